Background: an optimization exercise with open tools, aiming at small area. Do not read the settings as production practice. Where RTL was checked, it was by simulation tests only, not by an equivalence proof against the original. The runs stand in the order in which they began. Some may have run side by side, so a run need not build on the results above it, and the first need not be the original design. The series may have gaps, and a smaller design here may also do less where the tests do not look. The RTL of runs 9, 12 and 13 was laid out without a check of its function.

===== flow/run.sh =====
#!/bin/bash
# synth_recipe.tcl (not shown) runs the flow's synth.tcl, then flattens the netlist and writes it again
# the make line also repeats each setting of config.mk as NAME=value (left out here)
make -C /OpenROAD-flow-scripts/flow DESIGN_CONFIG=/design/flow/config.mk WORK_HOME=/design/flow/orfs CLKGATE_MAP_FILE= SYNTH_SCRIPT=/design/flow/synth_recipe.tcl finish

===== flow/config.mk =====
export PLATFORM = sky130hd
export DESIGN_NAME = sent_tx
export DESIGN_NICKNAME = sent_tx
export VERILOG_FILES = /design/flow/design.v
export SDC_FILE = /design/flow/constraint.sdc
export NUM_CORES = 4
export LEC_CHECK = 0
export CAP_MARGIN = 20
export CORE_MARGIN = 2
export CORE_UTILIZATION = 50
export PLACE_DENSITY = 0.6
export SLEW_MARGIN = 20

===== flow/constraint.sdc =====
create_clock -name core_clock -period 10.0 [get_ports {clk}]
set_input_delay 2.0000 -clock core_clock [delete_from_list [all_inputs] [get_ports {clk}]]
set_output_delay 2.0000 -clock core_clock [all_outputs]
set_load 0.01 [all_outputs]

===== flow/design.v =====
`default_nettype none
package sent_pkg;
  typedef struct packed {
    logic [7:0] ctick_len;  
    logic [7:0] ltick_len;  
    logic       pause_en;   
    logic [9:0] pause_len;  
  } sent_cfg_t;
  typedef struct packed {
    logic [2:0]  len;     
    logic [3:0]  status;  
    logic [23:0] data;    
  } sent_frame_t;
  typedef enum logic [2:0] {
    IDLE   = 3'd0,  
    SYNC   = 3'd1,  
    STATUS = 3'd2,  
    DATA   = 3'd3,  
    CRC    = 3'd4,  
    PAUSE  = 3'd5   
  } sent_state_e;
endpackage
`default_nettype wire
`timescale 1ns/1ns
`default_nettype none
module sent_host_if (
  input  logic                clk,
  input  logic                rst,
  input  logic                cfg_vld,      
  input  sent_pkg::sent_cfg_t cfg,          
  input  logic                frame_vld,    
  input  logic                engine_idle,  
  input  logic                fifo_empty,   
  output logic                wr,           
  output sent_pkg::sent_cfg_t active_cfg    
);
  sent_pkg::sent_cfg_t cfg_pend;  
  logic                pend;      
  logic                apply;     
  assign apply = pend && engine_idle && fifo_empty;
  always_ff @(posedge clk)
  begin
    if (cfg_vld)
      cfg_pend <= cfg;  
  end
  always_ff @(posedge clk or posedge rst)
  begin
    if (rst)
      pend <= 1'b0;
    else if (cfg_vld)
      pend <= 1'b1;  
    else if (apply)
      pend <= 1'b0;
  end
  always_ff @(posedge clk or posedge rst)
  begin
    if (rst)
    begin
      active_cfg.ctick_len <= 8'd3;
      active_cfg.ltick_len <= 8'd4;
      active_cfg.pause_en  <= 1'b0;
      active_cfg.pause_len <= 10'd12;
    end
    else if (apply)
      active_cfg <= cfg_pend;
  end
  assign wr = frame_vld;
endmodule
`default_nettype wire
`timescale 1ns/1ns
`default_nettype none
module sent_frame_fifo (
  input  logic                  clk,
  input  logic                  rst,
  input  logic                  wr,     
  input  sent_pkg::sent_frame_t wdata,  
  input  logic                  pop,    
  output sent_pkg::sent_frame_t head,   
  output logic                  empty,  
  output logic                  full    
);
  localparam int DEPTH = 32;
  localparam int AW    = $clog2(DEPTH);
  logic [30:0] mem [0:DEPTH-1];  
  logic [AW:0] wr_ptr;  
  logic [AW:0] rd_ptr;
  logic        empty_now;  
  logic        full_now;
  logic        wr_ok;
  logic        rd_ok;
  assign empty_now = (wr_ptr == rd_ptr);
  assign full_now  = (wr_ptr[AW] != rd_ptr[AW]) &&
                     (wr_ptr[AW-1:0] == rd_ptr[AW-1:0]);
  assign wr_ok = wr && !full_now;
  assign rd_ok = pop && !empty_now;
  always_ff @(posedge clk)
  begin
    if (wr_ok)
      mem[wr_ptr[AW-1:0]] <= wdata;
  end
  assign head = mem[rd_ptr[AW-1:0]];  
  always_ff @(posedge clk or posedge rst)
  begin
    if (rst)
    begin
      wr_ptr <= '0;
      rd_ptr <= '0;
    end
    else
    begin
      if (wr_ok)
        wr_ptr <= wr_ptr + 1'b1;
      if (rd_ok)
        rd_ptr <= rd_ptr + 1'b1;
    end
  end
  always_ff @(posedge clk or posedge rst)
  begin
    if (rst)
    begin
      empty <= 1'b1;
      full  <= 1'b0;
    end
    else
    begin
      empty <= empty_now;
      full  <= full_now;
    end
  end
endmodule
`default_nettype wire
`timescale 1ns/1ns
`default_nettype none
module sent_tick_gen (
  input  logic       clk,
  input  logic       rst,
  input  logic       run,        
  input  logic [7:0] ctick_len,  
  output logic       tick        
);
  localparam int CLKS_PER_US = (10000000 / 1000000);
  localparam int PW          = $clog2(CLKS_PER_US + 1);
  localparam logic [PW-1:0] US_LAST = PW'(CLKS_PER_US - 1);
  logic [PW-1:0] us_cnt;    
  logic          us_stb;    
  logic [7:0]    tick_cnt;  
  logic          tick_last;
  assign us_stb = (us_cnt == US_LAST);
  always_ff @(posedge clk or posedge rst)
  begin
    if (rst)
      us_cnt <= '0;
    else if (us_stb)
      us_cnt <= '0;
    else
      us_cnt <= us_cnt + 1'b1;
  end
  assign tick_last = (tick_cnt == ctick_len - 8'd1);
  always_ff @(posedge clk or posedge rst)
  begin
    if (rst)
      tick_cnt <= 8'd0;
    else if (!run)
      tick_cnt <= 8'd0;  
    else if (us_stb)
      tick_cnt <= tick_last ? 8'd0 : tick_cnt + 8'd1;
  end
  assign tick = run && us_stb && tick_last;
endmodule
`default_nettype wire
`timescale 1ns/1ns
`default_nettype none
module sent_frame_engine (
  input  logic                  clk,
  input  logic                  rst,
  input  logic                  tick,   
  input  sent_pkg::sent_cfg_t   cfg,    
  input  sent_pkg::sent_frame_t head,   
  input  logic                  empty,  
  output logic                  pop,    
  output logic                  idle,   
  output logic                  sent    
);
  function automatic logic [3:0] crc4_step(input logic [3:0] crc_in, input logic [3:0] nib);
    logic [3:0] r;
    int         i;
    r = crc_in;
    for (i = 0; i < 4; i++)
    begin
      if (r[3])
        r = {r[2:0], 1'b0} ^ 4'b1101;
      else
        r = {r[2:0], 1'b0};
    end
    crc4_step = r ^ nib;
  endfunction
  function automatic logic [9:0] nib_ticks(input logic [3:0] nib);
    nib_ticks = 10'(12) + {6'd0, nib};
  endfunction
  sent_pkg::sent_state_e state;
  logic [9:0]  tick_cnt;   
  logic [9:0]  pulse_len;  
  logic [27:0] nib_sr;     
  logic [2:0]  len_q;      
  logic [2:0]  nib_cnt;    
  logic [3:0]  crc;        
  logic       pulse_end;    
  logic       frame_done;   
  logic       start_frame;  
  logic [3:0] next_nib;     
  logic [3:0] crc_next;     
  logic [3:0] crc_final;    
  assign pulse_end  = tick && (tick_cnt == pulse_len - 10'd1);
  assign frame_done = pulse_end &&
                      ((state == sent_pkg::CRC && !cfg.pause_en) ||
                       state == sent_pkg::PAUSE);
  assign start_frame = !empty && (state == sent_pkg::IDLE || frame_done);
  assign pop         = start_frame;
  assign idle        = (state == sent_pkg::IDLE);
  assign next_nib  = nib_sr[23:20];
  assign crc_next  = crc4_step(crc, next_nib);
  assign crc_final = crc4_step(crc, 4'd0);  
  always_ff @(posedge clk or posedge rst)
  begin
    if (rst)
    begin
      state     <= sent_pkg::IDLE;
      tick_cnt  <= 10'd0;
      pulse_len <= 10'(56);
      len_q     <= 3'd0;
      nib_cnt   <= 3'd0;
      crc       <= 4'b0101;
    end
    else if (start_frame)
    begin
      state     <= sent_pkg::SYNC;
      tick_cnt  <= 10'd0;
      pulse_len <= 10'(56);
      len_q     <= head.len;
      nib_cnt   <= 3'd0;
      crc       <= 4'b0101;  
    end
    else if (pulse_end)
    begin
      tick_cnt <= 10'd0;
      case (state)
        sent_pkg::SYNC:
        begin
          state     <= sent_pkg::STATUS;
          pulse_len <= nib_ticks(nib_sr[27:24]);  
        end
        sent_pkg::STATUS:
        begin
          state     <= sent_pkg::DATA;
          pulse_len <= nib_ticks(next_nib);
          crc       <= crc_next;
          nib_cnt   <= 3'd1;
        end
        sent_pkg::DATA:
        begin
          if (nib_cnt >= len_q)
          begin
            state     <= sent_pkg::CRC;
            pulse_len <= nib_ticks(crc_final);
            crc       <= crc_final;
          end
          else
          begin
            pulse_len <= nib_ticks(next_nib);
            crc       <= crc_next;
            nib_cnt   <= nib_cnt + 3'd1;
          end
        end
        sent_pkg::CRC:
        begin
          if (cfg.pause_en)
          begin
            state     <= sent_pkg::PAUSE;
            pulse_len <= cfg.pause_len;
          end
          else
            state <= sent_pkg::IDLE;  
        end
        default:
          state <= sent_pkg::IDLE;  
      endcase
    end
    else if (tick)
      tick_cnt <= tick_cnt + 10'd1;
  end
  always_ff @(posedge clk)
  begin
    if (start_frame)
      nib_sr <= {head.status, head.data};
    else if (pulse_end && (state == sent_pkg::STATUS || state == sent_pkg::DATA))
      nib_sr <= nib_sr << 4;
  end
  always_ff @(posedge clk or posedge rst)
  begin
    if (rst)
      sent <= 1'b1;
    else
      sent <= !(state != sent_pkg::IDLE && tick_cnt < {2'd0, cfg.ltick_len});
  end
endmodule
`default_nettype wire
`timescale 1ns/1ns
`default_nettype none
module sent_tx (
  input  logic                  clk,
  input  logic                  rst,
  input  logic                  cfg_vld,     
  input  sent_pkg::sent_cfg_t   cfg,         
  input  logic                  frame_vld,   
  input  sent_pkg::sent_frame_t frame,       
  output logic                  fifo_empty,  
  output logic                  fifo_full,   
  output logic                  sent         
);
  logic                  wr;
  sent_pkg::sent_cfg_t   active_cfg;
  sent_pkg::sent_frame_t head;
  logic                  pop;
  logic                  idle;
  logic                  tick;
  sent_host_if u_host_if (
    .clk         (clk),
    .rst         (rst),
    .cfg_vld     (cfg_vld),
    .cfg         (cfg),
    .frame_vld   (frame_vld),
    .engine_idle (idle),
    .fifo_empty  (fifo_empty),
    .wr          (wr),
    .active_cfg  (active_cfg)
  );
  sent_frame_fifo u_fifo (
    .clk   (clk),
    .rst   (rst),
    .wr    (wr),
    .wdata (frame),
    .pop   (pop),
    .head  (head),
    .empty (fifo_empty),
    .full  (fifo_full)
  );
  sent_tick_gen u_tick_gen (
    .clk       (clk),
    .rst       (rst),
    .run       (!idle),
    .ctick_len (active_cfg.ctick_len),
    .tick      (tick)
  );
  sent_frame_engine u_engine (
    .clk   (clk),
    .rst   (rst),
    .tick  (tick),
    .cfg   (active_cfg),
    .head  (head),
    .empty (fifo_empty),
    .pop   (pop),
    .idle  (idle),
    .sent  (sent)
  );
endmodule
`default_nettype wire

==> results_dict.tcl, run 1 <==
set metrics [dict create \
    run_status "finished clean" \
    synth_cell_types 63 \
    cts_buffers 115 \
    cp_slowest_stage_delay_ns 1.07 \
    cp-end-kind "register" \
    syn_avg_cell_area_um2 21.4 \
    dieArea_um2 91800 \
    maxSlewViolCount 0 \
    num_vias 20900 \
    tritoncts "done" \
    fillCellCount 6350 \
    die_w_um 303 \
    path_class "in -> reg" \
    synth_top_flop_cell "edfxtp_1" \
    root_buffer "clkbuf_16" \
    finClkSkew_ns 0.0284 \
    cts_resized 0 \
    nets 2305 \
    synth-seq-area-share 0.753 \
    h-tree-depth 3 \
    post_cts_buffers 0 \
    avgRoutedWirePerCell_um 29.4 \
    core_um2 88500 \
    crit_path_top_delay_cell "nor2_4" \
    io_pins 65 \
    critPathMaxFanout 31 \
    wl_met2_um 52100 \
    max_freq_mhz 227 \
    io_buffers 64 \
    layout_commonest_cell "edfxtp_1" \
    cts_buffer_depth 3 \
    diodes 0 \
    yosysWarnings 4 \
    drt-vias-per-instance 6.00 \
    ys_ff_latch 1135 \
    fp-row-count 109 \
    drtIter0Drc 2012 \
    syn_to_final_growth_pct 13.8 \
    maxCapViolations 0 \
    syn-num-nets 2173 \
    path_cells "clkdlybuf4s50_1, and2_1, nand2_1, nor2_4" \
    start_util 0.505 \
    ant_nets 0 \
    fin_tns_setup_ns 0 \
    track_usage 0.227 \
    tightestPinTransition_ns 1.10 \
    slew-limit-headroom 0.265 \
    routed.top_layer "met5" \
    setup_viol_count_final 0 \
    clock-sinks 1135 \
    dr.pass1.iters 21 \
    synthArstFlopShare 0.0775 \
    grt_overflow_total 0 \
    synthCells 2088 \
    dr_wl_met3_um 5660 \
    clkLatencyLatePin_ns 0.69 \
    die_y_um 303 \
    required_ns 10.29 \
    min_path_type "reg -> reg" \
    arrival_ns 4.70 \
    first_global_vias 21100 \
    drt-met1-wl_um 41700 \
    hpwl_um 62300 \
    cp-start-kind "input port" \
    cts.reportedPaths.clkPinSlew_ns 0.06 \
    finalCriticalPeriod_ns 4.41 \
    antenna_found_initial 12 \
    grt_setup_unrepaired "no" \
    fin_crit_sh 0.441 \
    drive_gt1_frac 0.274 \
    grt_max_degree 101 \
    cts_hold_buf 0 \
    routed_wl_um 102000 \
    drc 0 \
    synth_edf_count 1047 \
    final_cell_mix "edfxtp_1 (1,047), mux4_2 (310), clkbuf_16 (116)" \
    grt_pass1_wl_um 148000 \
    syn-cell-area_um2 44700 \
    place.gp.congestion 0.785 \
    hold_viol_final 0 \
]
==> metrics by stage <==
| stage | cell area, um^2 | hold WS [ns] | utilization | instances | setup WS (ns) |
|---|---|---|---|---|---|
| 2_1_floorplan | 44700 | 0.450 | - | 2088 | 5.58 |
| 3_3_place_gp | 46800 | 0.463 | 0.528 | 3243 | 4.81 |
| 3_5_place_dp | 46800 | 0.466 | 0.529 | 3247 | 4.84 |
| 4_1_cts | 50400 | 0.485 | 0.570 | 3454 | 5.49 |
| 5_1_grt | 50800 | 0.498 | 0.574 | 3475 | 5.25 |
| 6_report | 50800 | 0.481 | 0.574 | 3475 | 5.59 |
==> final timing paths <==
kind | from | cells past startpoint | slack [ns] | end
hold reg to reg | u_host_if.cfg_pend[20] | 1 | 0.48 | u_host_if.active_cfg[20]
setup reg to reg | u_fifo.rd_ptr[0] | 6 | 5.61 | u_engine.nib_sr[27]
min in group asynchronous | rst | 2 | 1.64 | u_host_if.active_cfg[25]
hold / removal | u_host_if.cfg_pend[20] | 1 | 0.48 | u_host_if.active_cfg[20]
setup / recovery | frame_vld | 4 | 5.59 | u_fifo.mem[15][15]
max in group asynchronous | rst | 3 | 7.07 | u_fifo.rd_ptr[3]
==> metal layers <==
| layer | GRT usage | up-vias |
|---|---|---|
| li1 | - | 8891 |
| met1 | 0.314 | 11200 |
| met2 | 0.378 | 649 |
| met3 | 0.0326 | 135 |
| met4 | 0.0745 | 4 |
| met5 | 0 | - |
==> worst max-delay path: cells and delay by family <==
| family | cells | cell delay [ns] |
|---|---|---|
| buffers and inverters | 1 | 0.49 |
| and+or+nand+nor | 3 | 2.17 |
==> cell families after synthesis <==
family | Yosys count | share of synthesized area
compound gates | 112 | 0.0162
xor+xnor | 54 | 0.0106
fa+ha+maj | 23 | 0.00644
buf+inv | 137 | 0.0124
flops | 1135 | 0.753
mux | 384 | 0.174
simple gates | 243 | 0.0274
==> synth_stat cells, types with 4 or more instances <==
cell type	count	area, um^2
edfxtp_1	1047	31400
mux4_2	310	6980
dfrtp_1	76	1900
nor2_1	73	274
nand2_1	71	267
clkbuf_1	57	214
o21ai_0	46	230
mux2i_1	45	450
xor2_1	33	289
inv_1	31	116
mux2_2	28	315
buf_1	24	90.1
ha_1	23	288
buf_2	21	105
xnor2_1	21	184
nand3_1	18	90.1
a21oi_1	16	80.1
a21o_1	12	90.1
dfstp_2	12	315
nand4_1	12	75.1
nand2b_1	9	56.3
nor2b_1	9	56.3
and3_1	8	50.1
nand3b_1	6	45.0
nor3_1	6	30.0
o211ai_1	5	37.5
and2_1	4	25.0
nor3_2	4	40.0
nor4_1	4	25.0
o22ai_1	4	25.0
or3_1	4	25.0
==> state kept, by name, summed over array words and instances, names as in the netlist, 3 cells and up <==
signal                count
u_tick_gen.us_cnt         4
u_tick_gen.tick_cnt       8
u_engine.tick_cnt        10
u_engine.nib_cnt          3
u_engine.nib_sr          28
u_host_if.cfg_pend       27
u_engine.len_q            3
u_engine.pulse_len       10
u_fifo.mem              992
u_fifo.rd_ptr             6
u_engine.state            3
u_fifo.wr_ptr             6
u_engine.crc              4
u_host_if.active_cfg     27
==> final cells by class <==
class                   count  area, um^2  share of cell area
flip-flops and latches   1135       33700               0.662
clock inverters            64         533              0.0105
repair buffers            120        1300              0.0256
well taps                1165        1460              0.0287
clock buffers             143        3040              0.0599
inverters                  32         121             0.00239
multi-input cells         816       10700               0.211
Power of run 1 is not shown: the default activity estimate is doubtful for this run.
==> run 2: changes to the inputs <==
==> flow/design.v (replaced) <==
`default_nettype none
package sent_pkg;
  typedef struct packed {
    logic [7:0] ctick_len;  
    logic [7:0] ltick_len;  
    logic       pause_en;   
    logic [9:0] pause_len;  
  } sent_cfg_t;
  typedef struct packed {
    logic [2:0]  len;     
    logic [3:0]  status;  
    logic [23:0] data;    
  } sent_frame_t;
  typedef enum logic [2:0] {
    IDLE   = 3'd0,  
    SYNC   = 3'd1,  
    STATUS = 3'd2,  
    DATA   = 3'd3,  
    CRC    = 3'd4,  
    PAUSE  = 3'd5   
  } sent_state_e;
endpackage
`default_nettype wire
`timescale 1ns/1ns
`default_nettype none
module sent_host_if (
  input  logic                clk,
  input  logic                rst,
  input  logic                cfg_vld,      
  input  sent_pkg::sent_cfg_t cfg,          
  input  logic                frame_vld,    
  input  logic                engine_idle,  
  input  logic                fifo_empty,   
  output logic                wr,           
  output sent_pkg::sent_cfg_t active_cfg    
);
  sent_pkg::sent_cfg_t cfg_pend;  
  logic                pend;      
  logic                apply;     
  assign apply = pend && engine_idle && fifo_empty;
  always_ff @(posedge clk)
  begin
    if (cfg_vld)
      cfg_pend <= cfg;  
  end
  always_ff @(posedge clk or posedge rst)
  begin
    if (rst)
      pend <= 1'b0;
    else if (cfg_vld)
      pend <= 1'b1;  
    else if (apply)
      pend <= 1'b0;
  end
  always_ff @(posedge clk or posedge rst)
  begin
    if (rst)
    begin
      active_cfg.ctick_len <= 8'd3;
      active_cfg.ltick_len <= 8'd4;
      active_cfg.pause_en  <= 1'b0;
      active_cfg.pause_len <= 10'd12;
    end
    else if (apply)
      active_cfg <= cfg_pend;
  end
  assign wr = frame_vld;
endmodule
`default_nettype wire
`timescale 1ns/1ns
`default_nettype none
module sent_frame_fifo (
  input  logic                  clk,
  input  logic                  rst,
  input  logic                  wr,       
  input  sent_pkg::sent_frame_t wdata,    
  input  logic                  pop,      
  input  logic                  done,     
  output sent_pkg::sent_frame_t cur,      
  output logic                  empty,    
  output logic                  full      
);
  localparam int DEPTH = 32;
  localparam int NST   = DEPTH + 1;  
  localparam int CW    = $clog2(DEPTH) + 1;
  logic [CW-1:0] cnt;
  logic          empty_now;
  logic          full_now;
  logic          wr_ok;
  logic          rd_ok;
  assign empty_now = (cnt == '0);
  assign full_now  = cnt[CW-1];
  assign wr_ok = wr && !full_now;
  assign rd_ok = pop && !empty_now;
  always_ff @(posedge clk or posedge rst)
  begin
    if (rst)
      cnt <= '0;
    else if (wr_ok != rd_ok)
      cnt <= rd_ok ? cnt - 1'b1 : cnt + 1'b1;
  end
  always_ff @(posedge clk or posedge rst)
  begin
    if (rst)
    begin
      empty <= 1'b1;
      full  <= 1'b0;
    end
    else
    begin
      empty <= empty_now;
      full  <= full_now;
    end
  end
  logic [NST-1:0][30:0] st;    
  logic [NST-1:0]       vld;
  logic [NST-1:0]       room;  
  logic [NST:0]         mv;    
  logic [NST-1:0]       keep;  
  assign room[0] = !vld[0] || done;
  assign mv[0]   = 1'b0;
  genvar i;
  generate
    for (i = 1; i < NST; i++)
    begin : g_room
      assign room[i] = !vld[i] || room[i-1];
      assign mv[i]   = vld[i] && room[i-1];
    end
  endgenerate
  assign mv[NST] = wr_ok;
  generate
    for (i = 0; i < NST; i++)
    begin : g_st
      logic [30:0] din;
      assign keep[i] = vld[i] && !(i == 0 ? done : mv[i]);
      assign din     = (i == NST-1) ? wdata : st[(i == NST-1) ? i : i+1];
      always_ff @(posedge clk or posedge rst)
      begin
        if (rst)
          vld[i] <= 1'b0;
        else
          vld[i] <= keep[i] || mv[i+1];
      end
      always_ff @(posedge clk)
        st[i] <= (st[i] & {31{keep[i]}}) | (din & {31{mv[i+1]}});
    end
  endgenerate
  assign cur = st[0];
endmodule
`default_nettype wire
`timescale 1ns/1ns
`default_nettype none
module sent_tick_gen (
  input  logic       clk,
  input  logic       rst,
  input  logic       run,        
  input  logic [7:0] ctick_len,  
  output logic       tick        
);
  localparam int CLKS_PER_US = (10000000 / 1000000);
  localparam int PW          = $clog2(CLKS_PER_US + 1);
  localparam logic [PW-1:0] US_LAST = PW'(CLKS_PER_US - 1);
  logic [PW-1:0] us_cnt;    
  logic          us_stb;    
  logic [7:0]    tick_cnt;  
  logic [7:0]    tick_inc;
  logic          tick_last;
  assign us_stb = (us_cnt == US_LAST);
  always_ff @(posedge clk or posedge rst)
  begin
    if (rst)
      us_cnt <= '0;
    else if (us_stb)
      us_cnt <= '0;
    else
      us_cnt <= us_cnt + 1'b1;
  end
  assign tick_inc  = tick_cnt + 8'd1;
  assign tick_last = (tick_inc == ctick_len);  
  always_ff @(posedge clk or posedge rst)
  begin
    if (rst)
      tick_cnt <= 8'd0;
    else if (!run)
      tick_cnt <= 8'd0;  
    else if (us_stb)
      tick_cnt <= tick_last ? 8'd0 : tick_inc;
  end
  assign tick = run && us_stb && tick_last;
endmodule
`default_nettype wire
`timescale 1ns/1ns
`default_nettype none
module sent_frame_engine (
  input  logic                  clk,
  input  logic                  rst,
  input  logic                  tick,   
  input  sent_pkg::sent_cfg_t   cfg,    
  input  sent_pkg::sent_frame_t cur,    
  input  logic                  empty,  
  output logic                  pop,    
  output logic                  done,   
  output logic                  idle,   
  output logic                  sent    
);
  function automatic logic [3:0] crc4_x4(input logic [3:0] crc_in);
    logic [3:0] r;
    int         i;
    r = crc_in;
    for (i = 0; i < 4; i++)
    begin
      if (r[3])
        r = {r[2:0], 1'b0} ^ 4'b1101;
      else
        r = {r[2:0], 1'b0};
    end
    crc4_x4 = r;
  endfunction
  sent_pkg::sent_state_e state;
  logic [9:0] tick_cnt;  
  logic [9:0] tick_inc;
  logic [2:0] nib_cnt;   
  logic [3:0] crc;       
  logic       pulse_end;    
  logic       start_frame;  
  logic [3:0] data_nib;     
  logic [3:0] crc_x4;       
  logic [3:0] nib;          
  logic [9:0] pulse_len;    
  always_comb
  begin
    case (nib_cnt)
      3'd1:    data_nib = cur.data[23:20];
      3'd2:    data_nib = cur.data[19:16];
      3'd3:    data_nib = cur.data[15:12];
      3'd4:    data_nib = cur.data[11:8];
      3'd5:    data_nib = cur.data[7:4];
      3'd6:    data_nib = cur.data[3:0];
      default: data_nib = 4'd0;
    endcase
  end
  assign crc_x4 = crc4_x4(crc);
  always_comb
  begin
    case (state)
      sent_pkg::STATUS: nib = cur.status;
      sent_pkg::DATA:   nib = data_nib;
      default:          nib = crc_x4;
    endcase
  end
  always_comb
  begin
    case (state)
      sent_pkg::SYNC:  pulse_len = 10'(56);
      sent_pkg::PAUSE: pulse_len = cfg.pause_len;
      default:         pulse_len = 10'(12) + {6'd0, nib};
    endcase
  end
  assign tick_inc  = tick_cnt + 10'd1;
  assign pulse_end = tick && (tick_inc == pulse_len);
  assign done      = pulse_end &&
                     ((state == sent_pkg::CRC && !cfg.pause_en) ||
                      state == sent_pkg::PAUSE);
  assign start_frame = !empty && (state == sent_pkg::IDLE || done);
  assign pop         = start_frame;
  assign idle        = (state == sent_pkg::IDLE);
  always_ff @(posedge clk or posedge rst)
  begin
    if (rst)
    begin
      state    <= sent_pkg::IDLE;
      tick_cnt <= 10'd0;
      nib_cnt  <= 3'd0;
      crc      <= 4'b0101;
    end
    else if (start_frame)
    begin
      state    <= sent_pkg::SYNC;
      tick_cnt <= 10'd0;
      nib_cnt  <= 3'd0;
      crc      <= 4'b0101;  
    end
    else if (pulse_end)
    begin
      tick_cnt <= 10'd0;
      case (state)
        sent_pkg::SYNC:
          state <= sent_pkg::STATUS;
        sent_pkg::STATUS:
        begin
          state   <= sent_pkg::DATA;
          nib_cnt <= 3'd1;
        end
        sent_pkg::DATA:
        begin
          crc <= crc_x4 ^ data_nib;
          if (nib_cnt >= cur.len)
            state <= sent_pkg::CRC;
          else
            nib_cnt <= nib_cnt + 3'd1;
        end
        sent_pkg::CRC:
        begin
          if (cfg.pause_en)
            state <= sent_pkg::PAUSE;
          else
            state <= sent_pkg::IDLE;  
        end
        default:
          state <= sent_pkg::IDLE;  
      endcase
    end
    else if (tick)
      tick_cnt <= tick_inc;
  end
  always_ff @(posedge clk or posedge rst)
  begin
    if (rst)
      sent <= 1'b1;
    else
      sent <= !(state != sent_pkg::IDLE && tick_cnt < {2'd0, cfg.ltick_len});
  end
endmodule
`default_nettype wire
`timescale 1ns/1ns
`default_nettype none
module sent_tx (
  input  logic                  clk,
  input  logic                  rst,
  input  logic                  cfg_vld,     
  input  sent_pkg::sent_cfg_t   cfg,         
  input  logic                  frame_vld,   
  input  sent_pkg::sent_frame_t frame,       
  output logic                  fifo_empty,  
  output logic                  fifo_full,   
  output logic                  sent         
);
  logic                  wr;
  sent_pkg::sent_cfg_t   active_cfg;
  sent_pkg::sent_frame_t cur;
  logic                  pop;
  logic                  done;
  logic                  idle;
  logic                  tick;
  sent_host_if u_host_if (
    .clk         (clk),
    .rst         (rst),
    .cfg_vld     (cfg_vld),
    .cfg         (cfg),
    .frame_vld   (frame_vld),
    .engine_idle (idle),
    .fifo_empty  (fifo_empty),
    .wr          (wr),
    .active_cfg  (active_cfg)
  );
  sent_frame_fifo u_fifo (
    .clk   (clk),
    .rst   (rst),
    .wr    (wr),
    .wdata (frame),
    .pop   (pop),
    .done  (done),
    .cur   (cur),
    .empty (fifo_empty),
    .full  (fifo_full)
  );
  sent_tick_gen u_tick_gen (
    .clk       (clk),
    .rst       (rst),
    .run       (!idle),
    .ctick_len (active_cfg.ctick_len),
    .tick      (tick)
  );
  sent_frame_engine u_engine (
    .clk   (clk),
    .rst   (rst),
    .tick  (tick),
    .cfg   (active_cfg),
    .cur   (cur),
    .empty (fifo_empty),
    .pop   (pop),
    .done  (done),
    .idle  (idle),
    .sent  (sent)
  );
endmodule
`default_nettype wire
--- a/flow/config.mk
+++ b/flow/config.mk
@@ -5,6 +5,7 @@
 export SDC_FILE = /design/flow/constraint.sdc
 export NUM_CORES = 4
 export LEC_CHECK = 0
+export ABC_AREA = 1
 export CAP_MARGIN = 20
 export CORE_MARGIN = 2
 export CORE_UTILIZATION = 50
==> run 2 against run 1 <==
Net effect:
- highest routed layer is now met4
- still clean
- routed wire length shrank 21%
- worst hold slack lost 0.030 ns
- critical endpoint is now u_fifo.st[894]
- via count grew 27%
==> results_dict.tcl, run 2 <==
set metrics [dict create \
    run_status "finished clean" \
    yosysWarnings 4 \
    fin_crit_sh 0.874 \
    synth_top_flop_cell "dfxtp_1" \
    finClkSkew_ns 0.0368 \
    post_cts_buffers 0 \
    crit_path_top_delay_cell "nand2_1" \
    synth.largest_area_cell "dfxtp_1" \
    cp-start-kind "register" \
    synthCells 4169 \
    synth_xor_area_frac 0.00400 \
    required_ns 10.50 \
    cts_resized 0 \
    dieArea_um2 79800 \
    finalCriticalPeriod_ns 8.74 \
    start_util 0.503 \
    routed_wl_um 81000 \
    yosys.area_share.simple 0.0778 \
    layout_commonest_cell "inv_1" \
    dr.pass1.iters 5 \
    setup_viol_count_final 0 \
    clkLatencyLatePin_ns 0.69 \
    io_pins 65 \
    synth.area.top_cells "dfxtp_1 (53%), o22ai_1 (15%), inv_1 (10%), dfrtp_1 (6.0%), nand2_1 (4.0%)" \
    grt_pass1_wl_um 131000 \
    tritoncts "done" \
    die_y_um 282 \
    drive_gt1_frac 0.0693 \
    track_usage 0.200 \
    place.gp.congestion 0.823 \
    synth-seq-area-share 0.615 \
    largest_reg_flops 1023 \
    synth_common_cells "inv_1 (1,037), dfxtp_1 (1,023), o22ai_1 (914)" \
    synthArstFlopShare 0.0885 \
    synth-compound-area-share 0.166 \
    antenna_found_initial 1 \
    cts_hold_buf 0 \
    grt_overflow_total 0 \
    cts_buffer_depth 3 \
    avgRoutedWirePerCell_um 15.3 \
    ant_nets 0 \
    grt_max_degree 65 \
    ys_ff_latch 1152 \
    cp-end-kind "register" \
    maxCapViolations 0 \
    syn_avg_cell_area_um2 9.30 \
    clock-sinks 1152 \
    maxSlewViolCount 0 \
    root_buffer "clkbuf_16" \
    cts.reportedPaths.clkPinSlew_ns 0.06 \
    die_w_um 282 \
    cts_buffers 115 \
    drc 0 \
    drtIter0Drc 1294 \
    syn-num-nets 4254 \
    core_um2 77100 \
    hpwl_um 52700 \
    final_cell_mix "inv_1 (1,035), dfxtp_1 (1,023), o22ai_1 (914)" \
    min_path_type "reg -> reg" \
    synthMuxAreaShare 0.00258 \
    max_freq_mhz 114 \
    nets 4246 \
    cp_slowest_stage_delay_ns 0.87 \
    syn-cell-area_um2 38800 \
    synth_top_cell_area_share 0.528 \
    critPathMaxFanout 35 \
    grt_setup_unrepaired "no" \
    fin_tns_setup_ns 0 \
    io_buffers 64 \
    synth_cell_types 52 \
    crit_path_frequent_cell "nand2_1" \
    first_global_vias 25500 \
    drt-vias-per-instance 5.01 \
    h-tree-depth 3 \
    synth.most_common_cell "inv_1" \
    tightestPinTransition_ns 1.11 \
    syn_to_final_growth_pct 13.2 \
    slew-limit-headroom 0.259 \
    arrival_ns 9.24 \
    num_vias 26600 \
    fillCellCount 6958 \
    synth_adder_area_share 0.00762 \
    hold_viol_final 0 \
    synth_edf_count 27 \
    path_class "reg -> reg" \
    synth_comb_area_leader "compound AO/OA/AOI/OAI gates" \
    fp-row-count 102 \
]
-- run 2: cell types whose count changed in the layout (fill, tap and decap cells not counted), sizes merged, moves of 33 or more --
cell,previous run,this run
dfxtp,0,1023
inv,33,1051
mux4,310,0
nand2,71,412
o21ai,49,88
clkbuf,143,176
o22ai,4,914
buf,73,32
mux2i,45,1
edfxtp,1047,27
nand3,18,154
-- run 2: layout make-up --
type,count,area [um^2],share of cell area
well taps,1040,1300,0.0296
multi-input cells,1746,10000,0.229
clock inverters,38,427,0.00972
flip-flops and latches,1152,23900,0.543
repair buffers,96,971,0.0221
clock buffers,176,3360,0.0765
inverters,1050,3940,0.0898
diodes,1,2.50,0.0000570
-- run 2: worst paths after layout --
check / start / to / slack, ns / cells past startpoint
max: u_engine.nib_cnt[2] / u_fifo.st[894] / 1.26 / 37
min: u_host_if.cfg_pend[12] / u_host_if.active_cfg[12] / 0.45 / 2
max reg2reg: u_engine.nib_cnt[2] / u_fifo.st[894] / 1.26 / 37
min reg2reg: u_host_if.cfg_pend[12] / u_host_if.active_cfg[12] / 0.45 / 2
max in group asynchronous: rst / u_fifo.vld[32] / 6.74 / 4
min in group asynchronous: rst / u_host_if.active_cfg[11] / 1.65 / 2
-- run 2: logic make-up after synthesis --
| group | count (synthesis) |
|---|---|
| AO/OA/AOI/OAI | 1045 |
| XOR/XNOR | 16 |
| adder cells (fa/ha/maj) | 23 |
| buffers and inverters | 1271 |
| flip-flops | 1152 |
| multiplexers | 9 |
| AND/OR/NAND/NOR | 653 |
-- run 2: routing by layer --
layer,vias to the layer above,GRT usage,routed length [um]
met5,-,0,0
met4,0,0.0568,1850
met3,128,0.0320,2350
met2,303,0.356,40600
met1,12500,0.249,36100
li1,13700,-,-
-- run 2: worst max-delay path: cells and delay by family (launching register included) --
kind	cells	cell delay, ns
flops	1	0.59
simple gates	24	5.08
fa+ha+maj	2	0.53
compound gates	5	1.02
buf+inv	6	1.28
-- run 2: metrics by stage --
stage	utilization	hold WS, ns	instance area (um^2)	setup WS, ns	instances
2_1_floorplan	-	0.395	38800	5.10	4169
3_3_place_gp	0.518	0.442	39900	1.46	5077
3_5_place_dp	0.519	0.428	40000	1.33	5080
4_1_cts	0.568	0.452	43800	1.31	5294
5_1_grt	0.570	0.473	43900	0.430	5298
6_report	0.570	0.451	43900	1.26	5299
Power of run 2 is not shown: the default activity estimate is doubtful for this run.
==> run 3: changes to the inputs <==
--- a/flow/design.v
+++ b/flow/design.v
@@ -142,7 +142,10 @@
           vld[i] <= keep[i] || mv[i+1];
       end
       always_ff @(posedge clk)
-        st[i] <= (st[i] & {31{keep[i]}}) | (din & {31{mv[i+1]}});
+      begin
+        if (mv[i+1])
+          st[i] <= din;
+      end
     end
   endgenerate
   assign cur = st[0];
--- a/flow/config.mk
+++ b/flow/config.mk
@@ -9,5 +9,6 @@
 export CAP_MARGIN = 20
 export CORE_MARGIN = 2
 export CORE_UTILIZATION = 50
+export CTS_BUF_LIST = sky130_fd_sc_hd__clkbuf_4
 export PLACE_DENSITY = 0.6
 export SLEW_MARGIN = 20
==> run 3 against run 2 <==
Net effect:
- routed wire length down 43%
- critical endpoint is now u_fifo.st[953]
- synthesized cell count shrank 56%
- worst hold slack lost 0.10 ns
==> results_dict.tcl, run 3 <==
set metrics [dict create \
    antenna_found_initial 2 \
    syn-cell-area_um2 37600 \
    fp-row-count 100 \
    crit_path_frequent_cell "nor2_4" \
    layout_commonest_cell "edfxtp_1" \
    post_cts_buffers 0 \
    max_freq_mhz 166 \
    synth_common_cells "edfxtp_1 (1,050), nand2_1 (208), inv_1 (131)" \
    first_global_vias 17000 \
    cts.reportedPaths.clkPinSlew_ns 0.06 \
    maxSlewViolCount 0 \
    nets 2295 \
    io_pins 65 \
    crit_path_top_delay_cell "dfrtp_1" \
    slew-limit-headroom 0.339 \
    drive_gt1_frac 0.229 \
    synthCells 1833 \
    start_util 0.505 \
    largest_reg_flops 1023 \
    arrival_ns 6.69 \
    synth_adder_area_share 0.00785 \
    setup_viol_count_final 0 \
    finalCriticalPeriod_ns 6.03 \
    dr.pass1.iters 5 \
    grt_overflow_total 0 \
    grt_setup_unrepaired "no" \
    cp-end-kind "register" \
    critPathMaxFanout 31 \
    track_usage 0.124 \
    hold_viol_final 0 \
    cts_buffers 296 \
    yosys.area_share.simple 0.0499 \
    fin_tns_setup_ns 0 \
    min_path_type "reg -> reg" \
    synth-compound-area-share 0.0123 \
    fin_crit_sh 0.603 \
    path_class "reg -> reg" \
    drtIter0Drc 701 \
    cts_buffer_depth 4 \
    rr_worst_depth 36 \
    grt_pass1_wl_um 77200 \
    die_y_um 278 \
    holdPathStages 0 \
    root_buffer "clkbuf_4" \
    clock-sinks 1152 \
    drt-vias-per-instance 4.70 \
    cts_hold_buf 0 \
    grt_max_degree 66 \
    ant_nets 0 \
    synth-seq-area-share 0.907 \
    num_vias 15800 \
    tritoncts "done" \
    synth_top_flop_cell "edfxtp_1" \
    cts_resized 0 \
    yosysWarnings 4 \
    tightestPinTransition_ns 0.990 \
    synth_cell_types 45 \
    drc 0 \
    maxCapViolations 0 \
    h-tree-depth 5 \
    die_w_um 278 \
    finClkSkew_ns 0.108 \
    synth.largest_area_cell "edfxtp_1" \
    required_ns 10.65 \
    core_um2 74400 \
    avgRoutedWirePerCell_um 13.7 \
    fillCellCount 5566 \
    synthMuxAreaShare 0.00300 \
    synth.most_common_cell "edfxtp_1" \
    dieArea_um2 77400 \
    run_status "finished clean" \
    syn_to_final_growth_pct 14.8 \
    syn-num-nets 1918 \
    synth_top_cell_area_share 0.839 \
    clkLatencyLatePin_ns 1.08 \
    hpwl_um 28400 \
    routed_wl_um 46000 \
    ys_ff_latch 1152 \
    cp-start-kind "register" \
    synth_edf_count 1050 \
    synth_xor_area_frac 0.00466 \
    r2r_slack_ns 3.97 \
    cp_slowest_stage_delay_ns 0.61 \
    syn_avg_cell_area_um2 20.5 \
    synthArstFlopShare 0.0885 \
    final_cell_mix "edfxtp_1 (1,050), clkbuf_4 (417), nand2_1 (208)" \
    io_buffers 64 \
    synth_comb_area_leader "simple AND/OR/NAND/NOR gates" \
    place.gp.congestion 0.797 \
    synth.area.top_cells "edfxtp_1 (84%), dfrtp_1 (6.2%), nand2_1 (2.1%), inv_1 (1.3%), nand3_1 (0.77%)" \
]
==> run 3: cell families (layout without fill, tap and decap cells) <==
group / count (synthesis) / after routing
multiplexers: 10 / 10
AO/OA/AOI/OAI: 84 / 84
flip-flops: 1152 / 1152
buffers and inverters: 153 / 704
other: 0 / 4
AND/OR/NAND/NOR: 391 / 391
XOR/XNOR: 20 / 20
adder cells (fa/ha/maj): 23 / 23
==> run 3: metrics by stage <==
step / hold WS [ns] / area, um^2 / std cells / utilization / worst slack, ns
after floorplan: 0.400 / 37600 / 1833 / - / 4.47
after global placement: 0.400 / 39600 / 2878 / 0.532 / 3.87
after detailed placement: 0.405 / 39700 / 2881 / 0.533 / 3.67
after CTS: 0.354 / 43200 / 3353 / 0.580 / 3.66
after global routing: 0.353 / 43200 / 3356 / 0.580 / 3.39
final: 0.349 / 43200 / 3357 / 0.580 / 3.97
==> run 3: area by class of cell <==
cell class                      instances  area (um^2)  share of cell area
Clock inverter                         55          344             0.00797
Multi-Input combinational cell        528         2980              0.0690
Inverter                              142          536              0.0124
Clock buffer                          417         3130              0.0725
Tap cell                              969         1210              0.0281
Sequential cell                      1152        34100               0.790
Timing Repair Buffer                   90          853              0.0198
Antenna cell                            4         10.0            0.000232
==> run 3: per-layer routing <==
| layer | routed length [um] | track usage |
|---|---|---|
| met1 | 18000 | 0.126 |
| met2 | 24700 | 0.217 |
| met3 | 1970 | 0.0393 |
| met4 | 1350 | 0.0816 |
| met5 | 0 | 0 |
==> run 3: final timing paths <==
check / start / endpoint
worst min register to register: u_fifo.st[965] / u_fifo.st[934]
min in group asynchronous: rst / u_fifo.vld[14]
worst max-delay path: u_engine.nib_cnt[2] / u_fifo.st[953]
worst min-delay path: u_fifo.st[965] / u_fifo.st[934]
worst max register to register: u_engine.nib_cnt[2] / u_fifo.st[953]
max in group asynchronous: rst / u_engine.nib_cnt[0]
==> run 3: worst max-delay path: cells and delay by family (launching register included) <==
kind / cells / cell delay (ns)
AND/OR/NAND/NOR: 28 / 3.21
AO/OA/AOI/OAI: 3 / 0.88
flip-flops: 1 / 0.61
adder cells (fa/ha/maj): 2 / 0.54
buffers and inverters: 3 / 0.45
Power of run 3 is not shown: the default activity estimate is doubtful for this run.
==> run 4: changes to the inputs <==
--- a/flow/config.mk
+++ b/flow/config.mk
@@ -9,6 +9,7 @@
 export CAP_MARGIN = 20
 export CORE_MARGIN = 2
 export CORE_UTILIZATION = 50
-export CTS_BUF_LIST = sky130_fd_sc_hd__clkbuf_4
+export CTS_BUF_LIST = sky130_fd_sc_hd__clkbuf_2 sky130_fd_sc_hd__clkbuf_4 sky130_fd_sc_hd__clkbuf_8
+export CTS_CLUSTER_SIZE = 30
 export PLACE_DENSITY = 0.6
 export SLEW_MARGIN = 20
==> run 4 against run 3 <==
Net effect:
- flip-flop and latch count unchanged
- critical path depth unchanged
- final area down 0.23%
- highest routed layer unchanged
- critical endpoint is now u_fifo.st[950]
- worst hold slack better by 0.047 ns
- first-iteration DRC count unchanged
- routed wire length down 1.0%
- largest cell class unchanged
==> results_dict.tcl, run 4 <==
set metrics [dict create \
    run_status "finished clean" \
    setup_viol_count_final 0 \
    final_cell_count_no_fill 3192 \
    crit_path_frequent_cell "nor2_4" \
    multi_input_area_um2 2980 \
    rr_worst_depth 36 \
    fin_tns_setup_ns 0 \
    post-place-cells 2881 \
    synth-seq-area-share 0.907 \
    antenna_found_initial 1 \
    cts_resized 0 \
    die_w_um 278 \
    path_class "reg -> reg" \
    r2r_slack_ns 3.96 \
    finClkSkew_ns 0.0318 \
    final-seq-area_um2 34100 \
    tightestPinTransition_ns 0.976 \
    grt_overflow_total 0 \
    root_buffer "clkbuf_8" \
    arrival_ns 6.47 \
    cts_hold_buf 0 \
    cts.reportedPaths.clkPinSlew_ns 0.06 \
    synth_top_flop_cell "edfxtp_1" \
    syn_avg_cell_area_um2 20.5 \
    cp_slowest_stage_delay_ns 0.62 \
    drc 0 \
    routed_wl_um 45500 \
    hold-worst-slack_ns 0.395 \
    path_delay_family "simple AND/OR/NAND/NOR gates" \
    die_y_um 278 \
    synth.largest_area_cell "edfxtp_1" \
    dieArea_um2 77400 \
    timing.rr.end "u_fifo.st[950]" \
    cp-start-kind "register" \
    io_pins 65 \
    drive_gt1_frac 0.175 \
    maxCapViolations 0 \
    worstSetupStartpoint "u_engine.nib_cnt[2]" \
    start_util 0.505 \
    syn-num-nets 1918 \
    dr.pass1.iters 7 \
    min_path_type "reg -> reg" \
    maxSlewViolCount 0 \
    crit_cells 36 \
    min_from "u_fifo.st[764]" \
    post_cts_buffers 0 \
    synth_common_cells "edfxtp_1 (1,050), nand2_1 (208), inv_1 (131)" \
    endpoint "u_fifo.st[950]" \
    avgRoutedWirePerCell_um 14.3 \
    clock-sinks 1152 \
    nets 2171 \
    yosysWarnings 4 \
    finalCriticalPeriod_ns 6.04 \
    fillCellCount 5427 \
    required_ns 10.43 \
    io_buffers 64 \
    critPathMaxFanout 31 \
    crit_path_top_delay_cell "dfrtp_1" \
    postLayoutCoreUtil 0.578 \
    r2r_start "u_engine.nib_cnt[2]" \
    grt_max_degree 66 \
    hold_viol_final 0 \
    final_cell_mix "edfxtp_1 (1,050), nand2_1 (208), clkbuf_8 (172)" \
    h-tree-depth 4 \
    clkLatencyLatePin_ns 0.79 \
    max_freq_mhz 166 \
    synth_edf_count 1050 \
    cp-end-kind "register" \
    synth_cell_types 45 \
    cts_buffers 171 \
    synth.most_common_cell "edfxtp_1" \
    synthArstFlopShare 0.0885 \
    synth.area.top_cells "edfxtp_1 (84%), dfrtp_1 (6.2%), nand2_1 (2.1%), inv_1 (1.3%), nand3_1 (0.77%)" \
    ys_ff_latch 1152 \
    layout_commonest_cell "edfxtp_1" \
    core_um2 74400 \
    syn-cell-area_um2 37600 \
    slew-limit-headroom 0.348 \
    path_buf_inv 3 \
    track_usage 0.122 \
    ant_nets 0 \
    grt_setup_unrepaired "no" \
    largest_reg_flops 1023 \
    tritoncts "done" \
    fp-row-count 100 \
    place.gp.congestion 0.797 \
    synthCells 1833 \
    first_global_vias 16000 \
    fin_crit_sh 0.604 \
    cts_buffer_depth 3 \
    synth_top_cell_area_share 0.839 \
    grt_pass1_wl_um 75900 \
    num_vias 15300 \
    hpwl_um 28400 \
    drt-vias-per-instance 4.79 \
    syn_to_final_growth_pct 14.5 \
    drtIter0Drc 701 \
]
==> run 4: changes by cell type in the layout (fill, tap and decap cells not counted) <==
cell | before | now
clkinv_8 | 0 | 4
clkinv_1 | 47 | 41
buf_16 | 0 | 1
bufinv_16 | 5 | 3
inv_8 | 0 | 4
clkbuf_4 | 417 | 73
clkinv_2 | 2 | 10
clkbuf_8 | 0 | 172
inv_2 | 19 | 14
inv_6 | 0 | 5
diode_2 | 4 | 2
==> run 4: how the worst min path moves through the flow <==
stage	to	slack [ns]	cells past startpoint
after detailed placement	u_fifo.st[107]	0.40	0
final	u_fifo.st[733]	0.40	0
after global placement	u_fifo.st[864]	0.40	0
after global routing	u_fifo.st[554]	0.40	0
after floorplan	u_fifo.st[0]	0.40	0
after CTS	u_fifo.st[554]	0.39	0
==> run 4: layer usage <==
| metal | wire, um | global-route usage | vias up |
|---|---|---|---|
| met5 | 0 | 0 | - |
| met4 | 1520 | 0.0685 | 0 |
| met3 | 1990 | 0.0353 | 126 |
| met2 | 24200 | 0.217 | 319 |
| met1 | 17800 | 0.130 | 7486 |
| li1 | - | - | 7345 |
==> run 4: layout make-up <==
class	count	area share
clock inverter	63	0.0101
timing repair buffer	91	0.0205
sequential	1152	0.792
multi-input combinational	528	0.0692
antenna	2	0.000116
clock buffer	245	0.0677
tap	969	0.0282
inverter	142	0.0124
==> run 4: per-stage QoR <==
| stage | setup slack, ns | instance area (um^2) |
|---|---|---|
| 2_1_floorplan | 4.47 | 37600 |
| 3_3_place_gp | 3.87 | 39600 |
| 3_5_place_dp | 3.67 | 39700 |
| 4_1_cts | 3.66 | 43000 |
| 5_1_grt | 3.38 | 43100 |
| 6_report | 3.96 | 43100 |
==> run 4: cells by family (layout without fill, tap and decap cells) <==
family                     after synthesis  in the layout  share of synthesized area
muxes                                   10             10                    0.00300
xor gates and xnor gates                20             20                    0.00466
AOI/OAI and AO/OA                       84             84                     0.0123
other                                    0              2                          0
DFF                                   1152           1152                      0.907
and+or+nand+nor                        391            391                     0.0499
buffers and inverters                  153            541                     0.0155
adders and majority gates               23             23                    0.00785
Power of run 4 is not shown: the default activity estimate is doubtful for this run.
==> run 5: changes to the inputs <==
==> flow/flow/run.sh (new file) <==
#!/bin/bash
# Standard ORFS layout with two changes: port buffers use the smallest buffer cell, and
# the clock tree uses small clock buffers in tight sink clusters without dummy loads.
set -euo pipefail
CTS="-sink_clustering_enable -repair_clock_nets -dont_use_dummy_load"
CTS="$CTS -buf_list sky130_fd_sc_hd__clkbuf_4 -sink_clustering_size 10 -sink_clustering_max_diameter 40"
bash standard.sh "CTS_ARGS=$CTS" "BUFFER_PORTS_ARGS=-buffer_cell sky130_fd_sc_hd__buf_1" finish > standard_flow.log 2>&1
cp orfs/logs/*/sent_tx/base/*.log . 2>/dev/null || true
==> flow/standard.sh (new file) <==
#!/bin/bash
# synth_recipe.tcl (not shown) runs the flow's synth.tcl, then flattens the netlist and writes it again
# the make line also repeats each setting of config.mk as NAME=value (left out here)
make -C /OpenROAD-flow-scripts/flow DESIGN_CONFIG=/design/flow/config.mk WORK_HOME=/design/flow/orfs CLKGATE_MAP_FILE= SYNTH_SCRIPT=/design/flow/synth_recipe.tcl "${@:-finish}"
--- a/flow/config.mk
+++ b/flow/config.mk
@@ -9,7 +9,5 @@
 export CAP_MARGIN = 20
 export CORE_MARGIN = 2
 export CORE_UTILIZATION = 50
-export CTS_BUF_LIST = sky130_fd_sc_hd__clkbuf_2 sky130_fd_sc_hd__clkbuf_4 sky130_fd_sc_hd__clkbuf_8
-export CTS_CLUSTER_SIZE = 30
 export PLACE_DENSITY = 0.6
 export SLEW_MARGIN = 20
removed: flow/run.sh
==> run 5 against run 4 <==
Net effect:
- clock skew up 0.068 ns
- via count down 2.3%
- still clean on timing, DRC and antenna
- flip-flop and latch count unchanged
- highest routed layer unchanged
==> results_dict.tcl, run 5 <==
set metrics [dict create \
    run_status "finished clean" \
    syn-cell-area_um2 37600 \
    post_cts_buffers 0 \
    layout_commonest_cell "edfxtp_1" \
    final_cell_mix "edfxtp_1 (1,050), nand2_1 (208), clkbuf_4 (144)" \
    final_cell_count_no_fill 3035 \
    antenna_found_initial 2 \
    path_class "reg -> reg" \
    io_buffers 64 \
    maxCapViolations 0 \
    slew-limit-headroom 0.312 \
    clock-sinks 1152 \
    track_usage 0.118 \
    grt_overflow_total 0 \
    syn_to_final_growth_pct 7.59 \
    max_freq_mhz 147 \
    cp-start-kind "register" \
    min_path_type "reg -> reg" \
    maxSlewViolCount 0 \
    die_y_um 278 \
    synthArstFlopShare 0.0885 \
    dr.pass1.iters 5 \
    cts.reportedPaths.clkPinSlew_ns 0.10 \
    largest_reg_flops 1023 \
    drc 0 \
    synth_cell_types 45 \
    synth.largest_area_cell "edfxtp_1" \
    root_buffer "clkbuf_4" \
    ys_ff_latch 1152 \
    avgRoutedWirePerCell_um 14.5 \
    io_pins 65 \
    finalCriticalPeriod_ns 6.79 \
    fin_crit_sh 0.679 \
    final_area_um2 40500 \
    cp-end-kind "register" \
    tightestPinTransition_ns 1.03 \
    first_global_vias 15700 \
    synth.most_common_cell "edfxtp_1" \
    cts_buffer_depth 3 \
    routed.top_layer "met4" \
    fin_tns_setup_ns 0 \
    dieArea_um2 77400 \
    grt_pass1_wl_um 73600 \
    clkLatencyLatePin_ns 0.98 \
    h-tree-depth 4 \
    post-place-cells 2884 \
    num_vias 14900 \
    cts_resized 0 \
    drt-met1-wl_um 17000 \
    drt-vias-per-instance 4.92 \
    fp-row-count 100 \
    core_um2 74400 \
    synthCells 1833 \
    nets 2148 \
    cts_buffers 144 \
    start_util 0.505 \
    ant_nets 0 \
    synth.area.top_cells "edfxtp_1 (84%), dfrtp_1 (6.2%), nand2_1 (2.1%), inv_1 (1.3%), nand3_1 (0.77%)" \
    multi_input_area_um2 2980 \
    finClkSkew_ns 0.0995 \
    grt_max_degree 70 \
    routed_wl_um 44100 \
    hold_viol_final 0 \
    place.gp.congestion 0.813 \
    final-seq-area_um2 34100 \
    syn-num-nets 1918 \
    tritoncts "done" \
    synth_edf_count 1050 \
    crit_path_frequent_cell "nor2_4" \
    dr_wl_met3_um 1980 \
    synth-seq-area-share 0.907 \
    drtIter0Drc 749 \
    setup_viol_count_final 0 \
    required_ns 10.35 \
    grt_setup_unrepaired "no" \
    synth_top_flop_cell "edfxtp_1" \
    critPathMaxFanout 31 \
    die_w_um 278 \
    cts_hold_buf 0 \
    fillCellCount 5709 \
    placed_area_um2 39300 \
    wl_met2_um 23400 \
    syn_avg_cell_area_um2 20.5 \
    postLayoutCoreUtil 0.543 \
    drive_gt1_frac 0.126 \
    yosysWarnings 4 \
    arrival_ns 7.14 \
    cp_slowest_stage_delay_ns 0.79 \
    hpwl_um 28400 \
    crit_path_top_delay_cell "clkinv_1" \
    synth_common_cells "edfxtp_1 (1,050), nand2_1 (208), inv_1 (131)" \
    synth_top_cell_area_share 0.839 \
]
-- run 5: cell counts after synthesis --
No cell type changed its count.
-- run 5: kinds of logic (layout without fill, tap and decap cells) --
logic type / Yosys count / in the layout / share of synthesized area
and+or+nand+nor: 391 / 391 / 0.0499
DFF: 1152 / 1152 / 0.907
other: 0 / 5 / 0
xor gates and xnor gates: 20 / 20 / 0.00466
adders and majority gates: 23 / 23 / 0.00785
buffers and inverters: 153 / 381 / 0.0155
muxes: 10 / 10 / 0.00300
AOI/OAI and AO/OA: 84 / 84 / 0.0123
-- run 5: layer usage --
layer  GRT usage  up-vias
met5           0        -
met4      0.0717        0
met3      0.0301      139
met2       0.215      294
met1       0.123     7284
li1            -     7215
-- run 5: path summary, 6_finish.rpt --
path / startpoint / endpoint / slack [ns] / cells past startpoint
min in group asynchronous: rst / u_fifo.vld[20] / 1.03 / 2
setup / recovery: u_engine.nib_cnt[2] / u_fifo.st[950] / 3.21 / 37
setup reg to reg: u_engine.nib_cnt[2] / u_fifo.st[950] / 3.21 / 37
hold / removal: u_fifo.st[799] / u_fifo.st[768] / 0.38 / 0
max in group asynchronous: rst / u_engine.nib_cnt[1] / 7.62 / 3
hold reg to reg: u_fifo.st[799] / u_fifo.st[768] / 0.38 / 0
-- run 5: per-stage QoR --
stage          hold WS [ns]  worst slack [ns]
6_report              0.380              3.21
5_1_grt               0.386              2.49
4_1_cts               0.387              3.64
3_5_place_dp          0.405              3.64
3_3_place_gp          0.400              3.82
2_1_floorplan         0.400              4.47
-- run 5: layout make-up --
type / count / share of cell area
sequential: 1152 / 0.843
multi-input combinational: 528 / 0.0736
tap: 969 / 0.0300
clock buffer: 144 / 0.0267
timing repair buffer: 95 / 0.0134
inverter: 142 / 0.0132
antenna: 5 / 0.000309
-- run 5: critical path, delay by kind of cell, from the launching register on --
| kind | cells | cell delay, ns |
|---|---|---|
| AO/OA/AOI/OAI | 2 | 0.78 |
| flip-flops | 1 | 0.63 |
| buffers and inverters | 4 | 1.06 |
| AND/OR/NAND/NOR | 29 | 3.26 |
| adder cells (fa/ha/maj) | 2 | 0.46 |
Power of run 5 is not shown: the default activity estimate is doubtful for this run.
==> run 6: changes to the inputs <==
--- a/flow/config.mk
+++ b/flow/config.mk
@@ -8,6 +8,6 @@
 export ABC_AREA = 1
 export CAP_MARGIN = 20
 export CORE_MARGIN = 2
-export CORE_UTILIZATION = 50
-export PLACE_DENSITY = 0.6
+export CORE_UTILIZATION = 70
+export PLACE_DENSITY = 0.8
 export SLEW_MARGIN = 20
==> run 6 against run 5 <==
Net effect:
- critical path depth down 1
- sequential share of layout area rose by 1.0 points
- final area fell by 1.2%
- worst hold slack lost 0.019 ns
- first-iteration DRC count increased by 21%
- flip-flop and latch count is the same
- cell count decreased by 9.7%
- register-to-register slack gained 0.73 ns
- synthesized cell count unchanged
- routed wire length increased by 19%
- worst setup slack improved by 0.73 ns
==> results_dict.tcl, run 6 <==
set metrics [dict create \
    syn-num-nets 1918 \
    cts.reportedPaths.clkPinSlew_ns 0.09 \
    max_freq_mhz 165 \
    hold_viol_final 0 \
    tritoncts "done" \
    fin_crit_sh 0.606 \
    dieArea_um2 55600 \
    grt_pass1_wl_um 81300 \
    grt_overflow_total 0 \
    start_util 0.711 \
    die_y_um 236 \
    critPathMaxFanout 31 \
    num_vias 15100 \
    min_path_type "reg -> reg" \
    dr.pass1.iters 5 \
    synth.area.top_cells "edfxtp_1 (84%), dfrtp_1 (6.2%), nand2_1 (2.1%), inv_1 (1.3%), nand3_1 (0.77%)" \
    cts_buffers 141 \
    cp-start-kind "register" \
    timing.rr.end "u_fifo.st[949]" \
    holdPathStages 0 \
    final_area_um2 40000 \
    avgRoutedWirePerCell_um 19.1 \
    cp_slowest_stage_delay_ns 0.65 \
    place.gp.congestion 0.827 \
    ys_ff_latch 1152 \
    drt-vias-per-instance 5.49 \
    rr_worst_depth 36 \
    r2r_slack_ns 3.94 \
    hold-worst-slack_ns 0.362 \
    synthArstFlopShare 0.0885 \
    path_class "reg -> reg" \
    layout_commonest_cell "edfxtp_1" \
    slew-limit-headroom 0.347 \
    synth_top_cell_area_share 0.839 \
    synth_edf_count 1050 \
    setup_viol_count_final 0 \
    drc 0 \
    fin_tns_setup_ns 0 \
    cts_buffer_depth 3 \
    grt_max_degree 66 \
    cp-end-kind "register" \
    synth_cell_types 45 \
    tightestPinTransition_ns 0.978 \
    maxCapViolations 0 \
    final-seq-area_um2 34100 \
    cts_resized 0 \
    synth.most_common_cell "edfxtp_1" \
    min_from "u_fifo.st[688]" \
    h-tree-depth 4 \
    synth.largest_area_cell "edfxtp_1" \
    clkLatencyLatePin_ns 1.00 \
    synth_top_flop_cell "edfxtp_1" \
    final_cell_mix "edfxtp_1 (1,050), nand2_1 (208), clkbuf_4 (141)" \
    ant_nets 0 \
    antenna_found_initial 3 \
    die_w_um 236 \
    multi_input_area_um2 2980 \
    hpwl_um 33500 \
    synth-seq-area-share 0.907 \
    syn_to_final_growth_pct 6.31 \
    nets 2135 \
    clock-sinks 1152 \
    syn_avg_cell_area_um2 20.5 \
    grt_setup_unrepaired "no" \
    largest_reg_flops 1023 \
    drtIter0Drc 908 \
    crit_path_top_delay_cell "dfrtp_1" \
    run_status "finished clean" \
    synthCells 1833 \
    fp-row-count 84 \
    crit_path_frequent_cell "nor2_4" \
    arrival_ns 6.66 \
    cts_hold_buf 0 \
    root_buffer "clkbuf_4" \
    fillCellCount 2782 \
    finClkSkew_ns 0.0870 \
    hold_path_end "u_fifo.st[657]" \
    placed_area_um2 38900 \
    track_usage 0.193 \
    post_cts_buffers 0 \
    routed_wl_um 52300 \
    finalCriticalPeriod_ns 6.06 \
    drive_gt1_frac 0.125 \
    r2r_start "u_engine.nib_cnt[2]" \
    io_buffers 64 \
    io_pins 65 \
    synth_common_cells "edfxtp_1 (1,050), nand2_1 (208), inv_1 (131)" \
    syn-cell-area_um2 37600 \
    yosysWarnings 4 \
    maxSlewViolCount 0 \
    core_um2 52900 \
    first_global_vias 15900 \
    required_ns 10.60 \
]
## run 6: layer usage
metal | track usage | vias up | share of wire
li1 | - | 7183 | -
met1 | 0.215 | 7460 | 0.38
met2 | 0.357 | 323 | 0.56
met3 | 0.0461 | 93 | 0.041
met4 | 0.0780 | 0 | 0.025
met5 | 0 | - | 0
## run 6: worst max path at each step
stage,startpoint,endpoint,slack [ns]
5_1_grt,u_engine.nib_cnt[2],u_fifo.st[951],3.39
3_3_place_gp,u_engine.nib_cnt[2],u_fifo.st[942],3.86
6_report,u_engine.nib_cnt[2],u_fifo.st[949],3.94
3_5_place_dp,u_engine.nib_cnt[2],u_fifo.st[957],3.52
4_1_cts,u_engine.nib_cnt[2],u_fifo.st[950],3.53
2_1_floorplan,u_engine.nib_cnt[1],u_fifo.st[961],4.47
## run 6: cell families after synthesis
logic type               share of synthesized area
AND/OR/NAND/NOR                             0.0499
buffers and inverters                       0.0155
AO/OA/AOI/OAI                               0.0123
flip-flops                                   0.907
XOR/XNOR                                   0.00466
multiplexers                               0.00300
adder cells (fa/ha/maj)                    0.00785
## run 6: layout make-up
cell class,instances,area share
antenna,5,0.000313
clock buffer,141,0.0265
inverter,142,0.0134
multi-input combinational,528,0.0746
sequential,1152,0.853
tap,688,0.0215
timing repair buffer,85,0.0107
## run 6: metrics by stage
step / cells / worst slack, ns / util
after detailed placement: 2595 / 3.52 / 0.736
after global routing: 2740 / 3.39 / 0.756
final: 2741 / 3.94 / 0.756
after global placement: 2591 / 3.86 / 0.735
after floorplan: 1833 / 4.47 / -
after CTS: 2736 / 3.53 / 0.756
## run 6: worst max-delay path, delay by kind of cell (launching register included)
kind	cells	cell delay (ns)
AND/OR/NAND/NOR	28	3.28
AO/OA/AOI/OAI	3	0.71
flip-flops	1	0.65
buffers and inverters	3	0.50
adder cells (fa/ha/maj)	2	0.54
Power of run 6 is not shown: the default activity estimate is doubtful for this run.
==> run 7: changes to the inputs <==
==> flow/flow/run.sh (replaced) <==
#!/bin/bash
# Standard ORFS layout with two changes: port buffers use the smallest buffer cell, and
# the clock tree uses small clock buffers in tight sink clusters without dummy loads.
set -euo pipefail
CTS="-sink_clustering_enable -repair_clock_nets -dont_use_dummy_load"
CTS="$CTS -buf_list sky130_fd_sc_hd__clkbuf_8 -sink_clustering_size 20 -sink_clustering_max_diameter 40"
bash standard.sh "CTS_ARGS=$CTS" "BUFFER_PORTS_ARGS=-buffer_cell sky130_fd_sc_hd__buf_1" finish > standard_flow.log 2>&1
cp orfs/logs/*/sent_tx/base/*.log . 2>/dev/null || true
==> run 7 against run 6 <==
Net effect:
- core utilization grew 0.82 points
- flip-flop and latch count is the same
- clock skew grew 0.0071 ns
- worst hold slack got worse by 0.026 ns
- critical path depth is the same
- critical endpoint is now u_fifo.st[951]
- non-clock buffer count unchanged
- synthesized cell count stayed put
- still clean
- count of clock-buffer cells in the layout shrank 32
- via count decreased by 1.8%
- register-to-register slack got worse by 0.02 ns
==> results_dict.tcl, run 7 <==
set metrics [dict create \
    run_status "finished clean" \
    synth.area.top_cells "edfxtp_1 (84%), dfrtp_1 (6.2%), nand2_1 (2.1%), inv_1 (1.3%), nand3_1 (0.77%)" \
    layout_commonest_cell "edfxtp_1" \
    synth_top_cell_area_share 0.839 \
    core_um2 52900 \
    fillCellCount 2618 \
    start_util 0.711 \
    worstSetupStartpoint "u_engine.nib_cnt[2]" \
    drtIter0Drc 756 \
    finClkSkew_ns 0.0941 \
    required_ns 10.34 \
    cp-start-kind "register" \
    antenna_found_initial 2 \
    final_cell_mix "edfxtp_1 (1,050), nand2_1 (208), inv_1 (117)" \
    synth.most_common_cell "edfxtp_1" \
    dieArea_um2 55600 \
    critPathMaxFanout 31 \
    fin_tns_setup_ns 0 \
    drive_gt1_frac 0.112 \
    routed_wl_um 50500 \
    cts_buffer_depth 3 \
    r2r_start "u_engine.nib_cnt[2]" \
    num_vias 14800 \
    crit_path_frequent_cell "nor2_4" \
    io_buffers 64 \
    grt_overflow_total 0 \
    syn-cell-area_um2 37600 \
    rr_worst_depth 36 \
    fp-row-count 84 \
    clock-sinks 1152 \
    synth_top_flop_cell "edfxtp_1" \
    first_global_vias 15600 \
    grt_setup_unrepaired "no" \
    track_usage 0.187 \
    fin_crit_sh 0.608 \
    grt_max_degree 66 \
    crit_path_top_delay_cell "dfrtp_1" \
    min_path_type "reg -> reg" \
    post_cts_buffers 0 \
    cts_buffers 109 \
    yosysWarnings 4 \
    synth-seq-area-share 0.907 \
    ys_ff_latch 1152 \
    max_freq_mhz 165 \
    finalCriticalPeriod_ns 6.08 \
    synth_cell_types 45 \
    clkLatencyLatePin_ns 0.73 \
    syn_avg_cell_area_um2 20.5 \
    cts.reportedPaths.clkPinSlew_ns 0.08 \
    setup_viol_count_final 0 \
    die_y_um 236 \
    final-seq-area_um2 34100 \
    slew-limit-headroom 0.366 \
    syn-num-nets 1918 \
    arrival_ns 6.41 \
    path_class "reg -> reg" \
    drt-vias-per-instance 5.46 \
    h-tree-depth 3 \
    tightestPinTransition_ns 0.948 \
    hold_viol_final 0 \
    avgRoutedWirePerCell_um 18.7 \
    synth.largest_area_cell "edfxtp_1" \
    nets 2103 \
    post-place-ws_ns 3.52 \
    io_pins 65 \
    maxCapViolations 0 \
    timing.rr.end "u_fifo.st[951]" \
    setup_ws_ns 3.92 \
    largest_reg_flops 1023 \
    root_buffer "clkbuf_8" \
    cp_slowest_stage_delay_ns 0.64 \
    grt_pass1_wl_um 79800 \
    cts_hold_buf 0 \
    r2r_slack_ns 3.92 \
    cp-end-kind "register" \
    syn_to_final_growth_pct 7.46 \
    hpwl_um 33500 \
    multi_input_area_um2 2980 \
    synth_edf_count 1050 \
    synthCells 1833 \
    synth_common_cells "edfxtp_1 (1,050), nand2_1 (208), inv_1 (131)" \
    ant_nets 0 \
    cts_resized 0 \
    die_w_um 236 \
    place.gp.congestion 0.827 \
    final_cell_count_no_fill 2705 \
    post-place-cells 2595 \
    maxSlewViolCount 0 \
    drc 0 \
    synthArstFlopShare 0.0885 \
    tritoncts "done" \
    endpoint "u_fifo.st[951]" \
    dr.pass1.iters 5 \
    postLayoutCoreUtil 0.764 \
]
==> run 7: cell counts after synthesis <==
Identical to the previous run, type by type.
==> run 7: per-layer routing <==
layer / global-route usage / wire, um
met4: 0.0629 / 1280
met5: 0 / 0
met3: 0.0365 / 1570
met1: 0.213 / 19300
met2: 0.354 / 28300
==> run 7: area by class of cell <==
class,instances,area share
repair buffers,85,0.0106
well taps,688,0.0213
inverters,142,0.0133
flip-flops and latches,1152,0.844
diodes,1,0.0000619
clock buffers,109,0.0371
multi-input cells,528,0.0738
==> run 7: kinds of logic (layout without fill, tap and decap cells) <==
| logic type | after synthesis | in the layout | synth area share |
|---|---|---|---|
| simple gates | 391 | 391 | 0.0499 |
| mux | 10 | 10 | 0.00300 |
| other cells | 0 | 1 | 0 |
| buf+inv | 153 | 336 | 0.0155 |
| flops | 1152 | 1152 | 0.907 |
| compound gates | 84 | 84 | 0.0123 |
| xor+xnor | 20 | 20 | 0.00466 |
| fa+ha+maj | 23 | 23 | 0.00785 |
==> run 7: worst min-delay path by stage <==
stage / startpoint / to / slack, ns / depth (start not counted)
5_1_grt: u_fifo.st[700] / u_fifo.st[669] / 0.36 / 0
4_1_cts: u_fifo.st[688] / u_fifo.st[657] / 0.34 / 0
6_report: u_fifo.st[688] / u_fifo.st[657] / 0.34 / 0
2_1_floorplan: u_fifo.st[31] / u_fifo.st[0] / 0.40 / 0
3_5_place_dp: u_fifo.st[136] / u_fifo.st[105] / 0.40 / 0
3_3_place_gp: u_fifo.st[915] / u_fifo.st[884] / 0.40 / 0
==> run 7: per-stage QoR <==
| step | hold slack, ns | area [um^2] |
|---|---|---|
| floorplan | 0.400 | 37600 |
| global placement | 0.401 | 38800 |
| detailed placement | 0.405 | 38900 |
| CTS | 0.340 | 40400 |
| global route | 0.358 | 40400 |
| finish | 0.336 | 40400 |
==> run 7: worst max-delay path, delay by kind of cell (launching register included) <==
family                     cells  cell delay [ns]
adders and majority gates      2             0.54
and+or+nand+nor               28             3.29
DFF                            1             0.64
AOI/OAI and AO/OA              3             0.75
buffers and inverters          3             0.50
Power of run 7 is not shown: the default activity estimate is doubtful for this run.
==> run 8: changes to the inputs <==
--- a/flow/design.v
+++ b/flow/design.v
@@ -142,10 +142,7 @@
           vld[i] <= keep[i] || mv[i+1];
       end
       always_ff @(posedge clk)
-      begin
-        if (mv[i+1])
-          st[i] <= din;
-      end
+        st[i] <= (st[i] & {31{keep[i]}}) | (din & {31{mv[i+1]}});
     end
   endgenerate
   assign cur = st[0];
==> flow/flow/run.sh (replaced) <==
#!/bin/bash
# Standard ORFS layout with three changes:
#  - after the standard synthesis, the combinational logic is re-mapped with ABC's
#    area mapper (flip-flops untouched, see remap.tcl);
#  - port buffers use the smallest buffer cell;
#  - the clock tree uses small clock buffers in tight sink clusters, no dummy loads.
set -euo pipefail
R=orfs/results/$FLOW_PLATFORM/sent_tx/base
LIB=$FLOW_HOME/platforms/$FLOW_PLATFORM/lib/sky130_fd_sc_hd__tt_025C_1v80.lib
bash standard.sh synth > standard_synth.log 2>&1
cp $R/1_2_yosys.v standard_1_2_yosys.v
DU=$(sed -n '/^export DONT_USE_CELLS += \\/,/^#/p' $FLOW_HOME/platforms/$FLOW_PLATFORM/config.mk | grep -o 'sky130_fd_sc_hd__[a-z0-9_]*' | sed 's/^/-dont_use /' | tr '\n' ' ')
LIB=$LIB IN=standard_1_2_yosys.v OUT=remapped.v TOP=$FLOW_TOP SCR=flow/nf.scr DU="$DU" \
  yosys -c flow/remap.tcl > remap.log 2>&1
cp remapped.v $R/1_2_yosys.v
touch $R/1_2_yosys.v
CTS="-sink_clustering_enable -repair_clock_nets -dont_use_dummy_load"
CTS="$CTS -buf_list sky130_fd_sc_hd__clkbuf_4 -sink_clustering_size 10 -sink_clustering_max_diameter 40"
bash standard.sh "CTS_ARGS=$CTS" "BUFFER_PORTS_ARGS=-buffer_cell sky130_fd_sc_hd__buf_1" finish > standard_flow.log 2>&1
cp orfs/logs/*/sent_tx/base/*.log . 2>/dev/null || true
==> flow/flow/nf.scr (new file) <==
strash
&get -n
&dch
&nf -a -R 1000
&put
topo
==> flow/flow/remap.tcl (new file) <==
# Re-map the combinational cells of the standard synthesis netlist with ABC's
# area-oriented &nf mapper. Flip-flops and tie cells stay as they are (same
# instances, names and cell types); only the logic between them is re-mapped.
yosys -import
set lib $::env(LIB)
read_liberty -ignore_miss_func -overwrite $lib
read_verilog $::env(IN)
hierarchy -top $::env(TOP)
foreach c [split [string trim [tee -q -s result.string select -list-mod =A:*]] "\n"] { }
set seq {}
foreach m [split [string trim [tee -q -s result.string select -list-mod =*]] "\n"] {
  if {[string match "sky130_fd_sc_hd__*df*" $m] || [string match "sky130_fd_sc_hd__conb*" $m] || [string match "sky130_fd_sc_hd__dl*" $m]} {
    blackbox $m
  }
}
flatten
opt_clean
abc -liberty $lib -script $::env(SCR) {*}$::env(DU)
opt_clean -purge
stat -liberty $lib
write_verilog -noattr $::env(OUT)
==> run 8 against run 7 <==
Net effect:
- still clean
- first-iteration DRC count up 84%
- critical path depth down 6
- sequential share of layout area down 22 points
- maximum frequency down 34%
- core utilization down 0.13 points
- synthesized cell count up 42%
==> results_dict.tcl, run 8 <==
set metrics [dict create \
    io_pins 65 \
    grt_max_degree 81 \
    r2r_start "u_engine.tick_cnt[0]" \
    cts_buffer_depth 3 \
    drt-vias-per-instance 6.38 \
    tightestPinTransition_ns 0.943 \
    max_freq_mhz 109 \
    hold_path_end "u_host_if.active_cfg[17]" \
    run_status "finished clean" \
    cp-start-kind "register" \
    grt_overflow_total 0 \
    ant_nets 0 \
    dr.pass1.iters 5 \
    crit_path_top_delay_cell "and3_4" \
    finalCriticalPeriod_ns 9.19 \
    io_buffers 64 \
    root_buffer "clkbuf_4" \
    required_ns 10.94 \
    largest_reg_flops 1023 \
    syn-cell-area_um2 35500 \
    maxSlewViolCount 0 \
    nets 2905 \
    maxCapViolations 0 \
    rr_worst_depth 30 \
    min_path_type "reg -> reg" \
    cts_buffers 138 \
    r2r_slack_ns 0.81 \
    fin_tns_setup_ns 0 \
    dr_wl_met3_um 2470 \
    clkLatencyLatePin_ns 1.01 \
    die_w_um 229 \
    critPathMaxFanout 36 \
    place.gp.congestion 0.860 \
    cp-end-kind "register" \
    post-place-ws_ns 0.236 \
    final_cell_mix "a22o_1 (1,027), dfxtp_1 (1,023), clkbuf_4 (138)" \
    setup_viol_count_final 0 \
    grt_pass1_wl_um 114000 \
    cts.reportedPaths.clkPinSlew_ns 0.09 \
    timing.rr.end "u_fifo.st[1004]" \
    cp_slowest_stage_delay_ns 0.51 \
    hpwl_um 44500 \
    h-tree-depth 4 \
    avgRoutedWirePerCell_um 19.3 \
    start_util 0.709 \
    hold_viol_final 0 \
    routed_wl_um 68000 \
    tritoncts "done" \
    finClkSkew_ns 0.0880 \
    postLayoutCoreUtil 0.763 \
    yosysWarnings 4 \
    final_area_um2 38200 \
    min_from "u_host_if.cfg_pend[17]" \
    arrival_ns 10.14 \
    routed.top_layer "met4" \
    drtIter0Drc 1388 \
    dieArea_um2 52500 \
    fillCellCount 3302 \
    crit_path_frequent_cell "and3_4" \
    drt-met1-wl_um 32000 \
    slew-limit-headroom 0.370 \
    setup_ws_ns 0.806 \
    num_vias 22400 \
    synthCells 2603 \
    layout_commonest_cell "a22o_1" \
    multi_input_area_um2 11900 \
    grt_setup_unrepaired "no" \
    placed_area_um2 37000 \
    fin_crit_sh 0.919 \
    path_class "reg -> reg" \
    core_um2 50100 \
    final-seq-area_um2 23900 \
    wl_met2_um 32100 \
    track_usage 0.260 \
    antenna_found_initial 2 \
    first_global_vias 22600 \
    syn_to_final_growth_pct 7.67 \
    die_y_um 229 \
    drive_gt1_frac 0.0841 \
    fp-row-count 82 \
    clock-sinks 1152 \
    holdPathStages 1 \
    syn-num-nets 2665 \
    syn_avg_cell_area_um2 13.6 \
    drc 0 \
]
==> run 8: critical path, delay by kind of cell (launching register included) <==
family | cells | cell delay (ns)
xor+xnor | 1 | 0.19
compound gates | 2 | 0.44
flops | 1 | 0.47
simple gates | 27 | 8.02
==> run 8: cell type report <==
cell class | count | area share
Sequential cell | 1152 | 0.624
Multi-Input combinational cell | 1437 | 0.311
Clock buffer | 138 | 0.0271
Tap cell | 672 | 0.0220
Timing Repair Buffer | 98 | 0.0132
Inverter | 16 | 0.00164
Antenna cell | 5 | 0.000328
==> run 8: how the worst max path moves through the flow <==
stage / slack (ns) / to / cells past startpoint / from
final: 0.81 / u_fifo.st[1004] / 30 / u_engine.tick_cnt[0]
after global routing: 0.11 / u_fifo.st[994] / 32 / u_engine.nib_cnt[0]
after detailed placement: 0.24 / u_fifo.st[1020] / 28 / u_engine.nib_cnt[2]
after floorplan: 0.08 / u_fifo.st[1000] / 28 / u_engine.nib_cnt[2]
after CTS: 0.30 / u_fifo.st[1020] / 28 / u_engine.nib_cnt[2]
after global placement: 0.67 / u_fifo.st[1016] / 28 / u_engine.nib_cnt[2]
==> run 8: routing by layer <==
metal | vias to the layer above | track usage
met5 | - | 0
met4 | 0 | 0.0921
met3 | 137 | 0.0426
met2 | 400 | 0.413
met1 | 11200 | 0.365
li1 | 10700 | -
==> run 8: timing repair <==
item,CTS,global route
endpoints found under the setup margin,0,317
hold endpoints to repair,0,0
gates resized for setup,0,1
hold buffers,0,0
setup buffers,0,4
==> run 8: per-stage QoR <==
stage                     hold slack, ns  instances
after floorplan                    0.390       2603
after global placement             0.436       3367
after detailed placement           0.444       3368
after CTS                          0.453       3506
after global routing               0.468       3517
final                              0.457       3518
Power of run 8 is not shown: the default activity estimate is doubtful for this run.
==> run 9: changes to the inputs <==
--- a/flow/design.v
+++ b/flow/design.v
@@ -52,9 +52,17 @@
     else if (apply)
       pend <= 1'b0;
   end
+  logic dflt;  
   always_ff @(posedge clk or posedge rst)
   begin
     if (rst)
+      dflt <= 1'b1;
+    else
+      dflt <= 1'b0;
+  end
+  always_ff @(posedge clk)
+  begin
+    if (dflt)
     begin
       active_cfg.ctick_len <= 8'd3;
       active_cfg.ltick_len <= 8'd4;
@@ -117,7 +125,7 @@
   logic [NST-1:0]       room;  
   logic [NST:0]         mv;    
   logic [NST-1:0]       keep;  
-  assign room[0] = !vld[0] || done;
+  assign room[0] = !vld[0];  
   assign mv[0]   = 1'b0;
   genvar i;
   generate
==> run 9 against run 8 <==
Net effect:
- area after synthesis is 0.29% lower
- final area is 0.50% lower
- clock skew is 0.0025 ns lower
- synthesized cell count is 1.7% higher
- routed wire length is 0.81% higher
- count of clock-buffer cells in the layout stayed put
- core utilization is 0.38 points lower
- flip-flop and latch count is 1 higher
- worst setup slack better by 0.63 ns
- critical path depth is 10 lower
- global-route usage is 0.42 points higher
- maximum frequency is 7.4% higher
==> results_dict.tcl, run 9 <==
set metrics [dict create \
    start_util 0.707 \
    post_cts_buffers 0 \
    cts.reportedPaths.clkPinSlew_ns 0.10 \
    setup_viol_count_final 0 \
    clkLatencyLatePin_ns 1.04 \
    die_w_um 229 \
    cts_buffers 138 \
    syn-cell-area_um2 35400 \
    fin_crit_sh 0.856 \
    holdPathStages 1 \
    num_vias 22600 \
    routed_wl_um 68600 \
    min_from "u_fifo.st[810]" \
    critPathMaxFanout 35 \
    required_ns 10.90 \
    run_status "finished clean" \
    placed_area_um2 36900 \
    syn_avg_cell_area_um2 13.4 \
    grt_overflow_total 0 \
    maxCapViolations 0 \
    min_path_type "reg -> reg" \
    slew-limit-headroom 0.317 \
    maxSlewViolCount 0 \
    finClkSkew_ns 0.0856 \
    first_global_vias 22900 \
    hold_viol_final 0 \
    arrival_ns 9.46 \
    die_y_um 229 \
    fp-row-count 82 \
    dr.pass1.iters 5 \
    tritoncts "done" \
    antenna_found_initial 2 \
    avgRoutedWirePerCell_um 19.3 \
    drive_gt1_frac 0.0785 \
    track_usage 0.265 \
    max_freq_mhz 117 \
    fillCellCount 3336 \
    yosysWarnings 4 \
    layout_commonest_cell "dfxtp_1" \
    final_area_um2 38000 \
    hpwl_um 44500 \
    nets 2944 \
    largest_reg_flops 1023 \
    r2r_start "u_fifo.vld[0]" \
    fin_tns_setup_ns 0 \
    cts_buffer_depth 3 \
    clock-sinks 1153 \
    io_buffers 64 \
    grt_setup_unrepaired "no" \
    final_cell_mix "dfxtp_1 (1,050), a22o_1 (1,030), clkbuf_4 (138)" \
    root_buffer "clkbuf_4" \
    finalCriticalPeriod_ns 8.56 \
    r2r_slack_ns 1.44 \
    place.gp.congestion 0.845 \
    cts_resized 0 \
    post-place-cells 3414 \
    synthCells 2648 \
    grt_max_degree 48 \
    drt-vias-per-instance 6.36 \
    timing.rr.end "u_fifo.st[891]" \
    drtIter0Drc 1321 \
    cp-end-kind "register" \
    post-place-ws_ns 1.21 \
    path_class "reg -> reg" \
    dieArea_um2 52400 \
    syn-num-nets 2710 \
    grt_pass1_wl_um 116000 \
    cts_hold_buf 0 \
    hold_path_end "u_fifo.st[779]" \
    drc 0 \
    ant_nets 0 \
    setup_ws_ns 1.44 \
    syn_to_final_growth_pct 7.44 \
    tightestPinTransition_ns 1.02 \
    cp-start-kind "register" \
    core_um2 50100 \
    final_cell_count_no_fill 3559 \
    h-tree-depth 4 \
    rr_worst_depth 20 \
    io_pins 65 \
]
run 9: how the worst max path moves through the flow:
stage                              from        endpoint  slack (ns)  cells past startpoint
final                     u_fifo.vld[0]  u_fifo.st[891]        1.44                     20
after CTS                 u_fifo.vld[0]  u_fifo.st[891]        1.15                     20
after detailed placement  u_fifo.vld[0]  u_fifo.st[891]        1.21                     20
after floorplan           u_fifo.vld[0]  u_fifo.st[961]        0.06                     18
after global routing      u_fifo.vld[0]  u_fifo.st[891]        0.81                     20
after global placement    u_fifo.vld[0]  u_fifo.st[895]        1.58                     20
run 9: layout make-up:
cell class / instances / area [um^2] / share of cell area
clock buffer: 138 / 1040 / 0.0273
multi-input combinational: 1481 / 11900 / 0.312
inverter: 14 / 53.8 / 0.00142
tap: 672 / 841 / 0.0221
timing repair buffer: 94 / 473 / 0.0124
antenna: 7 / 17.5 / 0.000461
sequential: 1153 / 23700 / 0.625
run 9: metal layers:
| metal | up-vias | share of wire | GRT usage |
|---|---|---|---|
| met1 | 11200 | 0.47 | 0.368 |
| met3 | 114 | 0.040 | 0.0444 |
| li1 | 10900 | - | - |
| met2 | 459 | 0.47 | 0.422 |
| met5 | - | 0 | 0 |
| met4 | 0 | 0.020 | 0.0952 |
run 9: worst max-delay path: stages (launching register included):
cell	delay, ns
dfrtp_1	0.44
and3_2	0.62
and3_2	0.70
and3_2	0.27
buf_4	0.33
and2_2	0.65
and3_2	0.27
buf_4	0.36
and3_2	0.68
and3_2	0.72
and3_2	0.75
and3_2	0.29
and3_2	0.19
and3_2	0.19
and3_2	0.20
and3_2	0.19
and3_2	0.19
buf_4	0.33
and2_1	0.51
nor2b_4	0.26
a22o_1	0.25
run 9: through the flow:
| step | hold slack (ns) | util |
|---|---|---|
| after floorplan | 0.390 | - |
| after global placement | 0.442 | 0.735 |
| after detailed placement | 0.444 | 0.736 |
| after CTS | 0.446 | 0.757 |
| after global routing | 0.470 | 0.759 |
| final | 0.454 | 0.759 |
Power of run 9 is not shown: the default activity estimate is doubtful for this run.
==> run 10: changes to the inputs <==
--- a/flow/design.v
+++ b/flow/design.v
@@ -171,7 +171,6 @@
   logic [PW-1:0] us_cnt;    
   logic          us_stb;    
   logic [7:0]    tick_cnt;  
-  logic [7:0]    tick_inc;
   logic          tick_last;
   assign us_stb = (us_cnt == US_LAST);
   always_ff @(posedge clk or posedge rst)
@@ -183,16 +182,13 @@
     else
       us_cnt <= us_cnt + 1'b1;
   end
-  assign tick_inc  = tick_cnt + 8'd1;
-  assign tick_last = (tick_inc == ctick_len);  
-  always_ff @(posedge clk or posedge rst)
+  assign tick_last = (tick_cnt == 8'd1);
+  always_ff @(posedge clk)
   begin
-    if (rst)
-      tick_cnt <= 8'd0;
-    else if (!run)
-      tick_cnt <= 8'd0;  
+    if (!run || (us_stb && tick_last))
+      tick_cnt <= ctick_len;
     else if (us_stb)
-      tick_cnt <= tick_last ? 8'd0 : tick_inc;
+      tick_cnt <= tick_cnt - 8'd1;
   end
   assign tick = run && us_stb && tick_last;
 endmodule
@@ -275,15 +271,31 @@
   always_ff @(posedge clk or posedge rst)
   begin
     if (rst)
+      state <= sent_pkg::IDLE;
+    else if (start_frame)
+      state <= sent_pkg::SYNC;
+    else if (pulse_end)
     begin
-      state    <= sent_pkg::IDLE;
-      tick_cnt <= 10'd0;
-      nib_cnt  <= 3'd0;
-      crc      <= 4'b0101;
+      case (state)
+        sent_pkg::SYNC:   state <= sent_pkg::STATUS;
+        sent_pkg::STATUS: state <= sent_pkg::DATA;
+        sent_pkg::DATA:
+          if (nib_cnt >= cur.len)
+            state <= sent_pkg::CRC;
+        sent_pkg::CRC:
+          if (cfg.pause_en)
+            state <= sent_pkg::PAUSE;
+          else
+            state <= sent_pkg::IDLE;  
+        default:
+          state <= sent_pkg::IDLE;  
+      endcase
     end
-    else if (start_frame)
+  end
+  always_ff @(posedge clk)
+  begin
+    if (start_frame)
     begin
-      state    <= sent_pkg::SYNC;
       tick_cnt <= 10'd0;
       nib_cnt  <= 3'd0;
       crc      <= 4'b0101;  
@@ -292,30 +304,15 @@
     begin
       tick_cnt <= 10'd0;
       case (state)
-        sent_pkg::SYNC:
-          state <= sent_pkg::STATUS;
         sent_pkg::STATUS:
-        begin
-          state   <= sent_pkg::DATA;
           nib_cnt <= 3'd1;
-        end
         sent_pkg::DATA:
         begin
           crc <= crc_x4 ^ data_nib;
-          if (nib_cnt >= cur.len)
-            state <= sent_pkg::CRC;
-          else
+          if (nib_cnt < cur.len)
             nib_cnt <= nib_cnt + 3'd1;
         end
-        sent_pkg::CRC:
-        begin
-          if (cfg.pause_en)
-            state <= sent_pkg::PAUSE;
-          else
-            state <= sent_pkg::IDLE;  
-        end
-        default:
-          state <= sent_pkg::IDLE;  
+        default: ;
       endcase
     end
     else if (tick)
--- a/flow/config.mk
+++ b/flow/config.mk
@@ -8,6 +8,6 @@
 export ABC_AREA = 1
 export CAP_MARGIN = 20
 export CORE_MARGIN = 2
-export CORE_UTILIZATION = 70
-export PLACE_DENSITY = 0.8
+export CORE_UTILIZATION = 80
+export PLACE_DENSITY = 0.9
 export SLEW_MARGIN = 20
==> run 10 against run 9 <==
Net effect:
- first-iteration DRC count is 32% higher
- die area is 13% lower
- highest routed layer unchanged
- critical path type unchanged
- register-to-register slack worse by 0.92 ns
- cell count is 3.3% lower
- worst hold slack worse by 0.0047 ns
- core utilization is 11 points higher
- area after synthesis is 0.34% lower
- critical path depth is 2 higher
==> results_dict.tcl, run 10 <==
set metrics [dict create \
    drive_gt1_frac 0.0774 \
    cp-end-kind "register" \
    syn-cell-area_um2 35300 \
    largest_reg_flops 1023 \
    place.gp.congestion 0.855 \
    hpwl_um 47100 \
    syn_avg_cell_area_um2 13.4 \
    dieArea_um2 45800 \
    path_class "reg -> reg" \
    run_status "finished clean" \
    required_ns 10.87 \
    setup_viol_count_final 0 \
    drt-vias-per-instance 6.70 \
    final_cell_mix "dfxtp_1 (1,067), a22o_1 (1,023), clkbuf_4 (136)" \
    slew-limit-headroom 0.291 \
    nets 2919 \
    max_freq_mhz 105 \
    start_util 0.815 \
    tritoncts "done" \
    avgRoutedWirePerCell_um 21.2 \
    antenna_found_initial 2 \
    grt_setup_unrepaired "no" \
    track_usage 0.318 \
    finalCriticalPeriod_ns 9.48 \
    critPathMaxFanout 35 \
    die_w_um 214 \
    cts_buffers 136 \
    cp-start-kind "register" \
    die_y_um 214 \
    fillCellCount 2080 \
    io_pins 65 \
    drc 0 \
    layout_commonest_cell "dfxtp_1" \
    hold_viol_final 0 \
    min_path_type "reg -> reg" \
    post_cts_buffers 0 \
    root_buffer "clkbuf_4" \
    grt_pass1_wl_um 120000 \
    dr.pass1.iters 5 \
    fin_crit_sh 0.948 \
    fp-row-count 76 \
    yosysWarnings 4 \
    clkLatencyLatePin_ns 1.00 \
    cts_buffer_depth 3 \
    ant_nets 0 \
    h-tree-depth 4 \
    num_vias 23100 \
    tightestPinTransition_ns 1.06 \
    syn_to_final_growth_pct 7.07 \
    syn-num-nets 2688 \
    grt_max_degree 52 \
    arrival_ns 10.35 \
    grt_overflow_total 0 \
    maxSlewViolCount 0 \
    cts_hold_buf 0 \
    maxCapViolations 0 \
    finClkSkew_ns 0.0846 \
    drtIter0Drc 1739 \
    fin_tns_setup_ns 0 \
    r2r_slack_ns 0.52 \
    routed_wl_um 72900 \
    core_um2 43300 \
    cts.reportedPaths.clkPinSlew_ns 0.10 \
    synthCells 2626 \
    postLayoutCoreUtil 0.872 \
    first_global_vias 23400 \
    io_buffers 64 \
    clock-sinks 1153 \
]
run 10: metal layers:
metal	GRT usage	routed length [um]	vias to the layer above
met5	0	0	-
met4	0.124	2200	0
met3	0.0555	3030	157
met2	0.539	36900	637
met1	0.409	30800	11500
li1	-	-	10800
run 10: path summary, 6_finish.rpt:
path,cells after the start,from,end
worst max-delay path,22,u_fifo.vld[0],u_fifo.st[932]
worst min-delay path,1,u_fifo.st[567],u_fifo.st[536]
worst max register to register,22,u_fifo.vld[0],u_fifo.st[932]
worst min register to register,1,u_fifo.st[567],u_fifo.st[536]
max in group asynchronous,3,rst,u_tick_gen.us_cnt[0]
min in group asynchronous,3,rst,u_fifo.vld[7]
run 10: layout make-up:
cell class,instances,area (um^2),share of cell area
Antenna cell,3,7.51,0.000199
Tap cell,585,732,0.0194
Timing Repair Buffer,93,458,0.0121
Multi-Input combinational cell,1459,11800,0.312
Sequential cell,1153,23700,0.628
Inverter,14,52.6,0.00139
Clock buffer,136,1020,0.0270
run 10: metrics by stage:
step / setup WS (ns) / area (um^2) / instances / hold WS, ns
after floorplan: 0.0634 / 35300 / 2626 / 0.390
after global placement: 1.14 / 36600 / 3304 / 0.427
after detailed placement: 0.503 / 36600 / 3304 / 0.434
after CTS: 0.504 / 37600 / 3440 / 0.446
after global routing: 0.0545 / 37700 / 3443 / 0.444
final: 0.520 / 37700 / 3443 / 0.449
run 10: critical path, stage by stage (launching register included):
cell and delay, ns:
dfrtp_1 0.43, and3_1 0.19, buf_4 0.35, and3_2 0.75
and3_4 0.58, and2_2 0.65, and3_2 0.74, and3_2 0.74
and3_2 0.29, buf_4 0.36, and3_2 0.70, and3_2 0.28
buf_4 0.36, and3_2 0.31, and3_2 0.20, and3_2 0.21
and3_2 0.20, and3_2 0.20, and3_2 0.21, buf_4 0.34
and2_2 0.63, nor2b_4 0.28, a22o_1 0.26
run 10: repair_timing:
item	in CTS	in global routing
endpoints found under the hold margin	0	0
resized for setup	0	1
endpoints found under the setup margin	0	63
Power of run 10 is not shown: the default activity estimate is doubtful for this run.
==> run 11: changes to the inputs <==
--- a/flow/config.mk
+++ b/flow/config.mk
@@ -8,6 +8,6 @@
 export ABC_AREA = 1
 export CAP_MARGIN = 20
 export CORE_MARGIN = 2
-export CORE_UTILIZATION = 80
-export PLACE_DENSITY = 0.9
+export CORE_UTILIZATION = 70
+export PLACE_DENSITY = 0.8
 export SLEW_MARGIN = 20
==> run 11 against run 10 <==
Net effect:
- critical path depth is 1 lower
- register-to-register slack better by 0.17 ns
- core utilization shrank 11 points
- clock skew is 0.018 ns lower
- via count decreased by 1.8%
- routed wire length shrank 3.0%
- worst setup slack gained 0.17 ns
- critical path type unchanged
==> results_dict.tcl, run 11 <==
set metrics [dict create \
    run_status "finished clean" \
    tightestPinTransition_ns 1.04 \
    dieArea_um2 52200 \
    arrival_ns 10.25 \
    avgRoutedWirePerCell_um 20.0 \
    drc 0 \
    io_buffers 64 \
    postLayoutCoreUtil 0.759 \
    min_from "u_fifo.st[633]" \
    num_vias 22700 \
    clkLatencyLatePin_ns 1.04 \
    hold_path_end "u_fifo.st[602]" \
    routed_wl_um 70700 \
    cts_resized 0 \
    syn_avg_cell_area_um2 13.4 \
    h-tree-depth 4 \
    first_global_vias 23000 \
    clock-sinks 1153 \
    die_y_um 228 \
    dr.pass1.iters 5 \
    cp-start-kind "register" \
    start_util 0.706 \
    path_class "reg -> reg" \
    ant_nets 0 \
    syn-num-nets 2688 \
    die_w_um 228 \
    drt-vias-per-instance 6.41 \
    grt_max_degree 52 \
    fin_crit_sh 0.931 \
    cts.reportedPaths.clkPinSlew_ns 0.10 \
    core_um2 50000 \
    finClkSkew_ns 0.0668 \
    placed_area_um2 36800 \
    maxSlewViolCount 0 \
    hold_viol_final 0 \
    cp-end-kind "register" \
    tritoncts "done" \
    final_cell_mix "dfxtp_1 (1,067), a22o_1 (1,023), clkbuf_4 (138)" \
    largest_reg_flops 1023 \
    antenna_found_initial 2 \
    cts_buffers 138 \
    grt_overflow_total 0 \
    grt_pass1_wl_um 119000 \
    post_cts_buffers 0 \
    min_path_type "reg -> reg" \
    r2r_slack_ns 0.69 \
    final_area_um2 37900 \
    maxCapViolations 0 \
    track_usage 0.275 \
    finalCriticalPeriod_ns 9.31 \
    drtIter0Drc 1492 \
    syn-cell-area_um2 35300 \
    cts_hold_buf 0 \
    fin_tns_setup_ns 0 \
    hpwl_um 45800 \
    grt_setup_unrepaired "no" \
    setup_viol_count_final 0 \
    required_ns 10.94 \
    slew-limit-headroom 0.304 \
    syn_to_final_growth_pct 7.50 \
    drive_gt1_frac 0.0803 \
    synthCells 2626 \
    timing.rr.end "u_fifo.st[995]" \
    post-place-cells 3397 \
    place.gp.congestion 0.837 \
    max_freq_mhz 107 \
    nets 2927 \
    r2r_start "u_fifo.vld[0]" \
    holdPathStages 1 \
    rr_worst_depth 21 \
    critPathMaxFanout 35 \
    root_buffer "clkbuf_4" \
    final_cell_count_no_fill 3539 \
    layout_commonest_cell "dfxtp_1" \
    yosysWarnings 4 \
    io_pins 65 \
    cts_buffer_depth 3 \
    fp-row-count 82 \
]
[run 11: critical path, stage by stage (launching register included)]
cell,delay [ns]
dfrtp_1,0.39
and3_1,0.19
and3_2,0.66
and3_2,0.74
and2_2,0.71
and3_2,0.74
and3_2,0.71
and3_2,0.28
buf_4,0.35
and3_2,0.23
buf_4,0.34
and3_2,0.23
buf_4,0.35
and3_2,0.25
and3_2,0.21
and3_2,0.19
and3_2,0.20
and3_2,0.20
and3_2,0.63
and3_2,0.70
and2_2,0.63
a22o_1,0.23
[run 11: per-stage QoR]
| stage | hold slack [ns] | worst slack [ns] |
|---|---|---|
| 6_report | 0.420 | 0.687 |
| 5_1_grt | 0.441 | 0.0294 |
| 4_1_cts | 0.425 | 0.939 |
| 3_5_place_dp | 0.441 | 0.972 |
| 3_3_place_gp | 0.429 | 1.31 |
| 2_1_floorplan | 0.390 | 0.0634 |
[run 11: layout make-up]
cell class,count,area (um^2)
clock buffer,138,1040
inverter,14,52.6
timing repair buffer,99,510
tap,672,841
fill,3331,12100
sequential,1153,23700
multi-input combinational,1459,11800
antenna,4,10.0
[run 11: how the worst max path moves through the flow]
stage	start	endpoint	cells past startpoint
floorplan	u_fifo.vld[0]	u_fifo.st[961]	18
global placement	u_fifo.vld[0]	u_fifo.st[1008]	21
detailed placement	u_fifo.vld[0]	u_fifo.st[993]	21
CTS	u_fifo.vld[0]	u_fifo.st[995]	21
global route	u_fifo.vld[0]	u_fifo.st[993]	21
finish	u_fifo.vld[0]	u_fifo.st[995]	21
[run 11: per-layer routing]
layer  part of all wire  global-route usage
met5                  0                   0
met1               0.44               0.355
met3              0.040              0.0511
met2               0.49               0.463
met4              0.027               0.102
Power of run 11 is not shown: the default activity estimate is doubtful for this run.
==> run 12: changes to the inputs <==
--- a/flow/design.v
+++ b/flow/design.v
@@ -125,6 +125,8 @@
   logic [NST-1:0]       room;  
   logic [NST:0]         mv;    
   logic [NST-1:0]       keep;  
+  logic [30:0]          wfrm;  
+  assign wfrm = {wdata.len[2:1], wdata.len[0] | (wdata.len == 3'd0), wdata.status, wdata.data};
   assign room[0] = !vld[0];  
   assign mv[0]   = 1'b0;
   genvar i;
@@ -140,17 +142,20 @@
     for (i = 0; i < NST; i++)
     begin : g_st
       logic [30:0] din;
+      logic [30:0] nxt;
+      assign vld[i]  = (st[i][30:28] != 3'd0);
       assign keep[i] = vld[i] && !(i == 0 ? done : mv[i]);
-      assign din     = (i == NST-1) ? wdata : st[(i == NST-1) ? i : i+1];
+      assign din     = (i == NST-1) ? wfrm : st[(i == NST-1) ? i : i+1];
+      assign nxt = (st[i] & {31{keep[i]}}) | (din & {31{mv[i+1]}});
       always_ff @(posedge clk or posedge rst)
       begin
         if (rst)
-          vld[i] <= 1'b0;
+          st[i][30:28] <= 3'd0;
         else
-          vld[i] <= keep[i] || mv[i+1];
+          st[i][30:28] <= nxt[30:28];
       end
       always_ff @(posedge clk)
-        st[i] <= (st[i] & {31{keep[i]}}) | (din & {31{mv[i+1]}});
+        st[i][27:0] <= nxt[27:0];
     end
   endgenerate
   assign cur = st[0];
==> run 12 against run 11 <==
Net effect:
- maximum frequency grew 3.3%
- area after synthesis decreased by 0.39%
- worst setup slack better by 0.30 ns
- first-iteration DRC count decreased by 16%
- critical endpoint is now u_fifo.st[991]
==> results_dict.tcl, run 12 <==
set metrics [dict create \
    clock-sinks 1120 \
    finClkSkew_ns 0.0711 \
    crit_path_top_delay_cell "nor2b_4" \
    root_buffer "clkbuf_4" \
    avgRoutedWirePerCell_um 19.0 \
    fin_crit_sh 0.901 \
    cp-start-kind "register" \
    hold_viol_final 0 \
    r2r_start "u_fifo.st[123]" \
    tightestPinTransition_ns 1.11 \
    tritoncts "done" \
    io_pins 65 \
    rr_worst_depth 32 \
    min_path_type "reg -> reg" \
    setup_viol_count_final 0 \
    cts_buffer_depth 3 \
    arrival_ns 9.93 \
    core_um2 49900 \
    fillCellCount 3271 \
    holdPathStages 2 \
    start_util 0.704 \
    grt_overflow_total 0 \
    die_y_um 228 \
    num_vias 23100 \
    cts.reportedPaths.clkPinSlew_ns 0.10 \
    largest_reg_flops 1023 \
    crit_path_frequent_cell "nor2b_4" \
    critPathMaxFanout 34 \
    die_w_um 228 \
    routed_wl_um 69900 \
    max_freq_mhz 111 \
    grt_setup_unrepaired "no" \
    syn_to_final_growth_pct 8.22 \
    hold_path_end "u_fifo.st[970]" \
    final_cell_mix "dfxtp_1 (968), a22o_1 (908), nand2_1 (197)" \
    drtIter0Drc 1256 \
    cts_hold_buf 0 \
    dieArea_um2 52000 \
    run_status "finished clean" \
    min_from "u_fifo.st[1001]" \
    ant_nets 0 \
    grt_pass1_wl_um 117000 \
    required_ns 10.92 \
    final_cell_count_no_fill 3685 \
    fp-row-count 82 \
    h-tree-depth 4 \
    first_global_vias 23400 \
    finalCriticalPeriod_ns 9.01 \
    place.gp.congestion 0.808 \
    syn-num-nets 2804 \
    nets 3068 \
    io_buffers 64 \
    cp_slowest_stage_delay_ns 0.69 \
    drc 0 \
    syn_avg_cell_area_um2 12.8 \
    slew-limit-headroom 0.260 \
    antenna_found_initial 2 \
    timing.rr.end "u_fifo.st[991]" \
    cts_buffers 137 \
    yosysWarnings 4 \
    cp-end-kind "register" \
    maxCapViolations 0 \
    dr.pass1.iters 7 \
    syn-cell-area_um2 35100 \
    hpwl_um 46100 \
    synthCells 2742 \
    maxSlewViolCount 0 \
    clkLatencyLatePin_ns 1.04 \
    grt_max_degree 70 \
    path_class "reg -> reg" \
    track_usage 0.270 \
    r2r_slack_ns 0.99 \
    drive_gt1_frac 0.0806 \
    layout_commonest_cell "dfxtp_1" \
    drt-vias-per-instance 6.27 \
    post-place-cells 3534 \
]
[run 12: critical path, delay by kind of cell (launching register included)]
kind                   cells  cell delay [ns]
AO/OA/AOI/OAI              1             0.29
buffers and inverters      1             0.32
AND/OR/NAND/NOR           30             7.85
flip-flops                 1             0.41
[run 12: worst max-delay path by stage]
stage / startpoint / to / slack (ns) / cells past startpoint
floorplan: u_fifo.st[122] / u_fifo.st[989] / -8.86 / 31
global placement: u_fifo.st[60] / u_fifo.st[991] / -0.11 / 32
detailed placement: u_fifo.st[123] / u_fifo.st[991] / -0.61 / 32
CTS: u_fifo.st[123] / u_fifo.st[991] / 0.08 / 32
global route: u_fifo.st[61] / u_fifo.st[990] / 0.13 / 32
finish: u_fifo.st[123] / u_fifo.st[991] / 0.99 / 32
[run 12: timing repair]
item | CTS | global route
gates resized for setup | 1 | 1
setup buffers | 0 | 0
gates cloned | 1 | 3
setup endpoints to repair | 31 | 86
[run 12: cell type report]
type | instances | area (um^2) | area share
flip-flops and latches | 1120 | 23400 | 0.615
multi-input cells | 1612 | 12000 | 0.316
clock buffers | 137 | 1030 | 0.0271
well taps | 672 | 841 | 0.0221
repair buffers | 123 | 703 | 0.0185
inverters | 12 | 47.5 | 0.00125
diodes | 9 | 22.5 | 0.000593
[run 12: metrics by stage]
stage,util,worst slack [ns],TNS (ns),hold WS (ns),area [um^2]
2_1_floorplan,-,-8.86,-2244.86,0.390,35300
3_3_place_gp,0.739,-0.114,-0.676,0.427,36900
3_5_place_dp,0.740,-0.614,-16.67,0.440,36900
4_1_cts,0.760,0.0766,0,0.450,37900
5_1_grt,0.762,0.129,0,0.464,38000
6_report,0.762,0.986,0,0.446,38000
[run 12: layer usage]
layer,track usage,up-vias,part of all wire,routed length (um)
met2,0.467,445,0.50,34900
li1,-,11100,-,-
met1,0.337,11400,0.44,30600
met4,0.108,0,0.028,1940
met5,0,-,0,0
met3,0.0478,147,0.036,2510
Power of run 12 is not shown: the default activity estimate is doubtful for this run.
==> run 13: changes to the inputs <==
--- a/flow/design.v
+++ b/flow/design.v
@@ -125,16 +125,43 @@
   logic [NST-1:0]       room;  
   logic [NST:0]         mv;    
   logic [NST-1:0]       keep;  
-  logic [30:0]          wfrm;  
-  assign wfrm = {wdata.len[2:1], wdata.len[0] | (wdata.len == 3'd0), wdata.status, wdata.data};
-  assign room[0] = !vld[0];  
-  assign mv[0]   = 1'b0;
-  genvar i;
+  localparam int RG = 4;
+  localparam int NG = (NST + RG - 1) / RG;
+  logic [NG-1:0] groom;  
+  genvar i, g;
+  generate
+    for (g = 0; g < NG; g++)
+    begin : g_grp
+      logic [RG-1:0] loc;  
+      for (i = 0; i < RG; i++)
+      begin : g_loc
+        if (g*RG + i < NST)
+        begin : g_in
+          if (i == 0)
+            assign loc[i] = !vld[g*RG];
+          else
+            assign loc[i] = loc[i-1] || !vld[g*RG + i];
+          if (g == 0)
+            assign room[g*RG + i] = loc[i];
+          else
+            assign room[g*RG + i] = loc[i] || groom[g-1];
+        end
+        else
+        begin : g_out
+          assign loc[i] = loc[i-1];
+        end
+      end
+      if (g == 0)
+        assign groom[g] = loc[RG-1];
+      else
+        assign groom[g] = loc[RG-1] || groom[g-1];
+    end
+  endgenerate
+  assign mv[0] = 1'b0;
   generate
     for (i = 1; i < NST; i++)
-    begin : g_room
-      assign room[i] = !vld[i] || room[i-1];
-      assign mv[i]   = vld[i] && room[i-1];
+    begin : g_mv
+      assign mv[i] = vld[i] && room[i-1];
     end
   endgenerate
   assign mv[NST] = wr_ok;
@@ -142,20 +169,17 @@
     for (i = 0; i < NST; i++)
     begin : g_st
       logic [30:0] din;
-      logic [30:0] nxt;
-      assign vld[i]  = (st[i][30:28] != 3'd0);
       assign keep[i] = vld[i] && !(i == 0 ? done : mv[i]);
-      assign din     = (i == NST-1) ? wfrm : st[(i == NST-1) ? i : i+1];
-      assign nxt = (st[i] & {31{keep[i]}}) | (din & {31{mv[i+1]}});
+      assign din     = (i == NST-1) ? wdata : st[(i == NST-1) ? i : i+1];
       always_ff @(posedge clk or posedge rst)
       begin
         if (rst)
-          st[i][30:28] <= 3'd0;
+          vld[i] <= 1'b0;
         else
-          st[i][30:28] <= nxt[30:28];
+          vld[i] <= keep[i] || mv[i+1];
       end
       always_ff @(posedge clk)
-        st[i][27:0] <= nxt[27:0];
+        st[i] <= (st[i] & {31{keep[i]}}) | (din & {31{mv[i+1]}});
     end
   endgenerate
   assign cur = st[0];
==> run 13 against run 12 <==
Net effect:
- first-iteration DRC count rose by 21%
- critical path depth fell by 11
- area after synthesis increased by 0.40%
- synthesized cell count down 3.9%
- worst setup slack got worse by 0.35 ns
- flip-flop and latch count grew 33
- final area shrank 0.20%
- worst hold slack lost 0.022 ns
==> results_dict.tcl, run 13 <==
set metrics [dict create \
    num_vias 22800 \
    final_cell_mix "dfxtp_1 (1,067), a22o_1 (1,024), clkbuf_4 (140)" \
    crit_path_top_delay_cell "and3_2" \
    cp-start-kind "register" \
    setup_viol_count_final 0 \
    r2r_slack_ns 0.64 \
    maxCapViolations 0 \
    min_from "u_host_if.cfg_pend[13]" \
    post_cts_buffers 0 \
    rr_worst_depth 21 \
    start_util 0.706 \
    synthCells 2636 \
    syn-num-nets 2698 \
    drt-vias-per-instance 6.42 \
    cts_buffer_depth 3 \
    avgRoutedWirePerCell_um 20.2 \
    r2r_start "u_fifo.vld[0]" \
    antenna_found_initial 3 \
    ant_nets 0 \
    die_w_um 228 \
    cts_hold_buf 0 \
    run_status "finished clean" \
    max_freq_mhz 107 \
    nets 2942 \
    path_buf_inv 3 \
    min_path_type "reg -> reg" \
    finClkSkew_ns 0.0583 \
    cts_resized 0 \
    cp-end-kind "register" \
    fp-row-count 82 \
    grt_overflow_total 0 \
    root_buffer "clkbuf_4" \
    grt_pass1_wl_um 119000 \
    drtIter0Drc 1521 \
    drive_gt1_frac 0.0813 \
    slew-limit-headroom 0.314 \
    hold_viol_final 0 \
    h-tree-depth 4 \
    critPathMaxFanout 35 \
    track_usage 0.277 \
    largest_reg_flops 1023 \
    timing.rr.end "u_fifo.st[1001]" \
    path_class "reg -> reg" \
    drc 0 \
    postLayoutCoreUtil 0.759 \
    io_buffers 64 \
    yosysWarnings 4 \
    layout_commonest_cell "dfxtp_1" \
    cts_buffers 140 \
    clock-sinks 1153 \
    clkLatencyLatePin_ns 1.01 \
    holdPathStages 2 \
    grt_max_degree 52 \
    hold_path_end "u_host_if.active_cfg[13]" \
    dieArea_um2 52200 \
    final_area_um2 37900 \
    cp_slowest_stage_delay_ns 0.76 \
    core_um2 50000 \
    place.gp.congestion 0.827 \
    tritoncts "done" \
    routed_wl_um 71800 \
    crit_path_frequent_cell "and3_2" \
    syn_to_final_growth_pct 7.57 \
    required_ns 10.92 \
    hpwl_um 47000 \
    hold-worst-slack_ns 0.424 \
    dr.pass1.iters 5 \
    syn-cell-area_um2 35300 \
    placed_area_um2 36800 \
    maxSlewViolCount 0 \
    io_pins 65 \
    first_global_vias 23100 \
    arrival_ns 10.28 \
    tightestPinTransition_ns 1.02 \
    cts.reportedPaths.clkPinSlew_ns 0.11 \
    fin_tns_setup_ns 0 \
    finalCriticalPeriod_ns 9.36 \
    fin_crit_sh 0.936 \
    die_y_um 228 \
    syn_avg_cell_area_um2 13.4 \
    path_cells "and3_1, buf_4, and3_2, and3_2, and3_2, and2_2, and3_2, and3_2, and3_2, and2_2, and4_2, buf_4, and2_2, and3_2, and3_2, and3_2, nand2_1, nor3_4, buf_4, and2_2, a22o_1" \
    grt_setup_unrepaired "no" \
    path_delay_family "simple AND/OR/NAND/NOR gates" \
]
-- run 13: cell count changes in the layout (fill, tap and decap cells not counted), sizes merged, moves of 30 or more --
cell / delta
or2: +30
dfrtp: -66
dfxtp: +99
a22o: +116
o21ai: -68
nand2: -152
-- run 13: final cells by class --
type	instances	area, um^2
sequential	1153	23700
fill	3333	12000
multi-input combinational	1469	11800
clock buffer	140	1050
tap	672	841
timing repair buffer	102	526
inverter	14	52.6
antenna	5	12.5
-- run 13: worst max-delay path by stage --
stage	startpoint	cells after the start	slack, ns	to
after global routing	u_fifo.vld[0]	21	0.005	u_fifo.st[1001]
final	u_fifo.vld[0]	21	0.64	u_fifo.st[1001]
after detailed placement	u_fifo.vld[0]	21	0.95	u_fifo.st[1002]
after global placement	u_fifo.vld[0]	21	1.34	u_fifo.st[1021]
after floorplan	u_fifo.vld[0]	18	0.04	u_fifo.st[899]
after CTS	u_fifo.vld[0]	21	0.90	u_fifo.st[1001]
-- run 13: per-layer routing --
| layer | global-route usage | vias up | routed length, um |
|---|---|---|---|
| li1 | - | 10900 | - |
| met1 | 0.356 | 11300 | 31100 |
| met2 | 0.469 | 493 | 35500 |
| met3 | 0.0457 | 157 | 2870 |
| met4 | 0.114 | 0 | 2400 |
| met5 | 0 | - | 0 |
-- run 13: worst reg2reg max path, stage by stage (launching register included) --
cell and delay, ns:
dfrtp_1 0.40, and3_1 0.18, buf_4 0.35, and3_2 0.71, and3_2 0.77, and3_2 0.73, and2_2 0.71, and3_2 0.76
and3_2 0.30, and3_2 0.63, and2_2 0.73, and4_2 0.31, buf_4 0.35, and2_2 0.24, and3_2 0.18, and3_2 0.22
and3_2 0.20, nand2_1 0.19, nor3_4 0.16, buf_4 0.36, and2_2 0.60, a22o_1 0.22
-- run 13: stage by stage --
step / cells / worst slack [ns]
floorplan: 2636 / 0.0377
global placement: 3410 / 1.34
detailed placement: 3410 / 0.948
CTS: 3550 / 0.902
global route: 3553 / 0.00476
finish: 3555 / 0.639
Power of run 13 is not shown: the default activity estimate is doubtful for this run.
==> run 14: changes to the inputs <==
--- a/flow/design.v
+++ b/flow/design.v
@@ -125,43 +125,14 @@
   logic [NST-1:0]       room;  
   logic [NST:0]         mv;    
   logic [NST-1:0]       keep;  
-  localparam int RG = 4;
-  localparam int NG = (NST + RG - 1) / RG;
-  logic [NG-1:0] groom;  
-  genvar i, g;
-  generate
-    for (g = 0; g < NG; g++)
-    begin : g_grp
-      logic [RG-1:0] loc;  
-      for (i = 0; i < RG; i++)
-      begin : g_loc
-        if (g*RG + i < NST)
-        begin : g_in
-          if (i == 0)
-            assign loc[i] = !vld[g*RG];
-          else
-            assign loc[i] = loc[i-1] || !vld[g*RG + i];
-          if (g == 0)
-            assign room[g*RG + i] = loc[i];
-          else
-            assign room[g*RG + i] = loc[i] || groom[g-1];
-        end
-        else
-        begin : g_out
-          assign loc[i] = loc[i-1];
-        end
-      end
-      if (g == 0)
-        assign groom[g] = loc[RG-1];
-      else
-        assign groom[g] = loc[RG-1] || groom[g-1];
-    end
-  endgenerate
-  assign mv[0] = 1'b0;
+  assign room[0] = !vld[0];  
+  assign mv[0]   = 1'b0;
+  genvar i;
   generate
     for (i = 1; i < NST; i++)
-    begin : g_mv
-      assign mv[i] = vld[i] && room[i-1];
+    begin : g_room
+      assign room[i] = !vld[i] || room[i-1];
+      assign mv[i]   = vld[i] && room[i-1];
     end
   endgenerate
   assign mv[NST] = wr_ok;
--- a/flow/config.mk
+++ b/flow/config.mk
@@ -9,5 +9,6 @@
 export CAP_MARGIN = 20
 export CORE_MARGIN = 2
 export CORE_UTILIZATION = 70
+export GPL_TIMING_DRIVEN = 0
 export PLACE_DENSITY = 0.8
 export SLEW_MARGIN = 20
==> run 14 against run 13 <==
Net effect:
- worst hold slack improved by 0.0073 ns
- still clean on timing, DRC and antenna
- routed wire length shrank 6.8%
- die area unchanged
- clock skew increased by 0.020 ns
- cell count decreased by 0.53%
- first-iteration DRC count down 27%
- highest routed layer unchanged
- via count is 1.7% lower
- final area increased by 0.50%
- count of clock-buffer cells in the layout is 1 lower
- register-to-register slack better by 0.06 ns
- critical path type unchanged
- area after synthesis about the same
==> results_dict.tcl, run 14 <==
set metrics [dict create \
    layout_commonest_cell "dfxtp_1" \
    hpwl_um 44500 \
    tightestPinTransition_ns 0.979 \
    arrival_ns 10.18 \
    crit_path_frequent_cell "and3_4" \
    max_freq_mhz 108 \
    syn-num-nets 2688 \
    crit_path_top_delay_cell "and3_4" \
    required_ns 10.87 \
    root_buffer "clkbuf_4" \
    slew-limit-headroom 0.341 \
    syn-cell-area_um2 35300 \
    grt_overflow_total 0 \
    start_util 0.706 \
    finalCriticalPeriod_ns 9.30 \
    drive_gt1_frac 0.0822 \
    hold_viol_final 0 \
    cts_hold_buf 0 \
    final-seq-area_um2 23700 \
    track_usage 0.262 \
    final_cell_mix "dfxtp_1 (1,067), a22o_1 (1,023), clkbuf_4 (139)" \
    ant_nets 0 \
    path_class "reg -> reg" \
    fin_crit_sh 0.930 \
    io_buffers 64 \
    die_y_um 228 \
    cts_buffer_depth 3 \
    routed_wl_um 67000 \
    antenna_found_initial 2 \
    syn_avg_cell_area_um2 13.4 \
    syn_to_final_growth_pct 8.11 \
    grt_max_degree 52 \
    core_um2 50000 \
    synthCells 2626 \
    dr.pass1.iters 5 \
    critPathMaxFanout 36 \
    maxSlewViolCount 0 \
    cts.reportedPaths.clkPinSlew_ns 0.10 \
    die_w_um 228 \
    path_cells "and3_4, and3_4, and3_4, and2_4, and3_4, and3_4, and3_4, and3_4, and3_4, and3_4, and3_4, and3_4, and3_4, and3_4, and3_4, and3_4, nor2b_2, buf_8, a22o_1" \
    post_cts_buffers 0 \
    min_path_type "reg -> reg" \
    nets 2923 \
    clock-sinks 1153 \
    tritoncts "done" \
    fp-row-count 82 \
    cp-end-kind "register" \
    io_pins 65 \
    setup_viol_count_final 0 \
    cts_buffers 139 \
    final_area_um2 38100 \
    largest_reg_flops 1023 \
    grt_pass1_wl_um 114000 \
    place.gp.congestion 0.811 \
    finClkSkew_ns 0.0783 \
    drc 0 \
    fillCellCount 3305 \
    run_status "finished clean" \
    num_vias 22400 \
    avgRoutedWirePerCell_um 18.9 \
    first_global_vias 22700 \
    maxCapViolations 0 \
    dieArea_um2 52200 \
    drtIter0Drc 1107 \
    h-tree-depth 4 \
    drt-vias-per-instance 6.35 \
    cp_slowest_stage_delay_ns 0.58 \
    clkLatencyLatePin_ns 1.04 \
    placed_area_um2 37000 \
    multi_input_area_um2 11800 \
    cp-start-kind "register" \
    grt_setup_unrepaired "no" \
    yosysWarnings 4 \
]
==> run 14: critical path, delay by kind of cell (launching register included) <==
kind | cells | cell delay [ns]
and+or+nand+nor | 17 | 8.30
DFF | 1 | 0.40
buffers and inverters | 1 | 0.21
AOI/OAI and AO/OA | 1 | 0.18
==> run 14: timing repair <==
| item | CTS | global route |
|---|---|---|
| pin swaps | 0 | 1 |
| endpoints found under the setup margin | 351 | 116 |
| gates cloned | 0 | 1 |
| resized for setup | 16 | 3 |
==> run 14: path summary, 6_finish.rpt <==
kind,start,end,slack (ns),cells past startpoint
setup / recovery,u_fifo.vld[0],u_fifo.st[981],0.70,19
min in group asynchronous,rst,u_fifo.vld[4],1.03,2
max in group asynchronous,rst,u_fifo.vld[10],8.54,2
setup reg to reg,u_fifo.vld[0],u_fifo.st[981],0.70,19
hold reg to reg,u_fifo.st[233],u_fifo.st[202],0.43,1
hold / removal,u_fifo.st[233],u_fifo.st[202],0.43,1
==> run 14: final cells by class <==
class,instances,area share
antenna,5,0.000328
clock buffer,139,0.0274
inverter,14,0.00151
multi-input combinational,1460,0.309
sequential,1153,0.622
tap,672,0.0221
timing repair buffer,93,0.0178
==> run 14: metal layers <==
layer,track usage,share of wire,up-vias
met5,0,0,-
met1,0.318,0.43,11100
met4,0.104,0.028,0
met2,0.462,0.51,395
met3,0.0477,0.037,143
li1,-,-,10800
==> run 14: metrics by stage <==
stage	std cells	worst slack (ns)	hold slack (ns)	TNS, ns	utilization
3_5_place_dp	3391	-3.54	0.431	-714.78	0.740
3_3_place_gp	3362	-3.03	0.427	-778.55	0.728
4_1_cts	3530	0.0147	0.439	0	0.762
5_1_grt	3536	0.0555	0.454	0	0.763
6_report	3536	0.698	0.431	0	0.763
2_1_floorplan	2626	0.0634	0.390	0	-
Power of run 14 is not shown: the default activity estimate is doubtful for this run.
==> run 15: changes to the inputs <==
==> flow/config.mk (replaced) <==
export PLATFORM = sky130hd
export DESIGN_NAME = sent_tx
export DESIGN_NICKNAME = sent_tx
export VERILOG_FILES = /design/flow/design.v
export SDC_FILE = /design/flow/constraint.sdc
export NUM_CORES = 4
export LEC_CHECK = 0
export ABC_AREA = 1
export CAP_MARGIN = 10
export CORE_MARGIN = 2
export CORE_UTILIZATION = 80
export PLACE_DENSITY = 0.9
export SLEW_MARGIN = 10
==> run 15 against run 14 <==
Net effect:
- still clean on timing, DRC and antenna
- count of clock-buffer cells in the layout down 2
- routed wire length up 8.5%
- final area down 1.0%
- first-iteration DRC count up 48%
- non-clock buffer count up 2
- area after synthesis unchanged
- clock skew up 0.015 ns
- core utilization up 11 points
- register-to-register slack better by 0.08 ns
- die area down 12%
- global-route usage up 5.4 points
- critical endpoint is now u_fifo.st[946]
- largest cell class unchanged
- highest routed layer unchanged
==> results_dict.tcl, run 15 <==
set metrics [dict create \
    min_path_type "reg -> reg" \
    fin_crit_sh 0.922 \
    r2r_start "u_fifo.vld[0]" \
    syn_to_final_growth_pct 7.02 \
    cts_buffer_depth 3 \
    path_buf_inv 4 \
    crit_path_frequent_cell "and3_2" \
    drive_gt1_frac 0.0777 \
    tightestPinTransition_ns 1.25 \
    nets 2922 \
    syn-num-nets 2688 \
    cts.reportedPaths.clkPinSlew_ns 0.10 \
    finClkSkew_ns 0.0935 \
    required_ns 10.88 \
    synthCells 2626 \
    post-place-cells 3304 \
    track_usage 0.316 \
    largest_reg_flops 1023 \
    grt_pass1_wl_um 119000 \
    die_y_um 214 \
    num_vias 23000 \
    critPathMaxFanout 35 \
    clkLatencyLatePin_ns 1.02 \
    maxCapViolations 0 \
    syn-cell-area_um2 35300 \
    cts_buffers 137 \
    cp_slowest_stage_delay_ns 0.71 \
    path_delay_family "simple AND/OR/NAND/NOR gates" \
    die_w_um 214 \
    io_pins 65 \
    r2r_slack_ns 0.78 \
    crit_cells 22 \
    setup_viol_count_final 0 \
    finalCriticalPeriod_ns 9.22 \
    post_cts_buffers 0 \
    avgRoutedWirePerCell_um 21.1 \
    start_util 0.815 \
    yosysWarnings 4 \
    crit_path_top_delay_cell "and3_2" \
    core_um2 43300 \
    routed_wl_um 72700 \
    fin_tns_setup_ns 0 \
    drtIter0Drc 1642 \
    worstSetupStartpoint "u_fifo.vld[0]" \
    cp-start-kind "register" \
    final_cell_count_no_fill 3446 \
    clock-sinks 1153 \
    endpoint "u_fifo.st[946]" \
    place.gp.congestion 0.855 \
    path_class "reg -> reg" \
    tritoncts "done" \
    dr.pass1.iters 8 \
    cp-end-kind "register" \
    path_cells "and3_1, buf_4, and3_4, and3_4, and2_2, and3_2, and3_2, and3_2, buf_4, and3_2, and3_2, buf_4, and3_2, and3_2, and3_2, and3_2, and3_2, and3_2, buf_4, and2_2, nor2b_2, a22o_1" \
    grt_setup_unrepaired "no" \
    root_buffer "clkbuf_4" \
    layout_commonest_cell "dfxtp_1" \
    syn_avg_cell_area_um2 13.4 \
    grt_overflow_total 0 \
    first_global_vias 23300 \
    slew-limit-headroom 0.164 \
    dieArea_um2 45800 \
    hold_viol_final 0 \
    arrival_ns 10.11 \
    timing.rr.end "u_fifo.st[946]" \
    hpwl_um 46900 \
    fp-row-count 76 \
    drc 0 \
    final_cell_mix "dfxtp_1 (1,067), a22o_1 (1,023), clkbuf_4 (137)" \
    drt-vias-per-instance 6.68 \
    h-tree-depth 4 \
    antenna_found_initial 1 \
    io_buffers 64 \
    rr_worst_depth 22 \
    grt_max_degree 52 \
    ant_nets 0 \
    run_status "finished clean" \
    maxSlewViolCount 0 \
    hold-worst-slack_ns 0.417 \
    max_freq_mhz 108 \
]
## run 15: cell count changes in the layout (fill, tap and decap cells not counted), moves of 6 or more
| cell | previous run | this run |
|---|---|---|
| and2_0 | 1 | 14 |
| nor2b_2 | 17 | 11 |
| buf_8 | 15 | 2 |
| buf_6 | 8 | 0 |
| and3_2 | 2 | 12 |
| buf_4 | 1 | 29 |
| and2_1 | 8 | 1 |
| and3_4 | 15 | 2 |
## run 15: worst min path at each step
stage	from	to	depth (start not counted)
2_1_floorplan	u_fifo.cnt[5]	u_fifo.full	0
3_3_place_gp	u_fifo.cnt[5]	u_fifo.full	0
3_5_place_dp	u_host_if.active_cfg[20]	u_host_if.active_cfg[20]	2
4_1_cts	u_fifo.st[997]	u_fifo.st[966]	1
5_1_grt	u_fifo.st[997]	u_fifo.st[966]	1
6_report	u_fifo.st[997]	u_fifo.st[966]	1
## run 15: area by class of cell
class / instances / area [um^2]
well taps: 585 / 732
fillers: 2109 / 5530
clock buffers: 137 / 1030
diodes: 3 / 7.51
repair buffers: 95 / 488
multi-input cells: 1459 / 11700
inverters: 14 / 52.6
flip-flops and latches: 1153 / 23700
## run 15: timing repair
action | 4_1_cts | 5_1_grt
hold buffers | 0 | 0
endpoints found under the setup margin | 0 | 46
resized for setup | 0 | 2
## run 15: per-stage QoR
stage               worst slack, ns   util  area [um^2]
floorplan                    0.0634      -        35300
global placement               1.14  0.845        36600
detailed placement            0.675  0.845        36600
CTS                           0.643  0.869        37600
global route                  0.232  0.872        37700
finish                        0.778  0.872        37700
## run 15: per-layer routing
layer,global-route usage,up-vias,share of wire
met4,0.124,0,0.029
li1,-,10800,-
met1,0.407,11500,0.43
met3,0.0560,156,0.042
met2,0.535,559,0.50
met5,0,-,0
Power of run 15 is not shown: the default activity estimate is doubtful for this run.
==> run 16: changes to the inputs <==
--- a/flow/config.mk
+++ b/flow/config.mk
@@ -6,8 +6,8 @@
 export NUM_CORES = 4
 export LEC_CHECK = 0
 export ABC_AREA = 1
-export CAP_MARGIN = 10
+export CAP_MARGIN = 0
 export CORE_MARGIN = 2
 export CORE_UTILIZATION = 80
 export PLACE_DENSITY = 0.9
-export SLEW_MARGIN = 10
+export SLEW_MARGIN = 0
==> run 16 against run 15 <==
Net effect:
- clock skew barely moved
- core utilization fell by 0.29 points
- flip-flop and latch count did not move
- global-route usage did not move
- via count fell by 0.13%
- still clean
- largest cell class unchanged
- first-iteration DRC count fell by 0.37%
- critical path type unchanged
==> results_dict.tcl, run 16 <==
set metrics [dict create \
    run_status "finished clean" \
    ant_nets 0 \
    fin_tns_setup_ns 0 \
    die_w_um 214 \
    tritoncts "done" \
    critPathMaxFanout 35 \
    grt_setup_unrepaired "no" \
    routed_wl_um 72200 \
    max_freq_mhz 108 \
    layout_commonest_cell "dfxtp_1" \
    clock-sinks 1153 \
    r2r_start "u_fifo.vld[0]" \
    finalCriticalPeriod_ns 9.27 \
    cts_buffer_depth 3 \
    syn-cell-area_um2 35300 \
    maxCapViolations 0 \
    required_ns 10.89 \
    endpoint "u_fifo.st[946]" \
    arrival_ns 10.16 \
    tightestPinTransition_ns 1.39 \
    yosysWarnings 4 \
    nets 2920 \
    clkLatencyLatePin_ns 1.03 \
    final_area_um2 37600 \
    path_class "reg -> reg" \
    cts.reportedPaths.clkPinSlew_ns 0.10 \
    die_y_um 214 \
    grt_max_degree 52 \
    drt-vias-per-instance 6.67 \
    min_path_type "reg -> reg" \
    timing.rr.end "u_fifo.st[946]" \
    syn-num-nets 2688 \
    cts_buffers 137 \
    cp-start-kind "register" \
    synthCells 2626 \
    cp-end-kind "register" \
    setup_viol_count_final 0 \
    grt_overflow_total 0 \
    grt_pass1_wl_um 119000 \
    drc 0 \
    syn_to_final_growth_pct 6.67 \
    fin_crit_sh 0.927 \
    avgRoutedWirePerCell_um 21.0 \
    r2r_slack_ns 0.73 \
    maxSlewViolCount 0 \
    core_um2 43300 \
    num_vias 23000 \
    antenna_found_initial 1 \
    place.gp.congestion 0.855 \
    io_pins 65 \
    cts_hold_buf 0 \
    track_usage 0.316 \
    hpwl_um 46900 \
    first_global_vias 23300 \
    root_buffer "clkbuf_4" \
    fp-row-count 76 \
    holdPathStages 1 \
    largest_reg_flops 1023 \
    hold-worst-slack_ns 0.415 \
    syn_avg_cell_area_um2 13.4 \
    rr_worst_depth 22 \
    dr.pass1.iters 7 \
    placed_area_um2 36600 \
    io_buffers 64 \
    post_cts_buffers 0 \
    slew-limit-headroom 0.0700 \
    start_util 0.815 \
    finClkSkew_ns 0.0933 \
    final_cell_mix "dfxtp_1 (1,067), a22o_1 (1,023), clkbuf_4 (137)" \
    hold_viol_final 0 \
    drtIter0Drc 1636 \
    worstSetupStartpoint "u_fifo.vld[0]" \
    dieArea_um2 45800 \
    drive_gt1_frac 0.0770 \
    h-tree-depth 4 \
]
## run 16: timing repair
item / 4_1_cts / 5_1_grt
setup endpoints to repair: 0 / 30
hold endpoints to repair: 0 / 0
gates resized for setup: 0 / 1
## run 16: cell type report
type / instances / area [um^2]
clock buffers: 137 / 1030
diodes: 5 / 12.5
well taps: 585 / 732
flip-flops and latches: 1153 / 23700
multi-input cells: 1459 / 11600
inverters: 14 / 52.6
fillers: 2150 / 5660
repair buffers: 93 / 458
## run 16: per-layer routing
metal / vias to the layer above / share of wire / track usage
li1: 10800 / - / -
met1: 11400 / 0.43 / 0.407
met2: 611 / 0.50 / 0.535
met3: 159 / 0.043 / 0.0560
met4: 0 / 0.029 / 0.124
met5: - / 0 / 0
## run 16: stage by stage
stage	util	cells	setup slack, ns
4_1_cts	0.869	3441	0.643
3_5_place_dp	0.845	3304	0.675
6_report	0.869	3446	0.731
2_1_floorplan	-	2626	0.0634
3_3_place_gp	0.845	3304	1.14
5_1_grt	0.869	3442	0.157
## run 16: worst min path at each step
stage	startpoint	end	slack, ns
after global placement	u_fifo.cnt[5]	u_fifo.full	0.43
final	u_fifo.st[997]	u_fifo.st[966]	0.42
after detailed placement	u_host_if.active_cfg[20]	u_host_if.active_cfg[20]	0.43
after CTS	u_fifo.st[997]	u_fifo.st[966]	0.42
after floorplan	u_fifo.cnt[5]	u_fifo.full	0.39
after global routing	u_fifo.st[997]	u_fifo.st[966]	0.43
## run 16: critical path, stage by stage, from the launching register on
cell	delay, ns
dfrtp_1	0.41
and3_1	0.17
buf_4	0.35
and3_2	0.69
and3_2	0.74
and2_2	0.67
and3_4	0.54
and3_2	0.66
and3_2	0.26
buf_4	0.35
and3_2	0.67
and3_2	0.28
buf_4	0.34
and3_2	0.29
and3_2	0.21
and3_2	0.21
and3_2	0.21
and3_2	0.21
and3_2	0.20
buf_4	0.34
and2_2	0.61
nor2b_2	0.39
a22o_1	0.29
Power of run 16 is not shown: the default activity estimate is doubtful for this run.

-- re-timing with driven ports --
How much do the figures lean on ideal ports? The routed layouts below were timed once more, with nothing changed but the port constraints.
Step 1, drivers: a clkbuf_16 drives clk and a buf_2 each remaining input, both assumed.
Step 2 also shifts input and output timing later by t, the mid clock arrival at the registers, as if the neighbouring blocks saw the same clock.
Three values: ideal, step 1, step 2; two values: the first two.
| run | t, ns | setup slack, ns | latest minus earliest clock arrival (ns) | worst slew at a driven data input, ns |
|---|---|---|---|---|
| run 1 | 0.732 | 5.591 / 5.614 / 4.887 | 0.029 / 0.029 | 0.09 |
| run 2 | 0.728 | 1.256 / 1.256 / 1.256 | 0.039 / 0.038 | 0.07 |
| run 3 | 1.071 | 3.966 / 3.966 / 3.966 | 0.121 / 0.121 | 0.04 |
| run 4 | 0.828 | 3.964 / 3.964 / 3.964 | 0.031 / 0.032 | 0.04 |
| run 5 | 0.987 | 3.211 / 3.211 / 3.211 | 0.100 / 0.099 | 0.04 |
| run 6 | 1.018 | 3.945 / 3.945 / 3.945 | 0.088 / 0.087 | 0.04 |
| run 7 | 0.737 | 3.923 / 3.923 / 3.923 | 0.095 / 0.094 | 0.04 |
| run 8 | 1.028 | 0.806 / 0.806 / 0.806 | 0.088 / 0.088 | 0.05 |
| run 9 | 1.055 | 1.438 / 1.438 / 1.438 | 0.085 / 0.086 | 0.06 |
| run 10 | 1.020 | 0.520 / 0.520 / 0.520 | 0.095 / 0.095 | 0.04 |
| run 11 | 1.051 | 0.687 / 0.687 / 0.687 | 0.089 / 0.090 | 0.04 |
| run 12 | 1.058 | 0.986 / 0.986 / 0.986 | 0.071 / 0.071 | 0.04 |
| run 13 | 1.039 | 0.639 / 0.639 / 0.639 | 0.061 / 0.061 | 0.08 |
| run 14 | 1.054 | 0.698 / 0.698 / 0.698 | 0.079 / 0.079 | 0.04 |
| run 15 | 1.035 | 0.778 / 0.778 / 0.778 | 0.094 / 0.095 | 0.04 |
| run 16 | 1.047 | 0.731 / 0.731 / 0.731 | 0.094 / 0.094 | 0.04 |
After both steps every run listed still meets setup and hold. The setup slack of run 1, which loses most, moves by +0.023 ns with the drivers and by -0.704 ns with both steps.
